Background: an optimization exercise with open tools, aiming at small area and a short achievable clock period. Do not read the settings as production practice.
At most, simulation tests tie the RTL to the original design; equivalence was not proved.
The runs stand in the order in which they began. Some may have run side by side, so a run need not build on the results above it, and the first need not be the original design.
Not every run is shown, and edits may drop behaviour that the tests do not exercise.
For runs 2 to 4, 7 to 9 and 11, only the layout was checked, not whether the RTL still works.
No activity file was given, so power comes from the tool's default toggle rates.

==> design/flow/config.mk <==
export PLATFORM = sky130hd
export DESIGN_NAME = line_window_feeder
export DESIGN_NICKNAME = line_window_feeder
export VERILOG_FILES = /design/flow/design.v
export SDC_FILE = /design/flow/constraint.sdc
export NUM_CORES = 4
export LEC_CHECK = 0
export CAP_MARGIN = 20
export CORE_MARGIN = 2
export CORE_UTILIZATION = 40
export SLEW_MARGIN = 20
==> design/flow/constraint.sdc <==
create_clock -name core_clock -period 6.0 [get_ports {clk}]
set_input_delay 1.2000 -clock core_clock [delete_from_list [all_inputs] [get_ports {clk}]]
set_output_delay 1.2000 -clock core_clock [all_outputs]
set_load 0.01 [all_outputs]
==> design/flow/design.v <==
module line_window_feeder #(
  parameter int DATA_W    = 8,
  parameter int MAX_WIDTH = 256,
  parameter int ADDR_W    = 8
) (
  input  logic              clk,
  input  logic              rst_n,
  input  logic              frame_start,
  input  logic [ADDR_W-1:0] img_width,
  input  logic [ADDR_W-1:0] img_height,
  input  logic              in_valid,
  input  logic [DATA_W-1:0] in_pixel,
  output logic              in_ready,
  output logic              validData,
  output logic              start,
  output logic [DATA_W-1:0] pixel_in1,
  output logic [DATA_W-1:0] pixel_in2,
  output logic [DATA_W-1:0] pixel_in3,
  output logic [ADDR_W-1:0] col_addr,
  output logic              frame_done,
  output logic              cfg_err
);
  typedef enum logic [1:0] {IDLE, FILL, STREAM} state_t;
  state_t            state_q, state_d;
  logic [ADDR_W-1:0] width_q, width_d;     
  logic [ADDR_W-1:0] wm1_q, wm1_d;         
  logic [ADDR_W-1:0] hm1_q, hm1_d;         
  logic [ADDR_W-1:0] col_q, col_d;
  logic [ADDR_W-1:0] row_q, row_d;
  logic              cfg_err_q, cfg_err_d;
  logic              valid_q, valid_d;
  logic              start_q, start_d;
  logic              done_q, done_d;
  logic [DATA_W-1:0] p1_q, p1_d;
  logic [DATA_W-1:0] p2_q, p2_d;
  logic [DATA_W-1:0] p3_q, p3_d;
  logic [ADDR_W-1:0] caddr_q, caddr_d;
  logic accept;
  logic dims_ok;
  logic last_col;
  logic last_row;
  logic emit;
  assign in_ready = (state_q != IDLE);
  assign accept   = in_valid & in_ready;
  assign emit     = accept & (state_q == STREAM);
  assign last_col = (col_q == wm1_q);
  assign last_row = (row_q == hm1_q);
  assign dims_ok  = (img_width >= ADDR_W'(3)) && (img_height >= ADDR_W'(3));
  always_comb begin
    state_d   = state_q;
    width_d   = width_q;
    wm1_d     = wm1_q;
    hm1_d     = hm1_q;
    col_d     = col_q;
    row_d     = row_q;
    cfg_err_d = cfg_err_q;
    p1_d      = p1_q;
    p2_d      = p2_q;
    p3_d      = p3_q;
    caddr_d   = caddr_q;
    valid_d   = emit;
    start_d   = emit && (row_q == ADDR_W'(2)) && (col_q == '0);
    done_d    = emit && last_col && last_row;
    if (accept) begin
      if (last_col) begin
        col_d = '0;
        row_d = row_q + 1'b1;
      end else begin
        col_d = col_q + 1'b1;
      end
    end
    if (emit) begin
      p1_d    = line_a_out;
      p2_d    = line_b_out;
      p3_d    = in_pixel;
      caddr_d = col_q;
    end
    unique case (state_q)
      IDLE: begin
        if (frame_start) begin
          if (dims_ok) begin
            width_d   = img_width;
            wm1_d     = img_width - 1'b1;
            hm1_d     = img_height - 1'b1;
            col_d     = '0;
            row_d     = '0;
            cfg_err_d = 1'b0;
            state_d   = FILL;
          end else begin
            cfg_err_d = 1'b1;
          end
        end
      end
      FILL: begin
        if (accept && last_col && (row_q == ADDR_W'(1))) state_d = STREAM;
      end
      STREAM: begin
        if (accept && last_col && last_row) state_d = IDLE;
      end
      default: state_d = IDLE;
    endcase
  end
  always_ff @(posedge clk or negedge rst_n) begin
    if (!rst_n) begin
      state_q   <= IDLE;
      width_q   <= '0;
      wm1_q     <= '0;
      hm1_q     <= '0;
      col_q     <= '0;
      row_q     <= '0;
      cfg_err_q <= 1'b0;
      valid_q   <= 1'b0;
      start_q   <= 1'b0;
      done_q    <= 1'b0;
      p1_q      <= '0;
      p2_q      <= '0;
      p3_q      <= '0;
      caddr_q   <= '0;
    end else begin
      state_q   <= state_d;
      width_q   <= width_d;
      wm1_q     <= wm1_d;
      hm1_q     <= hm1_d;
      col_q     <= col_d;
      row_q     <= row_d;
      cfg_err_q <= cfg_err_d;
      valid_q   <= valid_d;
      start_q   <= start_d;
      done_q    <= done_d;
      p1_q      <= p1_d;
      p2_q      <= p2_d;
      p3_q      <= p3_d;
      caddr_q   <= caddr_d;
    end
  end
  logic [DATA_W-1:0] line_b_out;    
  logic [DATA_W-1:0] line_a_out;    
  logic [DATA_W-1:0] mid_q;         
  lwf_delay_line #(.DATA_W(DATA_W), .LEN_W(ADDR_W)) u_line_b (
    .clk(clk), .shift(in_valid), .len(width_q), .din(in_pixel), .dout(line_b_out)
  );
  always_ff @(posedge clk) begin
    if (in_valid) mid_q <= line_b_out;
  end
  lwf_delay_line #(.DATA_W(DATA_W), .LEN_W(ADDR_W)) u_line_a (
    .clk(clk), .shift(in_valid), .len(wm1_q), .din(mid_q), .dout(line_a_out)
  );
  assign validData  = valid_q;
  assign start      = start_q;
  assign frame_done = done_q;
  assign pixel_in1  = p1_q;
  assign pixel_in2  = p2_q;
  assign pixel_in3  = p3_q;
  assign col_addr   = caddr_q;
  assign cfg_err    = cfg_err_q;
endmodule
module lwf_delay_line #(
  parameter int DATA_W = 8,
  parameter int LEN_W  = 8
) (
  input  logic              clk,
  input  logic              shift,
  input  logic [LEN_W-1:0]  len,
  input  logic [DATA_W-1:0] din,
  output logic [DATA_W-1:0] dout
);
  logic [DATA_W-1:0] seg_in  [LEN_W+1];
  logic [DATA_W-1:0] seg_out [LEN_W];
  assign seg_in[0] = din;
  for (genvar k = 0; k < LEN_W; k++) begin : g_seg
    logic [DATA_W-1:0] st [2**k];
    always_ff @(posedge clk) begin
      if (shift) begin
        st[0] <= seg_in[k];
        for (int i = 1; i < 2**k; i++) st[i] <= st[i-1];
      end
    end
    assign seg_out[k]  = st[2**k-1];
    assign seg_in[k+1] = len[k] ? seg_out[k] : seg_in[k];
  end
  assign dout = seg_in[LEN_W];
endmodule
==> design/flow/run.sh <==
#!/bin/bash
# synth_recipe.tcl (not shown) runs the flow's synth.tcl, then flattens the netlist and writes it again
# the make line also repeats each setting of config.mk as NAME=value (left out here)
make -C /OpenROAD-flow-scripts/flow DESIGN_CONFIG=/design/flow/config.mk WORK_HOME=/design/flow/orfs CLKGATE_MAP_FILE= SYNTH_SCRIPT=/design/flow/synth_recipe.tcl finish
==> results by group, run 1 <==
Routing
  – Via-to-Cell Ratio: 4.58
  – Drt pass-1 iters: 7
  – Final WL: 174 mm
  – DR iter-0 viols: ~5000
  – Routed len/inst: 17.5 µm
  – Vias: roughly 46000
  – Antenna Nets Post-Route: 0
  – DRC: 0

Synthesis
  – Register area share after synthesis: ~97%
  – Area leader, netlist: edfxtp_1
  – Syn nets: 4914
  – Mean Syn Cell Area: 26.5 µm²
  – Post-synth EDFFs: 4088
  – Post-Syn Instances: 4877
  – Largest cells by area after synthesis: edfxtp_1 95%, dfrtp_1 1.5%, mux2_2 0.46%
  – Synth Flop Type: edfxtp_1
  – Yosys warns: 12
  – Post-synth design cell area: between 100000 and 150000 µm²
  – Top cell type's share of synthesized area: 95.1%
  – Synth cell types: 49
  – Seq cells post-synth: roughly 4200
  – Synth async-reset ratio: 1.87%

STA
  – Max frequency: 288 MHz
  – Fin. Hold Viols: 0
  – Min Tclk post-route: 3.48 ns
  – Unrepaired setup endpoints after global routing: false
  – Worst slew pin tran: 1.14 ns
  – Final Max Tran Viols: 0
  – Crit share post-route: 57.9%
  – Clock skew: 0.0793 ns
  – Setup Total Neg Slack: 0 ns
  – Final setup margin: 2.52 ns
  – Min Hold Slack: 0.262 ns
  – Final setup fails: 0
  – Slew headroom: between 20% and 30%

Die
  – Die area: ~330000 µm²
  – Core Region: 321000 µm²
  – Die X: about 570 µm
  – Die height: around 570 µm
  – I/O pin total: 65
  – Std-Cell Rows: around 210
  – Initial Util: 40.2%

Global routing
  – Total grt overflow: 0
  – Largest net degree at the start of global routing: 212
  – Initial antenna violation count: 10
  – Vias in the first global route: 44328
  – First-pass GRT wire length: between 200 and 300 mm
  – All-Layer GR Usage: 10.2%

Placement
  – DP Wirelength: 83.2 mm
  – Pre-CTS WS: 1.92 ns
  – Port Buffer Count: 64
  – RePlAce Congestion: 0.757

Clock network
  – Post-CTS resize count: 0
  – Setup bufs post-CTS: 0
  – H-tree depth: 5
  – CTS Buf Count: 394
  – Worst-path clk slew: 0.06 ns
  – Clock buffer depth: 4
  – CTS tree: built
  – CTS root buf: clkbuf_16
  – Hold-fix buffers, CTS: 0
  – Clock latency (worst-skew pair): 0.89 ns
  – # clock sinks: 4166

Setup path
  – Worst setup EP type: output pin
  – RR Startpoint: wm1_q[1]
  – Critical path origin: state_q[1]
  – Crit-path cells: or2_2, clkdlybuf4s50_1
  – Crit path DAT: 2.28 ns
  – Critical Path RT: 4.80 ns
  – Crit path max fanout: 9
  – Critical path type: flip-flop to output pin
  – Critical Path Slowest Stage Cell: dfrtp_1
  – CP max stage delay: 0.56 ns
  – Critical Path Start Type: flip-flop
  – Buf/Inv on CP: 1
  – Top cell family by delay on the critical path: flip-flops

Finish
  – Share of cells above drive strength 1: 12.3%
  – Layout area overhead: 15.1%
  – Layout Nets: 5377

Run
  – MaxCap Viol Count: 0

Outcome
  – Status: complete, no violations

Power and ir drop
  – PD cells: roughly 430 nW/µm²
  – Pleak: 49.6 nW
  – Peak VDD IR: approximately 0.00029 V

Worst hold path
  – HP Class: primary input to asynchronous set/reset pin
==> cells by family after synthesis <==
kind of cell	Yosys count	synth area share (%)
xor gates and xnor gates	35	0.237
DFF	4166	96.6
buffers and inverters	86	0.270
AOI/OAI and AO/OA	202	1.00
muxes	69	0.586
and+or+nand+nor	310	1.20
adders and majority gates	9	0.0872
==> area by class of cell <==
type / instances / area [µm²]
clock inverter: 228 / 2590
tap: 4305 / 5390
clock buffer: 485 / 10500
inverter: 30 / 113
multi-input combinational: 625 / 4030
antenna: 2 / 5.00
timing repair buffer: 123 / 1300
fill: 25816 / 173000
sequential: 4166 / 125000
==> flip-flops by register name, indices dropped and copies added (netlist names) <==
register           flops
start_q                1
p1_q                   8
valid_q                1
wm1_q                  8
done_q                 1
p3_q                   8
p2_q                   8
u_line_b.g_seg.st   2040
u_line_a.g_seg.st   2040
col_q                  8
cfg_err_q              1
width_q                8
state_q                2
caddr_q                8
hm1_q                  8
row_q                  8
mid_q                  8
==> layout by cell type (no fill, tap or decap), types with 9 or more instances in the layout <==
cell             netlist  layout
a21oi_1               33      33
clkbuf_1              42      76
nor3b_1               18      18
nand2_1              111     111
a21boi_0              16      16
clkbuf_16              0     404
clkinv_1               0      73
nand3b_1              10      10
and3_1                 9       9
mux2_2                53      53
clkdlybuf4s50_1        0      62
clkinvlp_4             0      15
inv_1                 30      30
mux2i_1               16      16
o21ai_0               66      66
buf_12                 0      16
nor2_1                57      57
o31ai_1               32      32
nor3_1                15      15
edfxtp_1            4088    4088
ha_1                   9       9
xor2_1                12      12
buf_4                  1      43
xnor2_1               23      23
nor4_1                13      13
dfrtp_1               78      78
clkinv_2               0      69
bufinv_16              0      52
nor2b_1               40      40
==> cell usage after synthesis, drive strengths merged (6+ instances only) <==
library cell	instances
o21ba	8
ha	9
a21o	8
a31oi	8
nor2b	40
nor3b	18
buf	14
mux2	53
inv	30
and3	10
edfxtp	4088
a21oi	33
or4	6
o31a	8
xor2	12
nand3b	10
a21boi	16
o21bai	8
clkbuf	42
nor3	16
dfrtp	78
nor4	14
mux2i	16
o21ai	67
nor2	58
and2	8
a211oi	8
o31ai	32
nand2	111
xnor2	23
==> per-stage QoR <==
| stage | util, % | power [mW] | instances | instance area, µm² |
|---|---|---|---|---|
| 6_report | 46.3 | 63.2 | 9964 | 149000 |
| 5_1_grt | 46.3 | 65.5 | 9963 | 149000 |
| 4_1_cts | 46.3 | 64.1 | 9961 | 149000 |
| 3_5_place_dp | 42.2 | 38.9 | 9248 | 136000 |
| 3_3_place_gp | 42.2 | 38.8 | 9248 | 136000 |
| 2_1_floorplan | - | 37.1 | 4877 | 129000 |
==> path summary, 6_finish.rpt <==
kind,endpoint,slack [ns],cells after the start
setup / recovery,in_ready,2.52,2
hold / removal,p3_q[6],0.26,1
setup reg to reg,row_q[0],3.03,4
hold reg to reg,u_line_b.g_seg[6].st[49][4],0.35,0
max in group asynchronous,p3_q[0],4.46,2
min in group core_clock,u_line_b.g_seg[6].st[49][4],0.35,0
==> layer usage <==
layer | share of wire, % | up-vias | global-route usage [%] | routed length, µm
met1 | 51 | 23848 | 16.4 | 89000
met2 | 41 | 919 | 13.8 | 71900
met3 | 4.6 | 352 | 2.03 | 8010
met5 | 0 | - | 0 | 0
li1 | - | 20529 | - | -
met4 | 2.8 | 0 | 3.74 | 4940
==> power breakdown <==
part           switching (mW)  internal, mW  total [mW]
Sequential              0.958          34.7        35.6
Combinational            1.85         0.835        2.68
Clock                    10.2          14.7        24.8
==> run 2: changes to the inputs <==
--- a/design/flow/design.v
+++ b/design/flow/design.v
@@ -22,6 +22,7 @@
 );
   typedef enum logic [1:0] {IDLE, FILL, STREAM} state_t;
   state_t            state_q, state_d;
+  logic              busy_q;               
   logic [ADDR_W-1:0] width_q, width_d;     
   logic [ADDR_W-1:0] wm1_q, wm1_d;         
   logic [ADDR_W-1:0] hm1_q, hm1_d;         
@@ -40,7 +41,7 @@
   logic last_col;
   logic last_row;
   logic emit;
-  assign in_ready = (state_q != IDLE);
+  assign in_ready = busy_q;
   assign accept   = in_valid & in_ready;
   assign emit     = accept & (state_q == STREAM);
   assign last_col = (col_q == wm1_q);
@@ -103,6 +104,7 @@
   always_ff @(posedge clk or negedge rst_n) begin
     if (!rst_n) begin
       state_q   <= IDLE;
+      busy_q    <= 1'b0;
       width_q   <= '0;
       wm1_q     <= '0;
       hm1_q     <= '0;
@@ -118,6 +120,7 @@
       caddr_q   <= '0;
     end else begin
       state_q   <= state_d;
+      busy_q    <= (state_d != IDLE);
       width_q   <= width_d;
       wm1_q     <= wm1_d;
       hm1_q     <= hm1_d;
--- a/design/flow/config.mk
+++ b/design/flow/config.mk
@@ -7,5 +7,6 @@
 export LEC_CHECK = 0
 export CAP_MARGIN = 20
 export CORE_MARGIN = 2
-export CORE_UTILIZATION = 40
+export CORE_UTILIZATION = 60
+export SETUP_SLACK_MARGIN = 3.4
 export SLEW_MARGIN = 20
==> results by group, run 2 <==
STA
  – Min Hold Slack: 0.106 ns
  – Slew headroom: between 20% and 30%
  – Final setup margin: 3.20 ns
  – Fin. Hold Viols: 0
  – Crit share post-route: 46.6%
  – Clock skew: 0.0439 ns
  – Final setup fails: 0
  – Final Max Tran Viols: 0
  – Min Tclk post-route: 2.80 ns
  – Setup Total Neg Slack: 0 ns
  – Max frequency: 358 MHz
  – Unrepaired setup endpoints after global routing: true
  – Worst slew pin tran: 1.14 ns

Setup path
  – Top cell family by delay on the critical path: flip-flops
  – Critical Path RT: 4.80 ns
  – Worst r2r path cells: 5
  – Critical Path Slowest Stage Cell: dfrtp_2
  – Buf/Inv on CP: 1
  – Worst setup EP type: output pin
  – Crit path DAT: roughly 1.6 ns
  – Critical Path Start Type: flip-flop
  – CP Depth: 1
  – Critical path type: flip-flop to output pin
  – Crit-path cells: buf_6
  – Crit path max fanout: 2
  – CP max stage delay: 0.50 ns

Synthesis
  – Synth cell types: 47
  – Post-Syn Instances: roughly 4800
  – Largest cells by area after synthesis: edfxtp_1 95%, dfrtp_1 1.5%, mux2_2 0.63%
  – Post-synth EDFFs: 4088
  – Syn nets: 4829
  – Register area share after synthesis: 96.9%
  – Post-synth design cell area: 129000 µm²
  – Area leader, netlist: edfxtp_1
  – Synth async-reset ratio: ~1.9%
  – Top cells by count, synth: 4088 x edfxtp_1, 109 x nand2_1, 79 x dfrtp_1, 72 x mux2_2, 56 x nor2_1
  – Top cell type's share of synthesized area: 95.4%
  – Mean Syn Cell Area: 26.9 µm²
  – Yosys warns: 12
  – Seq cells post-synth: 4167
  – Count leader, synth: edfxtp_1
  – Synth Flop Type: edfxtp_1

Power and ir drop
  – PD cells: 423 nW/µm²
  – Power, Total: between 60 and 70 mW
  – Peak VDD IR: ~0.00034 V
  – Pleak: 49.4 nW

Die
  – I/O pin total: 65
  – Initial Util: 60.1%
  – Die height: 467 µm
  – Core Region: 214000 µm²
  – Die X: 467 µm
  – Die area: 218000 µm²
  – Std-Cell Rows: 170

Placement
  – RePlAce Congestion: 0.736
  – DP Wirelength: between 80 and 90 mm
  – Pre-CTS WS: 1.95 ns
  – Port Buffer Count: between 60 and 70

Routing
  – Drt pass-1 iters: 5
  – DRC: 0
  – Final WL: 171 mm
  – Antenna Nets Post-Route: 0
  – Vias: ~45000
  – DR iter-0 viols: 4668
  – Via-to-Cell Ratio: 5.33
  – Routed len/inst: 20.3 µm

Finish
  – Share of cells above drive strength 1: 13.2%
  – Layout area overhead: 13.4%
  – Most frequent cells in the layout: 4088 x edfxtp_1, 409 x clkbuf_16, 109 x nand2_1
  – Fill cells: 13101
  – Layout Nets: 5326
  – Biggest regs: u_line_a.g_seg.st: 2040 flops, u_line_b.g_seg.st: 2040 flops
  – Commonest non-fill, non-tap cell in the layout: edfxtp_1

Global routing
  – Total grt overflow: 0
  – First-pass GRT wire length: 256 mm
  – Vias in the first global route: 43097
  – Largest net degree at the start of global routing: 215
  – All-Layer GR Usage: 15.4%
  – Initial antenna violation count: 12

Clock network
  – Hold-fix buffers, CTS: 0
  – # clock sinks: 4167
  – H-tree depth: 5
  – CTS tree: built
  – CTS root buf: clkbuf_16
  – Clock latency (worst-skew pair): between 0.9 and 1 ns
  – Worst-path clk slew: 0.06 ns
  – CTS Buf Count: 399
  – Clock buffer depth: 4

Outcome
  – Status: complete, no violations

Run
  – MaxCap Viol Count: 0

Worst hold path
  – HP Class: primary input to asynchronous set/reset pin
-- run 2: cells by family after synthesis --
logic type | synth area share, %
buffers and inverters | 0.269
AO/OA/AOI/OAI | 0.738
adder cells (fa/ha/maj) | 0.0875
flip-flops | 96.9
XOR/XNOR | 0.225
multiplexers | 0.692
AND/OR/NAND/NOR | 1.07
-- run 2: worst paths after layout --
path                                                    from                           end  slack, ns
worst max-delay path                                 p3_q[3]                  pixel_in3[3]       3.20
worst min-delay path                                   rst_n                    caddr_q[0]       0.11
worst max register to register                    width_q[1]                       p2_q[0]       3.53
worst min register to register  u_line_a.g_seg[7].st[125][1]  u_line_a.g_seg[7].st[126][1]       0.38
max in group asynchronous                              rst_n                       p2_q[5]       4.84
min in group core_clock         u_line_a.g_seg[7].st[125][1]  u_line_a.g_seg[7].st[126][1]       0.38
-- run 2: repair_timing --
action / 4_1_cts / 5_1_grt
pin swaps: 0 / 1
setup buffers: 12 / 7
endpoints found under the hold margin: 0 / 0
gates cloned: 0 / 2
resized for setup: 203 / 6
endpoints found under the setup margin: 60 / 101
-- run 2: cell type report --
class | count | area (µm²) | share of cell area, %
timing repair buffer | 144 | 1510 | 1.04
multi-input combinational | 547 | 3650 | 2.50
inverter | 30 | 114 | 0.0780
sequential | 4167 | 125000 | 85.5
tap | 2838 | 3550 | 2.43
clock buffer | 504 | 10700 | 7.32
clock inverter | 200 | 1690 | 1.16
antenna | 2 | 5.00 | 0.00343
-- run 2: where the power goes --
part / switching, mW / leakage (nW) / internal [mW]
registers: 1.08 / 41.0 / 34.7
logic: 1.50 / 2.36 / 0.764
clock network: 9.87 / 6.04 / 13.8
-- run 2: metal layers --
| metal | track usage [%] | wire [µm] |
|---|---|---|
| met1 | 26.0 | 86700 |
| met2 | 19.7 | 70200 |
| met3 | 3.52 | 9240 |
| met4 | 5.80 | 5000 |
| met5 | 0 | 0 |
-- run 2: stage by stage --
stage,cell area [µm²],instances,util (%)
2_1_floorplan,129000,4792,-
3_3_place_gp,133000,7704,62.3
3_5_place_dp,133000,7704,62.3
4_1_cts,146000,8420,68.1
5_1_grt,146000,8431,68.2
6_report,146000,8432,68.2
==> run 3: changes to the inputs <==
--- a/design/flow/config.mk
+++ b/design/flow/config.mk
@@ -8,5 +8,7 @@
 export CAP_MARGIN = 20
 export CORE_MARGIN = 2
 export CORE_UTILIZATION = 60
+export CTS_CLUSTER_DIAMETER = 80
+export CTS_CLUSTER_SIZE = 32
 export SETUP_SLACK_MARGIN = 3.4
 export SLEW_MARGIN = 20
==> results by group, run 3 <==
Clock network
  – Worst-path clk slew: ~0.11 ns
  – CTS Buf Count: 155
  – CTS tree: built
  – CTS root buf: clkbuf_16
  – Clock buffer depth: 3
  – Clock latency (worst-skew pair): 0.82 ns
  – # clock sinks: 4167
  – H-tree depth: 4

Synthesis
  – Post-Syn Instances: around 4800
  – Area leader, netlist: edfxtp_1
  – Top cells by count, synth: 4088 x edfxtp_1, 109 x nand2_1, 79 x dfrtp_1, 72 x mux2_2, 56 x nor2_1
  – Synth cell types: 47
  – Post-synth design cell area: 129000 µm²
  – Synth async-reset ratio: 1.90%
  – Count leader, synth: edfxtp_1
  – Syn nets: 4829
  – Yosys warns: 12
  – Mean Syn Cell Area: 26.9 µm²
  – Top cell type's share of synthesized area: 95.4%
  – Register area share after synthesis: a little over nine tenths
  – Synth Flop Type: edfxtp_1
  – Largest cells by area after synthesis: edfxtp_1 95%, dfrtp_1 1.5%, mux2_2 0.63%
  – Post-synth EDFFs: 4088
  – Seq cells post-synth: roughly 4200

Routing
  – Routed len/inst: 20.7 µm
  – DRC: 0
  – Antenna Nets Post-Route: 0
  – Vias: about 43000
  – Via-to-Cell Ratio: 5.43
  – Drt pass-1 iters: 5
  – DR iter-0 viols: roughly 4800
  – Final WL: 164 mm

Placement
  – DP Wirelength: 82.7 mm
  – Post-DP Area: 133000 µm²
  – RePlAce Congestion: 0.736
  – Port Buffer Count: 64
  – Number of instances in the placed design: 7704

Finish
  – Fin area: 138000 µm²
  – Most frequent cells in the layout: 4088 x edfxtp_1, 162 x clkbuf_16, 109 x nand2_1
  – Layout Nets: around 5100
  – Layout area overhead: 7.34%
  – Biggest regs: u_line_a.g_seg.st: 2040 flops, u_line_b.g_seg.st: 2040 flops
  – Share of cells above drive strength 1: 7.97%
  – Final Non-Filler Cells: approximately 7900
  – Commonest non-fill, non-tap cell in the layout: edfxtp_1

STA
  – Max frequency: about 370 MHz
  – Setup Total Neg Slack: 0 ns
  – Worst slew pin tran: between 1 and 1.5 ns
  – Fin. Hold Viols: 0
  – Clock skew: 0.0262 ns
  – Min Hold Slack: 0.217 ns
  – Slew headroom: between 20 and 30%
  – Unrepaired setup endpoints after global routing: true
  – Final setup fails: 0
  – Min Tclk post-route: around 2.7 ns
  – Final Max Tran Viols: 0
  – Crit share post-route: 45.0%

Setup path
  – Crit path max fanout: 2
  – Critical Path Start Type: flip-flop
  – Critical Path Slowest Stage Cell: dfrtp_2
  – Critical path type: flip-flop to output pin
  – Critical Path RT: between 4 and 5 ns
  – Buf/Inv on CP: 1
  – Top cell family by delay on the critical path: flip-flops
  – Crit path DAT: 1.50 ns
  – CP Depth: 1
  – Worst setup EP type: output pin
  – CP max stage delay: 0.51 ns
  – Worst r2r path cells: 5
  – Crit-path cells: buf_6

Power and ir drop
  – Seq pwr share: 70.0%
  – Sw Share: 20.4%
  – Power, Total: 51.0 mW
  – Clk pwr share: 25.5%
  – Pleak: 45.6 nW
  – Comb pwr share: under 10%
  – Peak VDD IR: 0.000324 V
  – Switch Pwr: 10.4 mW
  – PD cells: 369 nW/µm²
  – Cell-internal power: 40.6 mW

Global routing
  – Vias in the first global route: 40207
  – Initial antenna violation count: 12
  – Largest net degree at the start of global routing: around 220
  – First-pass GRT wire length: 243 mm
  – Total grt overflow: 0
  – All-Layer GR Usage: 14.6%

Die
  – Std-Cell Rows: 170
  – I/O pin total: 65
  – Die height: between 400 and 500 µm
  – Die area: 218000 µm²
  – Core Region: 214000 µm²
  – Die X: approximately 470 µm
  – Initial Util: approximately 60%

Outcome
  – Status: complete, no violations

Run
  – MaxCap Viol Count: 0

Worst hold path
  – HP Class: primary input to asynchronous set/reset pin
run 3: path summary, 6_finish.rpt:
kind	startpoint	endpoint	slack, ns
worst max-delay path	p3_q[3]	pixel_in3[3]	3.30
worst min-delay path	rst_n	row_q[2]	0.22
worst max register to register	width_q[1]	p2_q[4]	3.51
worst min register to register	u_line_a.g_seg[1].st[0][1]	u_line_a.g_seg[1].st[1][1]	0.40
max in group asynchronous	rst_n	p2_q[5]	4.76
min in group core_clock	u_line_a.g_seg[1].st[0][1]	u_line_a.g_seg[1].st[1][1]	0.40
run 3: kinds of logic (layout without fill, tap and decap cells):
group | after synthesis | in the layout | synth area share, %
and+or+nand+nor | 277 | 277 | 1.07
muxes | 80 | 80 | 0.692
buffers and inverters | 79 | 391 | 0.269
DFF | 4167 | 4167 | 96.9
other | 0 | 3 | 0
xor gates and xnor gates | 33 | 33 | 0.225
adders and majority gates | 9 | 9 | 0.0875
AOI/OAI and AO/OA | 147 | 149 | 0.738
run 3: repair_timing:
| item | CTS | global route |
|---|---|---|
| setup buffers | 14 | 4 |
| endpoints found under the setup margin | 104 | 232 |
| cloned | 1 | 3 |
| gates resized for setup | 205 | 7 |
| pin swaps | 1 | 0 |
| hold buffers | 0 | 0 |
| hold endpoints to repair | 0 | 0 |
run 3: per-layer routing:
metal / global-route usage [%] / share of wire (%)
met5: 0 / 0
met4: 4.46 / 2.7
met3: 2.34 / 4.0
met2: 19.2 / 41
met1: 25.5 / 52
run 3: through the flow:
stage                     setup slack (ns)  utilization, %
after floorplan                       3.34               -
after global placement                2.10            62.3
after detailed placement              1.95            62.3
after CTS                             3.17            64.5
after global routing                  3.20            64.6
final                                 3.30            64.6
run 3: layout make-up:
| type | count | area, µm² |
|---|---|---|
| diodes | 3 | 7.51 |
| clock buffers | 185 | 4110 |
| clock inverters | 32 | 410 |
| fillers | 13830 | 75800 |
| inverters | 30 | 114 |
| multi-input cells | 548 | 3660 |
| flip-flops and latches | 4167 | 125000 |
| well taps | 2838 | 3550 |
| repair buffers | 144 | 1540 |
run 3: power groups by stage:
stage          Sequential, mW  Combinational [mW]  Clock [mW]
2_1_floorplan            35.6                1.33           0
3_3_place_gp             36.3                2.20           0
3_5_place_dp             36.3                2.25           0
4_1_cts                  35.7                2.28        13.7
5_1_grt                  35.9                2.48        14.6
6_report                 35.7                2.26        13.0
==> run 4: changes to the inputs <==
--- a/design/flow/config.mk
+++ b/design/flow/config.mk
@@ -7,8 +7,9 @@
 export LEC_CHECK = 0
 export CAP_MARGIN = 20
 export CORE_MARGIN = 2
-export CORE_UTILIZATION = 60
-export CTS_CLUSTER_DIAMETER = 80
+export CORE_UTILIZATION = 80
+export CTS_CLUSTER_DIAMETER = 60
 export CTS_CLUSTER_SIZE = 32
-export SETUP_SLACK_MARGIN = 3.4
+export PLACE_DENSITY = 0.88
+export SETUP_SLACK_MARGIN = 3.6
 export SLEW_MARGIN = 20
==> results by group, run 4 <==
Die
  – Die X: 405 µm
  – Initial Util: 80.3%
  – Die height: between 400 and 500 µm
  – I/O pin total: 65
  – Std-Cell Rows: between 100 and 150

Synthesis
  – Mean Syn Cell Area: around 27 µm²
  – Register area share after synthesis: 96.9%
  – Post-synth EDFFs: 4088
  – Count leader, synth: edfxtp_1
  – Area leader, netlist: edfxtp_1
  – Seq cells post-synth: 4167
  – Simple-gate share of the synthesized area: 1.07%
  – Top cell type's share of synthesized area: 95.4%
  – Top cells by count, synth: 4088 x edfxtp_1, 109 x nand2_1, 79 x dfrtp_1, 72 x mux2_2, 56 x nor2_1
  – Xor/xnor share of the synthesized area: 0.225%
  – Synth Flop Type: edfxtp_1
  – Largest cells by area after synthesis: edfxtp_1 95%, dfrtp_1 1.5%, mux2_2 0.63%
  – Compound-Gate Fraction of Synth Area: 0.738%
  – Syn nets: 4829
  – Post-synth design cell area: 129000 µm²
  – Combinational family with the most area after synthesis: simple AND/OR/NAND/NOR gates
  – Adder-Cell Fraction of Synth Area: 0.0875%
  – Synth cell types: 47
  – Mux contribution to synthesized area: less than 1%
  – Post-Syn Instances: ~4800
  – Synth async-reset ratio: 1.90%
  – Yosys warns: 12

Outcome
  – Status: stopped before the end
  – Error msg: [ERROR DPL-0033] detailed placement checks failed during check placement.
  – Halt Stage: detailed placement (3_5_place_dp)

Placement
  – DP Wirelength: 137 mm
  – RePlAce Congestion: about 0.8
  – Port Buffer Count: 64
## run 4: cell counts after synthesis
Identical to the previous run, type by type.
## run 4: stage by stage
step	instance area (µm²)	hold WS, ns	setup slack (ns)
2_1_floorplan	129000	0.400	3.34
3_3_place_gp	132000	0.400	1.88
## run 4: power groups by stage
stage                   combinational, mW  clock, mW  sequential (mW)
after floorplan                      1.35          0             35.6
after global placement               2.03          0             36.2
## run 4: how the worst min path moves through the flow
| stage | slack, ns | from | endpoint | depth (start not counted) |
|---|---|---|---|---|
| floorplan | 0.40 | u_line_a.g_seg[1].st[0][0] | u_line_a.g_seg[1].st[1][0] | 0 |
| global placement | 0.40 | u_line_b.g_seg[7].st[9][6] | u_line_b.g_seg[7].st[10][6] | 0 |
## run 4: logic make-up after synthesis
kind of cell    count (synthesis)
xor+xnor                       33
flops                        4167
simple gates                  277
mux                            80
compound gates                147
fa+ha+maj                       9
buf+inv                        79
==> run 5: changes to the inputs <==
--- a/design/flow/design.v
+++ b/design/flow/design.v
@@ -105,9 +105,6 @@
     if (!rst_n) begin
       state_q   <= IDLE;
       busy_q    <= 1'b0;
-      width_q   <= '0;
-      wm1_q     <= '0;
-      hm1_q     <= '0;
       col_q     <= '0;
       row_q     <= '0;
       cfg_err_q <= 1'b0;
@@ -121,9 +118,6 @@
     end else begin
       state_q   <= state_d;
       busy_q    <= (state_d != IDLE);
-      width_q   <= width_d;
-      wm1_q     <= wm1_d;
-      hm1_q     <= hm1_d;
       col_q     <= col_d;
       row_q     <= row_d;
       cfg_err_q <= cfg_err_d;
@@ -135,6 +129,11 @@
       p3_q      <= p3_d;
       caddr_q   <= caddr_d;
     end
+  end
+  always_ff @(posedge clk) begin
+    width_q <= width_d;
+    wm1_q   <= wm1_d;
+    hm1_q   <= hm1_d;
   end
   logic [DATA_W-1:0] line_b_out;    
   logic [DATA_W-1:0] line_a_out;    
--- a/design/flow/config.mk
+++ b/design/flow/config.mk
@@ -7,9 +7,8 @@
 export LEC_CHECK = 0
 export CAP_MARGIN = 20
 export CORE_MARGIN = 2
-export CORE_UTILIZATION = 80
-export CTS_CLUSTER_DIAMETER = 60
-export CTS_CLUSTER_SIZE = 32
-export PLACE_DENSITY = 0.88
+export CORE_UTILIZATION = 70
+export CTS_CLUSTER_DIAMETER = 80
+export CTS_CLUSTER_SIZE = 30
 export SETUP_SLACK_MARGIN = 3.6
 export SLEW_MARGIN = 20
==> results by group, run 5 <==
Routing
  – Via-to-Cell Ratio: 5.73
  – Final WL: approximately 160 mm
  – Drt pass-1 iters: 5
  – DR iter-0 viols: 4540
  – Routed len/inst: 21.2 µm
  – Antenna Nets Post-Route: 0
  – DRC: 0
  – Vias: 42745

STA
  – Slew headroom: 29.7%
  – Fin. Hold Viols: 0
  – Unrepaired setup endpoints after global routing: true
  – Setup Total Neg Slack: 0 ns
  – Final Max Tran Viols: 0
  – Final setup fails: 0
  – Crit share post-route: between 40% and 50%
  – Clock skew: 0.0214 ns
  – Max frequency: 369 MHz
  – Worst slew pin tran: between 1 and 1.5 ns
  – Min Hold Slack: 0.411 ns
  – Min Tclk post-route: about 2.7 ns

Global routing
  – Vias in the first global route: 38850
  – Met2 GRT Util: a little over a fifth
  – Layer with the highest usage: met1
  – Largest net degree at the start of global routing: 205
  – All-Layer GR Usage: 16.6%
  – Grt met3 use: 3.00%
  – Total grt overflow: 0
  – First-pass GRT wire length: 232 mm
  – GR Layer Usage met1: 29.8%
  – Initial antenna violation count: 10

Setup path
  – Critical Path RT: 4.80 ns
  – RR Startpoint: width_q[1]
  – Critical Path Start Type: flip-flop
  – Crit path max fanout: 2
  – Critical path type: flip-flop to output pin
  – Worst R2R Setup Slack: 3.72 ns
  – CP max stage delay: 0.53 ns
  – RR Endpoint: p2_q[0]
  – Crit path DAT: 1.51 ns
  – Top cell family by delay on the critical path: flip-flops
  – Critical Path Slowest Stage Cell: dfrtp_2
  – Worst setup path end: pixel_in2[7]
  – Crit-path cells: buf_6
  – Worst setup EP type: output pin
  – Worst r2r path cells: 7
  – Buf/Inv on CP: 1
  – Critical path origin: p2_q[7]
  – CP Depth: 1

Synthesis
  – Seq cells post-synth: around 4200
  – Post-synth EDFFs: ~4000
  – Syn nets: 4773
  – Synth async-reset ratio: 1.32%
  – Synth cell types: 41
  – Largest cells by area after synthesis: edfxtp_1 96%, dfrtp_1 1.1%, mux2_2 0.60%
  – Area leader, netlist: edfxtp_1
  – Post-synth design cell area: 129000 µm²
  – Synth Flop Type: edfxtp_1
  – Count leader, synth: edfxtp_1
  – Top cell type's share of synthesized area: a little over nine tenths
  – Post-Syn Instances: 4736
  – Register area share after synthesis: 97.1%
  – Yosys warns: 12
  – Top cells by count, synth: 4112 x edfxtp_1, 80 x nand2_1, 69 x mux2_2, 57 x a21oi_1, 55 x dfrtp_1
  – Mean Syn Cell Area: 27.1 µm²

Finish
  – Commonest non-fill, non-tap cell in the layout: edfxtp_1
  – Layout area overhead: 7.17%
  – Biggest regs: u_line_a.g_seg.st: 2040 flops, u_line_b.g_seg.st: 2040 flops
  – Most frequent cells in the layout: 4112 x edfxtp_1, 171 x clkbuf_16, 80 x nand2_1
  – Layout Nets: approximately 5000
  – Fin area: 138000 µm²
  – Share of cells above drive strength 1: under 10%
  – Final Non-Filler Cells: 7463

Power and ir drop
  – Sw Share: a little under a fifth
  – Seq pwr share: between 70 and 80%
  – Peak VDD IR: 0.000288 V
  – Clk pwr share: between 20 and 30%
  – Pleak: 45.6 nW
  – Switch Pwr: ~8.8 mW
  – Comb pwr share: 1.9%
  – Cell-internal power: 39.3 mW
  – Power, Total: 48.1 mW
  – PD cells: 349 nW/µm²

Clock network
  – CTS Buf Count: 158
  – CTS tree: built
  – Hold-fix buffers, CTS: 0
  – CTS root buf: clkbuf_16
  – Clock buffer depth: 3
  – Worst-path clk slew: 0.10 ns
  – # clock sinks: ~4200
  – H-tree depth: 4
  – Clock latency (worst-skew pair): 0.83 ns

Die
  – I/O pin total: 65
  – Std-Cell Rows: 157
  – Die area: approximately 190000 µm²
  – Initial Util: 70.4%
  – Die X: 433 µm
  – Core Region: roughly 180000 µm²
  – Die height: 433 µm

Outcome
  – Status: complete, no violations

Placement
  – Post-DP Area: between 100000 and 150000 µm²
  – RePlAce Congestion: 0.742
  – DP Wirelength: roughly 79 mm
  – Port Buffer Count: 64
  – Number of instances in the placed design: between 7000 and 8000

Run
  – MaxCap Viol Count: 0

Worst hold path
  – HP Class: flip-flop to flip-flop
==> run 5: cell count changes after synthesis, moves of 4 or more <==
cell / before / now
a21oi_1: 53 / 57
clkbuf_1: 28 / 22
dfrtp_1: 79 / 55
edfxtp_1: 4088 / 4112
inv_1: 29 / 33
nand2_1: 109 / 80
nor4_1: 11 / 6
o21ai_1: 17 / 0
or3_1: 4 / 9
or3b_1: 4 / 8
or3b_2: 4 / 0
xnor2_1: 19 / 7
xor2_1: 14 / 26
==> run 5: final cells by class <==
type / instances / area, µm²
sequential: 4167 / 125000
fill: 9563 / 44900
clock buffer: 219 / 4450
multi-input combinational: 494 / 3450
tap: 2385 / 2980
timing repair buffer: 153 / 1730
inverter: 33 / 129
clock inverter: 10 / 124
antenna: 2 / 5.00
==> run 5: cell families (layout without fill, tap and decap cells) <==
group | after synthesis | after routing | synth area share, %
flip-flops | 4167 | 4167 | 97.1
AND/OR/NAND/NOR | 244 | 244 | 0.964
AO/OA/AOI/OAI | 128 | 128 | 0.641
multiplexers | 80 | 80 | 0.702
buffers and inverters | 75 | 415 | 0.243
XOR/XNOR | 33 | 33 | 0.225
adder cells (fa/ha/maj) | 9 | 9 | 0.0876
other | 0 | 2 | 0
==> run 5: worst min path at each step <==
stage                                      start                      endpoint  slack (ns)  cells past startpoint
floorplan             u_line_a.g_seg[1].st[0][0]    u_line_a.g_seg[1].st[1][0]        0.40                      0
global placement      u_line_b.g_seg[7].st[8][1]    u_line_b.g_seg[7].st[9][1]        0.40                      0
detailed placement    u_line_a.g_seg[2].st[1][6]    u_line_a.g_seg[2].st[2][6]        0.40                      0
CTS                 u_line_b.g_seg[7].st[123][2]  u_line_b.g_seg[7].st[124][2]        0.41                      0
global route         u_line_b.g_seg[5].st[17][6]   u_line_b.g_seg[5].st[18][6]        0.41                      0
finish                u_line_b.g_seg[3].st[6][1]    u_line_b.g_seg[3].st[7][1]        0.41                      0
==> run 5: power groups by stage <==
stage | Clock [mW] | Combinational [mW] | Sequential (mW)
3_3_place_gp | 0 | 0.832 | 35.0
2_1_floorplan | 0 | 0.203 | 34.7
6_report | 12.9 | 0.893 | 34.4
3_5_place_dp | 0 | 0.859 | 35.0
4_1_cts | 13.4 | 0.893 | 34.4
5_1_grt | 14.3 | 0.993 | 34.5
==> run 5: timing repair <==
| action | in CTS | in global routing |
|---|---|---|
| resized for setup | 207 | 7 |
| hold endpoints to repair | 0 | 0 |
| setup buffers | 36 | 3 |
| cloned | 2 | 2 |
| endpoints found under the setup margin | 898 | 280 |
==> run 5: per-layer routing <==
| layer | vias to the layer above | wire length (µm) | part of all wire (%) |
|---|---|---|---|
| met2 | 857 | 63900 | 40 |
| met3 | 206 | 8160 | 5.2 |
| li1 | 19372 | - | - |
| met5 | - | 0 | 0 |
| met4 | 0 | 3900 | 2.5 |
| met1 | 22310 | 82100 | 52 |
==> run 5: metrics by stage <==
| stage | utilization [%] | setup WS (ns) |
|---|---|---|
| final | 75.4 | 3.29 |
| after CTS | 75.3 | 3.19 |
| after detailed placement | 72.6 | 2.23 |
| after floorplan | - | 3.64 |
| after global placement | 72.6 | 2.30 |
| after global routing | 75.4 | 3.23 |
==> run 6: changes to the inputs <==
==> design/flow/flow/run.sh (new file) <==
#!/bin/bash
# Own flow: the standard ORFS flow, with one hook before detailed placement that puts
# each flip-flop driving an output port next to that port's output buffer.
set -euo pipefail
here=$(pwd)
export PRE_DETAIL_PLACE_TCL=$here/flow/pre_dpl.tcl
bash standard.sh synth > synth.log 2>&1
bash standard.sh floorplan > floorplan.log 2>&1
bash standard.sh place > place.log 2>&1
bash standard.sh cts > cts.log 2>&1
bash standard.sh route > route.log 2>&1
bash standard.sh finish > finish.log 2>&1
==> design/flow/flow/pre_dpl.tcl (new file) <==
# Move every flip-flop that drives an output port's buffer next to that buffer (the buffer
# sits at the port). Detailed placement then legalizes the moved cells.
set block [ord::get_db_block]
set moved 0
foreach bterm [$block getBTerms] {
  if {[$bterm getIoType] ne "OUTPUT"} { continue }
  set net [$bterm getNet]
  if {$net eq "NULL"} { continue }
  set drv ""
  foreach it [$net getITerms] {
    if {[$it isOutputSignal]} { set drv $it }
  }
  if {$drv eq ""} { continue }
  set buf [$drv getInst]
  # the buffer's input net and the cell driving it
  set in_net ""
  foreach it [$buf getITerms] {
    if {[$it isInputSignal]} { set in_net [$it getNet] }
  }
  if {$in_net eq "" || $in_net eq "NULL"} { continue }
  set src ""
  foreach it [$in_net getITerms] {
    if {[$it isOutputSignal]} { set src [$it getInst] }
  }
  if {$src eq ""} { continue }
  if {![string match "*__df*" [[$src getMaster] getName]]} { continue }
  set loc [$buf getLocation]
  $src setLocation [lindex $loc 0] [lindex $loc 1]
  incr moved
}
puts "pre_dpl: moved $moved output flip-flops next to their port buffers"
==> design/flow/standard.sh (new file) <==
#!/bin/bash
# synth_recipe.tcl (not shown) runs the flow's synth.tcl, then flattens the netlist and writes it again
# the make line also repeats each setting of config.mk as NAME=value (left out here)
make -C /OpenROAD-flow-scripts/flow DESIGN_CONFIG=/design/flow/config.mk WORK_HOME=/design/flow/orfs CLKGATE_MAP_FILE= SYNTH_SCRIPT=/design/flow/synth_recipe.tcl "${@:-finish}"
removed: design/flow/run.sh
==> results by group, run 6 <==
Outcome
  – Status: complete, no violations

Finish
  – Fill cells: 9539
  – Share of cells above drive strength 1: around 9%
  – Layout area overhead: 7.31%
  – Most frequent cells in the layout: 4112 x edfxtp_1, 167 x clkbuf_16, 89 x buf_4
  – Multi-input logic area: ~3500 µm²
  – Biggest regs: u_line_a.g_seg.st: 2040 flops, u_line_b.g_seg.st: 2040 flops
  – Reg area: between 100000 and 150000 µm²
  – Commonest non-fill, non-tap cell in the layout: edfxtp_1
  – Layout Nets: 5076

Clock network
  – Worst-path clk slew: approximately 0.11 ns
  – Hold-fix buffers, CTS: 0
  – Clock latency (worst-skew pair): 0.83 ns
  – CTS tree: built
  – Clock buffer depth: 3
  – CTS root buf: clkbuf_16
  – # clock sinks: ~4200
  – H-tree depth: 4
  – CTS Buf Count: 157

Routing
  – DR iter-0 viols: ~4500
  – Vias: 42769
  – Drt pass-1 iters: 7
  – Via-to-Cell Ratio: 5.71
  – DRC: 0
  – Routed len/inst: 21.8 µm
  – Final WL: 164 mm
  – Antenna Nets Post-Route: 0

Synthesis
  – Mux contribution to synthesized area: 0.702%
  – Yosys warns: 12
  – Largest cells by area after synthesis: edfxtp_1 96%, dfrtp_1 1.1%, mux2_2 0.60%
  – Adder-Cell Fraction of Synth Area: 0.0876%
  – Register area share after synthesis: 97.1%
  – Post-synth EDFFs: 4112
  – Post-synth design cell area: 129000 µm²
  – Seq cells post-synth: 4167
  – Top cell type's share of synthesized area: a little over nine tenths
  – Count leader, synth: edfxtp_1
  – Area leader, netlist: edfxtp_1
  – Mean Syn Cell Area: approximately 27 µm²
  – Synth async-reset ratio: under 10%
  – Simple-gate share of the synthesized area: less than 1%
  – Synth Flop Type: edfxtp_1
  – Compound-Gate Fraction of Synth Area: 0.641%
  – Syn nets: 4773
  – Combinational family with the most area after synthesis: simple AND/OR/NAND/NOR gates
  – Synth cell types: 41
  – Xor/xnor share of the synthesized area: 0.225%
  – Top cells by count, synth: 4112 x edfxtp_1, 80 x nand2_1, 69 x mux2_2, 57 x a21oi_1, 55 x dfrtp_1
  – Post-Syn Instances: 4736

Global routing
  – Vias in the first global route: roughly 39000
  – First-pass GRT wire length: roughly 240 mm
  – All-Layer GR Usage: between 15 and 20%
  – Initial antenna violation count: 14
  – Total grt overflow: 0
  – Largest net degree at the start of global routing: 205

Setup path
  – Crit path max fanout: 2
  – CP max stage delay: 0.43 ns
  – CP Depth: 1
  – Worst r2r path cells: 7
  – Critical Path Start Type: flip-flop
  – Critical Path Slowest Stage Cell: dfrtp_1
  – Crit-path cells: buf_6
  – Critical path origin: caddr_q[7]
  – Crit path DAT: 1.40 ns
  – Worst setup EP type: output pin
  – Top cell family by delay on the critical path: flip-flops
  – Critical Path RT: 4.80 ns
  – Critical path type: flip-flop to output pin
  – RR Startpoint: width_q[3]
  – Worst R2R Setup Slack: roughly 3.6 ns
  – RR Endpoint: p2_q[7]
  – Buf/Inv on CP: 1

STA
  – Slew headroom: 31.8%
  – Min Tclk post-route: 2.60 ns
  – Setup Total Neg Slack: 0 ns
  – Clock skew: 0.0259 ns
  – Final setup margin: 3.40 ns
  – Max frequency: ~390 MHz
  – Final setup fails: 0
  – Unrepaired setup endpoints after global routing: true
  – Min Hold Slack: 0.409 ns
  – Worst slew pin tran: 1.02 ns
  – Final Max Tran Viols: 0
  – Crit share post-route: 43.3%
  – Fin. Hold Viols: 0

Worst hold path
  – HP Class: flip-flop to flip-flop
  – Hold Path End: u_line_b.g_seg[7].st[111][0]
  – Hold path depth: 0
  – Hold path startpoint: u_line_b.g_seg[7].st[110][0]

Power and ir drop
  – Peak VDD IR: between 0.0003 and 0.0004 V
  – PD cells: 347 nW/µm²
  – Pleak: ~46 nW

Die
  – Die area: 187000 µm²
  – Core Region: roughly 180000 µm²
  – Initial Util: 70.4%
  – Die X: 433 µm
  – Std-Cell Rows: 157
  – I/O pin total: between 60 and 70
  – Die height: approximately 430 µm

Placement
  – Pre-CTS WS: 2.05 ns
  – Port Buffer Count: 64
  – DP Wirelength: 83.2 mm
  – RePlAce Congestion: 0.742

Run
  – MaxCap Viol Count: 0
run 6: how the worst max path moves through the flow:
| stage | to | slack [ns] |
|---|---|---|
| floorplan | p2_q[2] | 3.64 |
| global placement | p2_q[3] | 2.30 |
| detailed placement | start_q | 2.05 |
| CTS | pixel_in1[0] | 3.33 |
| global route | col_addr[7] | 3.33 |
| finish | col_addr[7] | 3.40 |
run 6: layout make-up:
class                   count  share of cell area [%]
repair buffers            185                    1.44
flip-flops and latches   4167                    90.5
well taps                2385                    2.16
inverters                  33                   0.102
multi-input cells         495                    2.56
clock buffers             210                    3.12
clock inverters            12                  0.0689
diodes                      9                  0.0163
run 6: kinds of logic (layout without fill, tap and decap cells):
| kind of cell | after synthesis | in the layout |
|---|---|---|
| DFF | 4167 | 4167 |
| and+or+nand+nor | 244 | 244 |
| AOI/OAI and AO/OA | 128 | 129 |
| muxes | 80 | 80 |
| buffers and inverters | 75 | 440 |
| xor gates and xnor gates | 33 | 33 |
| adders and majority gates | 9 | 9 |
| other | 0 | 9 |
run 6: repair_timing:
item,CTS,global route
setup buffers,62,9
pin swaps,0,2
cloned,2,3
gates resized for setup,218,17
endpoints found under the setup margin,1064,291
run 6: power breakdown:
group	switching [mW]	internal, mW
sequential	0.538	33.8
combinational	0.713	0.192
clock	7.58	5.09
run 6: per-layer routing:
layer | vias to the layer above | wire, µm | global-route usage, %
met5 | - | 0 | 0
met4 | 0 | 4150 | 5.02
met3 | 204 | 7900 | 3.12
met2 | 848 | 67900 | 22.7
met1 | 22279 | 83600 | 30.1
li1 | 19438 | - | -
run 6: per-stage QoR:
stage               utilization (%)  area, µm²  power [mW]  std cells
floorplan                         -     129000        34.9       4736
global placement               72.6     133000        35.8       7189
detailed placement             72.6     133000        35.9       7189
CTS                            75.4     138000        48.5       7475
global route                   75.5     138000        49.6       7494
finish                         75.5     138000        47.9       7496
==> run 7: changes to the inputs <==
==> design/flow/design.v (replaced) <==
module line_window_feeder #(
  parameter int DATA_W    = 8,
  parameter int MAX_WIDTH = 256,
  parameter int ADDR_W    = 8
) (
  input  logic              clk,
  input  logic              rst_n,
  input  logic              frame_start,
  input  logic [ADDR_W-1:0] img_width,
  input  logic [ADDR_W-1:0] img_height,
  input  logic              in_valid,
  input  logic [DATA_W-1:0] in_pixel,
  output logic              in_ready,
  output logic              validData,
  output logic              start,
  output logic [DATA_W-1:0] pixel_in1,
  output logic [DATA_W-1:0] pixel_in2,
  output logic [DATA_W-1:0] pixel_in3,
  output logic [ADDR_W-1:0] col_addr,
  output logic              frame_done,
  output logic              cfg_err
);
  logic              busy_q, busy_d;
  logic              row1_q, row1_d;
  logic              stream_q, stream_d;
  logic              first_q, first_d;      
  logic [ADDR_W-1:0] width_q, width_d;      
  logic [ADDR_W-1:0] col_q, col_d;          
  logic              lastc_q, lastc_d;      
  logic [ADDR_W-1:0] rows_q, rows_d;        
  logic              cfg_err_q, cfg_err_d;
  logic              valid_q, valid_d;
  logic              start_q, start_d;
  logic              done_q, done_d;
  logic [DATA_W-1:0] p1_q, p1_d;
  logic [DATA_W-1:0] p2_q, p2_d;
  logic [DATA_W-1:0] p3_q, p3_d;
  logic [ADDR_W-1:0] caddr_q, caddr_d;
  logic [DATA_W-1:0] line_b_out;    
  logic [DATA_W-1:0] line_a_out;    
  logic accept;
  logic dims_ok;
  logic last_row;
  logic emit;
  assign in_ready = busy_q;
  assign accept   = in_valid & busy_q;
  assign emit     = in_valid & stream_q;
  assign last_row = (rows_q == '0);
  assign dims_ok  = (img_width >= ADDR_W'(3)) && (img_height >= ADDR_W'(3));
  always_comb begin
    busy_d    = busy_q;
    row1_d    = row1_q;
    stream_d  = stream_q;
    first_d   = first_q;
    width_d   = width_q;
    col_d     = col_q;
    lastc_d   = lastc_q;
    rows_d    = rows_q;
    cfg_err_d = cfg_err_q;
    p1_d      = p1_q;
    p2_d      = p2_q;
    p3_d      = p3_q;
    caddr_d   = caddr_q;
    valid_d   = emit;
    start_d   = emit & first_q;
    done_d    = emit & lastc_q & last_row;
    if (accept) begin
      if (lastc_q) begin
        col_d   = '0;
        lastc_d = 1'b0;
        rows_d  = rows_q - 1'b1;
        if (stream_q) begin
          if (last_row) begin
            busy_d   = 1'b0;
            stream_d = 1'b0;
          end
        end else if (row1_q) begin
          row1_d   = 1'b0;
          stream_d = 1'b1;
        end else begin
          row1_d   = 1'b1;
        end
      end else begin
        col_d   = col_q + 1'b1;
        lastc_d = ({1'b0, col_q} + 2'd2 == {1'b0, width_q});
      end
    end
    if (emit) begin
      first_d = 1'b0;
      p1_d    = line_a_out;
      p2_d    = line_b_out;
      p3_d    = in_pixel;
      caddr_d = col_q;
    end
    if (frame_start && !busy_q) begin
      if (dims_ok) begin
        busy_d    = 1'b1;
        row1_d    = 1'b0;
        stream_d  = 1'b0;
        first_d   = 1'b1;
        width_d   = img_width;
        col_d     = '0;
        lastc_d   = 1'b0;
        rows_d    = img_height - 1'b1;
        cfg_err_d = 1'b0;
      end else begin
        cfg_err_d = 1'b1;
      end
    end
  end
  always_ff @(posedge clk or negedge rst_n) begin
    if (!rst_n) begin
      busy_q    <= 1'b0;
      row1_q    <= 1'b0;
      stream_q  <= 1'b0;
      cfg_err_q <= 1'b0;
      valid_q   <= 1'b0;
      start_q   <= 1'b0;
      done_q    <= 1'b0;
      p1_q      <= '0;
      p2_q      <= '0;
      p3_q      <= '0;
      caddr_q   <= '0;
    end else begin
      busy_q    <= busy_d;
      row1_q    <= row1_d;
      stream_q  <= stream_d;
      cfg_err_q <= cfg_err_d;
      valid_q   <= valid_d;
      start_q   <= start_d;
      done_q    <= done_d;
      p1_q      <= p1_d;
      p2_q      <= p2_d;
      p3_q      <= p3_d;
      caddr_q   <= caddr_d;
    end
  end
  always_ff @(posedge clk) begin
    first_q <= first_d;
    width_q <= width_d;
    col_q   <= col_d;
    lastc_q <= lastc_d;
    rows_q  <= rows_d;
  end
  lwf_delay_line #(.DATA_W(DATA_W), .LEN_W(ADDR_W)) u_line_b (
    .clk(clk), .shift(in_valid), .len(width_q), .din(in_pixel), .dout(line_b_out)
  );
  lwf_delay_line #(.DATA_W(DATA_W), .LEN_W(ADDR_W)) u_line_a (
    .clk(clk), .shift(in_valid), .len(width_q), .din(line_b_out), .dout(line_a_out)
  );
  assign validData  = valid_q;
  assign start      = start_q;
  assign frame_done = done_q;
  assign pixel_in1  = p1_q;
  assign pixel_in2  = p2_q;
  assign pixel_in3  = p3_q;
  assign col_addr   = caddr_q;
  assign cfg_err    = cfg_err_q;
endmodule
module lwf_delay_line #(
  parameter int DATA_W = 8,
  parameter int LEN_W  = 8
) (
  input  logic              clk,
  input  logic              shift,
  input  logic [LEN_W-1:0]  len,
  input  logic [DATA_W-1:0] din,
  output logic [DATA_W-1:0] dout
);
  logic [DATA_W-1:0] seg_in  [LEN_W+1];
  logic [DATA_W-1:0] seg_out [LEN_W];
  for (genvar k = 0; k <= LEN_W; k++) begin : g_sel
    always_comb begin
      logic none;
      seg_in[k] = '0;
      none = 1'b1;
      for (int i = k - 1; i >= 0; i--) begin
        if (len[i] && none) seg_in[k] = seg_in[k] | seg_out[i];
        none = none & ~len[i];
      end
      if (none) seg_in[k] = seg_in[k] | din;
    end
  end
  for (genvar k = 0; k < LEN_W; k++) begin : g_seg
    logic [DATA_W-1:0] st [2**k];
    always_ff @(posedge clk) begin
      if (shift) begin
        st[0] <= seg_in[k];
        for (int i = 1; i < 2**k; i++) st[i] <= st[i-1];
      end
    end
    assign seg_out[k] = st[2**k-1];
  end
  assign dout = seg_in[LEN_W];
endmodule
==> results by group, run 7 <==
Synthesis
  – Post-Syn Instances: approximately 4800
  – Area leader, netlist: edfxtp_1
  – Synth Flop Type: edfxtp_1
  – Synth async-reset ratio: less than 1%
  – Count leader, synth: edfxtp_1
  – Top cells by count, synth: 4088 x edfxtp_1, 155 x nand2_1, 62 x o21ai_0, 53 x nor2_1, 39 x dfrtp_1
  – Top cell type's share of synthesized area: 95.7%
  – Largest cells by area after synthesis: edfxtp_1 96%, dfrtp_1 0.76%, nand2_1 0.45%
  – Post-synth EDFFs: 4088
  – Mux contribution to synthesized area: 0.379%
  – Post-synth design cell area: 128000 µm²
  – Compound-Gate Fraction of Synth Area: 1.17%
  – Xor/xnor share of the synthesized area: 0.150%
  – Register area share after synthesis: 96.7%
  – Synth cell types: 87
  – Seq cells post-synth: slightly above 4000
  – Syn nets: 4873
  – Yosys warns: 12
  – Simple-gate share of the synthesized area: ~1.2%
  – Combinational family with the most area after synthesis: simple AND/OR/NAND/NOR gates
  – Adder-Cell Fraction of Synth Area: 0.0585%
  – Mean Syn Cell Area: 26.5 µm²

Setup path
  – CP max stage delay: between 0.4 and 0.5 ns
  – Top cell family by delay on the critical path: flip-flops
  – Crit path DAT: 1.41 ns
  – Crit path max fanout: 2
  – Crit-path cells: buf_6
  – Buf/Inv on CP: 1
  – Worst setup EP type: output pin
  – Critical path type: flip-flop to output pin
  – Critical Path RT: 4.80 ns
  – Critical Path Slowest Stage Cell: dfrtp_2
  – Critical Path Start Type: flip-flop

Finish
  – Core Util, Final: 75.9%
  – Biggest regs: u_line_a.g_seg.st: 2040 flops, u_line_b.g_seg.st: 2040 flops
  – Layout Nets: 5223
  – Layout area overhead: 7.93%
  – Final Non-Filler Cells: 7608
  – Most frequent cells in the layout: 4088 x edfxtp_1, 173 x clkbuf_16, 149 x nand2_1
  – Share of cells above drive strength 1: 10.1%
  – Commonest non-fill, non-tap cell in the layout: edfxtp_1

Routing
  – Routed len/inst: 22.0 µm
  – Drt pass-1 iters: 5
  – DR iter-0 viols: 5038
  – DRC: 0
  – Vias: between 40000 and 50000
  – Final WL: 167 mm
  – Via-to-Cell Ratio: between 5 and 6
  – Antenna Nets Post-Route: 0

Placement
  – DP Wirelength: 88.5 mm
  – Port Buffer Count: 64
  – Number of instances in the placed design: 7310
  – RePlAce Congestion: 0.869

Worst hold path
  – HP Class: flip-flop to flip-flop

Clock network
  – # clock sinks: 4145
  – CTS root buf: clkbuf_16
  – Clock latency (worst-skew pair): 0.83 ns
  – CTS tree: built
  – CTS Buf Count: 161
  – Worst-path clk slew: around 0.11 ns
  – H-tree depth: 4
  – Clock buffer depth: 3

Global routing
  – First-pass GRT wire length: 247 mm
  – Initial antenna violation count: 11
  – Vias in the first global route: roughly 41000
  – All-Layer GR Usage: roughly 18%
  – Total grt overflow: 0
  – Largest net degree at the start of global routing: between 150 and 200

Die
  – Initial Util: around 70%
  – I/O pin total: 65
  – Die area: around 190000 µm²
  – Die height: 432 µm
  – Core Region: roughly 180000 µm²
  – Die X: 432 µm
  – Std-Cell Rows: 157

STA
  – Unrepaired setup endpoints after global routing: true
  – Max frequency: 383 MHz
  – Worst slew pin tran: about 1.1 ns
  – Clock skew: 0.0181 ns
  – Setup Total Neg Slack: 0 ns
  – Crit share post-route: 43.5%
  – Min Hold Slack: 0.409 ns
  – Slew headroom: 26.4%
  – Final setup fails: 0
  – Fin. Hold Viols: 0
  – Min Tclk post-route: 2.61 ns
  – Final Max Tran Viols: 0

Outcome
  – Status: complete, no violations

Run
  – MaxCap Viol Count: 0

Power and ir drop
  – Peak VDD IR: 0.000278 V
  – PD cells: about 350 nW/µm²
  – Pleak: about 46 nW
[run 7: cell types whose count changed after synthesis, sizes merged, moves of 12 or more]
cell,delta
o31ai,-16
o21ai,+58
mux2,-42
dfxtp,+18
o31a,-16
dfrtp,-16
xor2,-20
nand2,+75
a21oi,-22
edfxtp,-24
clkbuf,+12
[run 7: cell type report]
cell class / instances / area (µm²)
flip-flops and latches: 4145 / 124000
fillers: 9378 / 44100
clock buffers: 178 / 4360
multi-input cells: 612 / 4290
well taps: 2385 / 2980
repair buffers: 234 / 2310
clock inverters: 17 / 246
inverters: 34 / 140
repair inverters: 1 / 7.51
diodes: 2 / 5.00
[run 7: timing repair]
item | CTS | global route
hold endpoints to repair | 0 | 0
endpoints found under the setup margin | 245 | 120
gates resized for setup | 226 | 65
gates cloned | 4 | 0
hold buffers | 0 | 0
pin swaps | 17 | 32
setup buffers | 62 | 35
[run 7: worst paths after layout]
kind                                                 start  slack [ns]                          to  depth (start not counted)
worst min register to register  u_line_b.g_seg[2].st[0][1]        0.41  u_line_b.g_seg[2].st[1][1]                          0
max in group asynchronous                            rst_n        4.87                      busy_q                          1
min in group asynchronous                            rst_n        0.50                     p1_q[6]                          1
worst min-delay path            u_line_b.g_seg[2].st[0][1]        0.41  u_line_b.g_seg[2].st[1][1]                          0
worst max-delay path                               p1_q[4]        3.39                pixel_in1[4]                          1
worst max register to register                  width_q[2]        3.49  u_line_a.g_seg[5].st[0][4]                          6
[run 7: through the flow]
| step | area (µm²) | total power [mW] | worst slack [ns] |
|---|---|---|---|
| CTS | 138000 | 49.0 | 3.34 |
| global route | 138000 | 50.2 | 3.33 |
| floorplan | 128000 | 34.9 | 3.11 |
| global placement | 133000 | 36.0 | 1.69 |
| detailed placement | 133000 | 36.1 | 1.66 |
| finish | 138000 | 48.5 | 3.39 |
[run 7: power breakdown]
group	total [mW]	leakage [nW]	internal, mW	switching, mW
Combinational	1.27	3.13	0.411	0.863
Clock	13.0	2.26	5.36	7.60
Sequential	34.3	40.7	33.7	0.611
[run 7: routing by layer]
| layer | vias up | wire [µm] | GRT usage (%) | part of all wire [%] |
|---|---|---|---|---|
| met3 | 242 | 9200 | 2.88 | 5.5 |
| met2 | 960 | 71800 | 24.3 | 43 |
| met5 | - | 0 | 0 | 0 |
| li1 | 19875 | - | - | - |
| met4 | 0 | 3770 | 4.87 | 2.3 |
| met1 | 22808 | 82500 | 30.4 | 49 |
[run 7: cell families (layout without fill, tap and decap cells)]
| group | after synthesis | count (layout) |
|---|---|---|
| other | 0 | 2 |
| buffers and inverters | 82 | 464 |
| AND/OR/NAND/NOR | 323 | 323 |
| AO/OA/AOI/OAI | 218 | 218 |
| flip-flops | 4145 | 4145 |
| XOR/XNOR | 22 | 22 |
| adder cells (fa/ha/maj) | 6 | 6 |
| multiplexers | 43 | 43 |
==> run 8: changes to the inputs <==
--- a/design/flow/flow/run.sh
+++ b/design/flow/flow/run.sh
@@ -4,6 +4,7 @@
 set -euo pipefail
 here=$(pwd)
 export PRE_DETAIL_PLACE_TCL=$here/flow/pre_dpl.tcl
+export PRE_RESIZE_TCL=$here/flow/pre_resize.tcl
 bash standard.sh synth > synth.log 2>&1
 bash standard.sh floorplan > floorplan.log 2>&1
 bash standard.sh place > place.log 2>&1
==> design/flow/flow/pre_resize.tcl (new file) <==
# Limit fanout during repair_design so the high-fanout shift-enable net (in_valid, which
# reaches every line-buffer flip-flop) gets a proper buffer tree.
set_max_fanout 20 [current_design]
==> results by group, run 8 <==
Outcome
  – Status: complete, no violations

STA
  – Max frequency: approximately 370 MHz
  – Min Tclk post-route: 2.69 ns
  – Final setup margin: 3.31 ns
  – Crit share post-route: 44.8%
  – Slew headroom: slightly below 30%
  – Clock skew: 0.0376 ns
  – Min Hold Slack: 0.406 ns
  – Worst slew pin tran: 1.05 ns
  – Final setup fails: 0
  – Final Max Tran Viols: 0
  – Fin. Hold Viols: 0
  – Unrepaired setup endpoints after global routing: true

Finish
  – Core Util, Final: between 70% and 80%
  – Commonest non-fill, non-tap cell in the layout: edfxtp_1
  – Biggest regs: u_line_a.g_seg.st: 2040 flops, u_line_b.g_seg.st: 2040 flops
  – Antenna fix cells: 0
  – Reg area: ~120000 µm²
  – Layout Nets: approximately 5500
  – Most frequent cells in the layout: 4088 x edfxtp_1, 171 x clkbuf_16, 165 x buf_4
  – Multi-input logic area: 4390 µm²
  – Fill cells: slightly above 9000
  – Share of cells above drive strength 1: around 14%
  – Layout area overhead: 9.71%

Placement
  – Port Buffer Count: 64
  – DP Wirelength: 105 mm
  – RePlAce Congestion: 0.869
  – Pre-CTS WS: -2.00 ns

Clock network
  – Clock latency (worst-skew pair): 0.85 ns
  – CTS root buf: clkbuf_16
  – CTS Buf Count: 160
  – Worst-path clk slew: 0.11 ns
  – Clock buffer depth: 3
  – CTS tree: built
  – H-tree depth: 4
  – # clock sinks: 4145
  – Hold-fix buffers, CTS: 0

Synthesis
  – Synth async-reset ratio: 0.941%
  – Post-synth EDFFs: 4088
  – Combinational family with the most area after synthesis: simple AND/OR/NAND/NOR gates
  – Register area share after synthesis: ~97%
  – Synth Flop Type: edfxtp_1
  – Xor/xnor share of the synthesized area: 0.150%
  – Count leader, synth: edfxtp_1
  – Syn nets: 4873
  – Mux contribution to synthesized area: 0.379%
  – Adder-Cell Fraction of Synth Area: less than 1%
  – Compound-Gate Fraction of Synth Area: around 1.2%
  – Post-Syn Instances: between 4000 and 5000
  – Top cells by count, synth: 4088 x edfxtp_1, 155 x nand2_1, 62 x o21ai_0, 53 x nor2_1, 39 x dfrtp_1
  – Synth cell types: 87
  – Area leader, netlist: edfxtp_1
  – Simple-gate share of the synthesized area: 1.20%
  – Yosys warns: 12
  – Largest cells by area after synthesis: edfxtp_1 96%, dfrtp_1 0.76%, nand2_1 0.45%
  – Top cell type's share of synthesized area: a little over nine tenths
  – Post-synth design cell area: between 100000 and 150000 µm²
  – Seq cells post-synth: about 4100
  – Mean Syn Cell Area: 26.5 µm²

Global routing
  – Vias in the first global route: 42956
  – All-Layer GR Usage: between 10% and 20%
  – Initial antenna violation count: 10
  – First-pass GRT wire length: 262 mm
  – Total grt overflow: 0
  – Largest net degree at the start of global routing: 32

Die
  – I/O pin total: 65
  – Die height: roughly 430 µm
  – Die area: 187000 µm²
  – Initial Util: 70.3%
  – Die X: 432 µm
  – Std-Cell Rows: between 150 and 200
  – Core Region: 182000 µm²

Power and ir drop
  – Peak VDD IR: 0.000281 V
  – PD cells: around 350 nW/µm²
  – Power, Total: 48.6 mW
  – Pleak: between 40 and 50 nW

Setup path
  – Critical Path RT: approximately 6.6 ns
  – Critical Path Start Type: flip-flop
  – Worst setup EP type: flip-flop
  – Crit-path cells: buf_6, buf_6, buf_12, and2b_2, a221o_1, a2111o_1, a211oi_2, a21oi_1
  – Worst path most repeated cell: buf_6
  – Critical path type: flip-flop to flip-flop
  – Worst r2r path cells: 8
  – Critical Path Slowest Stage Cell: a2111o_1
  – CP max stage delay: 0.57 ns
  – Crit path DAT: 3.26 ns
  – Crit path max fanout: 5

Run
  – MaxCap Viol Count: 0

Routing
  – DR iter-0 viols: 4588
  – Final WL: 179 mm
  – Via-to-Cell Ratio: 5.77
  – Antenna Nets Post-Route: 0
  – Drt pass-1 iters: 6
  – DRC: 0
  – Routed len/inst: 22.8 µm
  – Vias: 45303

Worst hold path
  – Hold path depth: 0
  – HP Class: flip-flop to flip-flop
run 8: power by group:
part,leakage (nW),switching [mW],internal [mW]
Clock,2.22,7.61,5.28
Sequential,40.7,0.616,33.6
Combinational,4.64,0.927,0.507
run 8: worst paths after layout:
kind / startpoint / to / slack (ns)
hold / removal: u_line_b.g_seg[2].st[2][6] / u_line_b.g_seg[2].st[3][6] / 0.41
hold reg to reg: u_line_b.g_seg[2].st[2][6] / u_line_b.g_seg[2].st[3][6] / 0.41
setup reg to reg: width_q[2] / u_line_a.g_seg[5].st[0][3] / 3.31
max in group asynchronous: rst_n / caddr_q[5] / 4.50
setup / recovery: width_q[2] / u_line_a.g_seg[5].st[0][3] / 3.31
min in group asynchronous: rst_n / p2_q[1] / 0.71
run 8: final cells by class:
class,instances,share of cell area (%)
Clock buffer,174,3.02
Tap cell,2385,2.12
Multi-Input combinational cell,612,3.12
Inverter,34,0.0943
Timing Repair Buffer,487,3.25
Clock inverter,20,0.199
Sequential cell,4145,88.2
run 8: cell families after synthesis:
family / Yosys count
simple gates: 323
xor+xnor: 22
buf+inv: 82
fa+ha+maj: 6
compound gates: 218
mux: 43
flops: 4145
run 8: worst max-delay path, delay by kind of cell, from the launching register on:
kind                   cells  cell delay, ns
AO/OA/AOI/OAI              4            1.39
buffers and inverters      3            0.33
flip-flops                 1            0.44
AND/OR/NAND/NOR            1            0.26
run 8: stage by stage:
| stage | setup TNS [ns] | instance area (µm²) | std cells |
|---|---|---|---|
| global placement | 0 | 133000 | 7310 |
| detailed placement | -862.10 | 135000 | 7561 |
| global route | 0 | 141000 | 7857 |
| floorplan | 0 | 128000 | 4839 |
| finish | 0 | 141000 | 7857 |
| CTS | 0 | 140000 | 7785 |
run 8: what timing repair did:
item                                    in CTS  in global routing
cloned                                       1                  2
setup buffers                               29                 69
gates resized for setup                   1055                424
pin swaps                                    5                 36
endpoints found under the setup margin    3982               2865
run 8: routing by layer:
layer	global-route usage, %	part of all wire, %	up-vias
met3	2.91	5.7	260
li1	-	-	20425
met4	5.33	2.5	0
met5	0	0	-
met1	32.1	49	23576
met2	26.7	43	1042
==> run 9: changes to the inputs <==
--- a/design/flow/design.v
+++ b/design/flow/design.v
@@ -178,7 +178,7 @@
         if (len[i] && none) seg_in[k] = seg_in[k] | seg_out[i];
         none = none & ~len[i];
       end
-      if (none) seg_in[k] = seg_in[k] | din;
+      if (none && k < LEN_W) seg_in[k] = seg_in[k] | din;
     end
   end
   for (genvar k = 0; k < LEN_W; k++) begin : g_seg
--- a/design/flow/flow/run.sh
+++ b/design/flow/flow/run.sh
@@ -4,7 +4,6 @@
 set -euo pipefail
 here=$(pwd)
 export PRE_DETAIL_PLACE_TCL=$here/flow/pre_dpl.tcl
-export PRE_RESIZE_TCL=$here/flow/pre_resize.tcl
 bash standard.sh synth > synth.log 2>&1
 bash standard.sh floorplan > floorplan.log 2>&1
 bash standard.sh place > place.log 2>&1
==> design/flow/flow/pre_dpl.tcl (replaced) <==
# Move every flip-flop that drives an output port's buffer next to that buffer (the buffer
# sits at the port), together with the cell that drives the flip-flop's D input when that
# cell feeds nothing else (the hold/load multiplexer). Detailed placement then legalizes
# the moved cells.
set block [ord::get_db_block]
proc driver_of {net} {
  foreach it [$net getITerms] {
    if {[$it isOutputSignal]} { return $it }
  }
  return ""
}
set moved 0
foreach bterm [$block getBTerms] {
  if {[$bterm getIoType] ne "OUTPUT"} { continue }
  set net [$bterm getNet]
  if {$net eq "NULL"} { continue }
  set drv [driver_of $net]
  if {$drv eq ""} { continue }
  set buf [$drv getInst]
  set in_net ""
  foreach it [$buf getITerms] {
    if {[$it isInputSignal]} { set in_net [$it getNet] }
  }
  if {$in_net eq "" || $in_net eq "NULL"} { continue }
  set src [driver_of $in_net]
  if {$src eq ""} { continue }
  set ff [$src getInst]
  if {![string match "*__df*" [[$ff getMaster] getName]]} { continue }
  set loc [$buf getLocation]
  $ff setLocation [lindex $loc 0] [lindex $loc 1]
  incr moved
  # the flip-flop's D driver, if it drives only this flip-flop
  set dterm [$ff findITerm D]
  if {$dterm eq "NULL"} { continue }
  set dnet [$dterm getNet]
  if {$dnet eq "NULL"} { continue }
  set dd [driver_of $dnet]
  if {$dd eq ""} { continue }
  if {[llength [$dnet getITerms]] != 2} { continue }
  set dinst [$dd getInst]
  if {[string match "*__df*" [[$dinst getMaster] getName]]} { continue }
  $dinst setLocation [lindex $loc 0] [lindex $loc 1]
}
puts "pre_dpl: moved $moved output flip-flops next to their port buffers"
removed: design/flow/flow/pre_resize.tcl
==> results by group, run 9 <==
Die
  – Die X: 432 µm
  – Die area: 187000 µm²
  – Initial Util: 70.3%
  – Die height: 432 µm
  – I/O pin total: 65
  – Core Region: between 150000 and 200000 µm²
  – Std-Cell Rows: 157

Placement
  – DP Wirelength: around 90 mm
  – Pre-CTS WS: 1.47 ns
  – Port Buffer Count: between 60 and 70
  – Number of instances in the placed design: 7309
  – RePlAce Congestion: 0.858

Worst hold path
  – HP Class: flip-flop to flip-flop

Synthesis
  – Yosys warns: 12
  – Area leader, netlist: edfxtp_1
  – Mean Syn Cell Area: 26.4 µm²
  – Synth async-reset ratio: 0.941%
  – Seq cells post-synth: 4145
  – Top cell type's share of synthesized area: 95.5%
  – Post-Syn Instances: a little under 5000
  – Syn nets: 4899
  – Largest cells by area after synthesis: edfxtp_1 96%, dfrtp_1 0.76%, nand2_1 0.30%
  – Post-synth EDFFs: 4088
  – Count leader, synth: edfxtp_1
  – Synth Flop Type: edfxtp_1
  – Register area share after synthesis: 96.6%
  – Synth cell types: 68
  – Top cells by count, synth: 4088 x edfxtp_1, 102 x nand2_1, 71 x o21ai_0, 62 x nor2_1, 55 x a21oi_1
  – Post-synth design cell area: 128000 µm²

Global routing
  – Total grt overflow: 0
  – Initial antenna violation count: 7
  – Vias in the first global route: between 40000 and 50000
  – Largest net degree at the start of global routing: 219
  – All-Layer GR Usage: a little under a fifth
  – First-pass GRT wire length: ~250 mm

Power and ir drop
  – Pleak: 45.7 nW
  – Clk pwr share: between 20% and 30%
  – Seq pwr share: between 70% and 80%
  – Comb pwr share: 2.4%
  – Cell-internal power: 38.8 mW
  – Sw Share: 18.6%
  – Switch Pwr: 8.90 mW
  – Power, Total: 47.7 mW
  – Peak VDD IR: 0.000304 V
  – PD cells: around 350 nW/µm²

Setup path
  – Top cell family by delay on the critical path: flip-flops
  – Crit path max fanout: 2
  – Buf/Inv on CP: 1
  – Worst setup EP type: output pin
  – Critical Path Start Type: flip-flop
  – Crit-path cells: buf_6
  – Crit path DAT: 1.39 ns
  – CP max stage delay: 0.45 ns
  – Critical path type: flip-flop to output pin
  – Critical Path Slowest Stage Cell: dfrtp_2
  – Critical Path RT: 4.80 ns

Clock network
  – CTS Buf Count: about 160
  – Clock buffer depth: 3
  – H-tree depth: 4
  – CTS tree: built
  – CTS root buf: clkbuf_16
  – Worst-path clk slew: 0.10 ns
  – Clock latency (worst-skew pair): slightly above 0.8 ns
  – Hold-fix buffers, CTS: 0
  – # clock sinks: 4145

STA
  – Slew headroom: 43.5%
  – Final Max Tran Viols: 0
  – Crit share post-route: 43.1%
  – Final setup margin: 3.41 ns
  – Fin. Hold Viols: 0
  – Setup Total Neg Slack: 0 ns
  – Worst slew pin tran: 0.826 ns
  – Unrepaired setup endpoints after global routing: true
  – Clock skew: around 0.026 ns
  – Max frequency: 387 MHz
  – Min Tclk post-route: 2.59 ns
  – Final setup fails: 0
  – Min Hold Slack: 0.416 ns

Routing
  – Final WL: ~170 mm
  – Routed len/inst: 22.9 µm
  – DR iter-0 viols: between 4000 and 5000
  – Via-to-Cell Ratio: 5.82
  – Vias: 44096
  – Antenna Nets Post-Route: 0
  – DRC: 0
  – Drt pass-1 iters: 6

Finish
  – Final Non-Filler Cells: ~7600
  – Commonest non-fill, non-tap cell in the layout: edfxtp_1
  – Share of cells above drive strength 1: between 8 and 9%
  – Layout Nets: slightly above 5000
  – Biggest regs: u_line_a.g_seg.st: 2040 flops, u_line_b.g_seg.st: 2040 flops
  – Most frequent cells in the layout: 4088 x edfxtp_1, 166 x clkbuf_16, 99 x nand2_1
  – Layout area overhead: 7.29%

Run
  – MaxCap Viol Count: 0

Outcome
  – Status: complete, no violations
==> run 9: cell types whose count changed after synthesis, sizes merged, moves of 8 or more <==
cell and change:
o31a +9, and2 -11, or3 +8, a21oi +18, buf +20, a221o -8, nand2 -53, a22oi +8
nor2 +8, nor2b +10, nand3 -10
==> run 9: path summary, 6_finish.rpt <==
check	from	end	slack, ns	depth (start not counted)
setup / recovery	p1_q[6]	pixel_in1[6]	3.41	1
hold / removal	u_line_a.g_seg[6].st[40][2]	u_line_a.g_seg[6].st[41][2]	0.42	0
setup reg to reg	width_q[3]	p1_q[6]	3.57	6
hold reg to reg	u_line_a.g_seg[6].st[40][2]	u_line_a.g_seg[6].st[41][2]	0.42	0
max in group asynchronous	rst_n	p2_q[4]	4.95	2
min in group asynchronous	rst_n	p3_q[1]	0.47	2
==> run 9: area by class of cell <==
class / count / area [µm²]
fill: 9540 / 44800
inverter: 38 / 171
timing repair inverter: 1 / 6.26
antenna: 2 / 5.00
sequential: 4145 / 124000
clock inverter: 11 / 109
tap: 2385 / 2980
clock buffer: 193 / 4070
timing repair buffer: 183 / 2150
multi-input combinational: 620 / 4250
==> run 9: power by group through the flow <==
stage                     combinational (mW)  sequential (mW)  clock (mW)
after floorplan                        0.254             34.5           0
after global placement                 0.964             34.9           0
after detailed placement                1.04             34.9           0
after CTS                               1.11             34.3        12.9
after global routing                    1.23             34.4        13.8
final                                   1.13             34.2        12.4
==> run 9: kinds of logic after synthesis <==
logic type                 after synthesis  share of synthesized area [%]
muxes                                   54                          0.454
adders and majority gates                6                         0.0584
AOI/OAI and AO/OA                      269                           1.43
DFF                                   4145                           96.6
and+or+nand+nor                        269                           1.01
buffers and inverters                  100                          0.320
xor gates and xnor gates                22                          0.150
==> run 9: timing repair <==
item / CTS / global route
pin swaps: 5 / 4
gates resized for setup: 266 / 30
setup endpoints to repair: 632 / 1443
setup buffers: 33 / 16
cloned: 4 / 9
==> run 9: metrics by stage <==
stage,cell area (µm²),util (%)
after floorplan,128000,-
final,138000,75.5
after global placement,133000,72.5
after CTS,137000,75.2
after global routing,138000,75.5
after detailed placement,133000,72.5
==> run 9: routing by layer <==
| metal | vias up | track usage (%) | share of wire (%) |
|---|---|---|---|
| li1 | 19887 | - | - |
| met1 | 22979 | 29.6 | 48 |
| met2 | 976 | 25.9 | 44 |
| met3 | 252 | 2.76 | 4.9 |
| met4 | 2 | 6.22 | 3.2 |
| met5 | - | 0 | 0.0075 |
==> run 10: changes to the inputs <==
==> design/flow/design.v: back to that of run 5 <==
==> results by group, run 10 <==
Outcome
  – Status: complete, no violations

Finish
  – Core Util, Final: 75.6%
  – Layout Nets: 5078
  – Most frequent cells in the layout: 4112 x edfxtp_1, 176 x clkbuf_16, 86 x buf_4
  – Share of cells above drive strength 1: 8.86%
  – Biggest regs: u_line_a.g_seg.st: 2040 flops, u_line_b.g_seg.st: 2040 flops
  – Layout area overhead: 7.41%
  – Commonest non-fill, non-tap cell in the layout: edfxtp_1

Synthesis
  – Register area share after synthesis: a little over nine tenths
  – Post-synth design cell area: 129000 µm²
  – Top cell type's share of synthesized area: 96.1%
  – Count leader, synth: edfxtp_1
  – Synth async-reset ratio: 1.32%
  – Synth Flop Type: edfxtp_1
  – Largest cells by area after synthesis: edfxtp_1 96%, dfrtp_1 1.1%, mux2_2 0.60%
  – Yosys warns: 12
  – Post-synth EDFFs: 4112
  – Seq cells post-synth: 4167
  – Synth cell types: 41
  – Syn nets: 4773
  – Area leader, netlist: edfxtp_1
  – Top cells by count, synth: 4112 x edfxtp_1, 80 x nand2_1, 69 x mux2_2, 57 x a21oi_1, 55 x dfrtp_1
  – Mean Syn Cell Area: 27.1 µm²
  – Post-Syn Instances: 4736

Routing
  – Routed len/inst: ~22 µm
  – Drt pass-1 iters: 5
  – Highest routed layer: met4
  – Final WL: 166 mm
  – Via-to-Cell Ratio: 5.75
  – Met1 WL: 84.1 mm
  – Metal3 WL: 7.92 mm
  – Vias: roughly 43000
  – DRC: 0
  – Routed length on met2: a little under 70 mm
  – Antenna Nets Post-Route: 0
  – DR iter-0 viols: 4536

Global routing
  – Largest net degree at the start of global routing: 205
  – All-Layer GR Usage: 17.4%
  – Total grt overflow: 0
  – First-pass GRT wire length: between 200 and 250 mm
  – Vias in the first global route: 39391
  – Initial antenna violation count: 10

Die
  – Die area: around 190000 µm²
  – Die X: ~430 µm
  – Std-Cell Rows: roughly 160
  – Die height: about 430 µm
  – I/O pin total: 65
  – Core Region: 183000 µm²
  – Initial Util: 70.4%

Placement
  – DP Wirelength: 85.2 mm
  – RePlAce Congestion: 0.742
  – Port Buffer Count: 64

Clock network
  – Clock buffer depth: 3
  – CTS tree: built
  – CTS Buf Count: 158
  – CTS root buf: clkbuf_16
  – Clock latency (worst-skew pair): 0.82 ns
  – # clock sinks: ~4200
  – Worst-path clk slew: 0.10 ns
  – Hold-fix buffers, CTS: 0
  – H-tree depth: 4

STA
  – Final setup fails: 0
  – Fin. Hold Viols: 0
  – Unrepaired setup endpoints after global routing: true
  – Min Tclk post-route: between 2 and 3 ns
  – Max frequency: a little under 400 MHz
  – Setup Total Neg Slack: 0 ns
  – Slew headroom: 32.3%
  – Clock skew: 0.0200 ns
  – Final Max Tran Viols: 0
  – Worst slew pin tran: between 1 and 1.5 ns
  – Crit share post-route: 43.1%

Setup path
  – RR Startpoint: width_q[2]
  – Worst R2R Setup Slack: 3.68 ns
  – Critical path type: flip-flop to output pin
  – Critical path origin: caddr_q[2]
  – Buf/Inv on CP: 1
  – RR Endpoint: p2_q[1]
  – Crit path max fanout: 2
  – Top cell family by delay on the critical path: flip-flops
  – Crit-path cells: buf_6
  – Critical Path RT: 4.80 ns
  – Crit path DAT: roughly 1.4 ns
  – CP max stage delay: around 0.44 ns
  – Worst r2r path cells: 6
  – Critical Path Start Type: flip-flop
  – Critical Path Slowest Stage Cell: dfrtp_2
  – Worst setup EP type: output pin

Power and ir drop
  – Pleak: 45.8 nW
  – Switch Pwr: between 8 and 9 mW
  – PD cells: 349 nW/µm²
  – Clk pwr share: 26.7%
  – Peak VDD IR: 0.000332 V
  – Cell-internal power: 39.3 mW
  – Comb pwr share: 1.9%
  – Sw Share: 18.4%
  – Seq pwr share: 71.3%
  – Power, Total: 48.2 mW

Worst hold path
  – HP Class: flip-flop to flip-flop
  – Hold path depth: 0
  – Hold path startpoint: u_line_b.g_seg[5].st[17][6]
  – Hold Path End: u_line_b.g_seg[5].st[18][6]

Run
  – MaxCap Viol Count: 0
## run 10: how the worst max path moves through the flow
| stage | end | slack, ns | depth (start not counted) |
|---|---|---|---|
| 6_report | col_addr[2] | 3.41 | 1 |
| 5_1_grt | pixel_in1[6] | 3.33 | 1 |
| 4_1_cts | pixel_in1[6] | 3.33 | 1 |
| 3_5_place_dp | caddr_q[2] | 2.00 | 7 |
| 3_3_place_gp | p2_q[3] | 2.30 | 6 |
| 2_1_floorplan | p2_q[2] | 3.64 | 6 |
## run 10: worst reg2reg max path, stage by stage (launching register included)
cell and delay [ns]:
edfxtp_1 0.38, buf_4 0.24, or3_4 0.55, o22ai_2 0.19, o31ai_1 0.16, mux2_2 0.41
mux2_2 0.30
## run 10: metrics by stage
| step | worst slack [ns] | hold WS [ns] | area (µm²) | std cells |
|---|---|---|---|---|
| 6_report | 3.41 | 0.411 | 138000 | 7487 |
| 5_1_grt | 3.33 | 0.406 | 138000 | 7487 |
| 4_1_cts | 3.33 | 0.410 | 138000 | 7465 |
| 2_1_floorplan | 3.64 | 0.400 | 129000 | 4736 |
| 3_3_place_gp | 2.30 | 0.400 | 133000 | 7189 |
| 3_5_place_dp | 2.00 | 0.405 | 133000 | 7189 |
## run 10: cell type report
cell class,instances,area (µm²)
flip-flops and latches,4167,125000
well taps,2385,2980
inverters,33,135
multi-input cells,494,3460
repair buffers,187,2060
clock inverters,15,160
clock buffers,205,4390
diodes,1,2.50
fillers,9514,44600
## run 10: cell families (layout without fill, tap and decap cells)
group | after synthesis | count (layout) | share of synthesized area, %
AOI/OAI and AO/OA | 128 | 128 | 0.641
other | 0 | 1 | 0
adders and majority gates | 9 | 9 | 0.0876
buffers and inverters | 75 | 440 | 0.243
DFF | 4167 | 4167 | 97.1
xor gates and xnor gates | 33 | 33 | 0.225
muxes | 80 | 80 | 0.702
and+or+nand+nor | 244 | 244 | 0.964
## run 10: timing repair
action | 4_1_cts | 5_1_grt
cloned | 2 | 6
endpoints found under the setup margin | 1039 | 451
setup buffers | 54 | 15
gates resized for setup | 195 | 16
endpoints found under the hold margin | 0 | 0
pin swaps | 0 | 2
## run 10: power groups by stage
stage	Clock [mW]	Combinational, mW	Sequential, mW
floorplan	0	0.203	34.7
global placement	0	0.832	35.0
detailed placement	0	0.883	35.0
CTS	13.4	0.925	34.4
global route	14.3	1.03	34.5
finish	12.9	0.929	34.4
## run 10: layer usage
layer | up-vias | global-route usage [%]
li1 | 19420 | -
met4 | 0 | 5.09
met2 | 906 | 23.2
met3 | 239 | 2.78
met5 | - | 0
met1 | 22473 | 30.5
==> run 11: changes to the inputs <==
==> design/flow/design.v: back to that of run 9 <==
==> design/flow/flow/run.sh (replaced) <==
#!/bin/bash
# Own flow: the standard ORFS flow, with one hook before detailed placement that puts
# each flip-flop driving an output port next to that port's output buffer, and one before
# pin placement that keeps the ports together.
set -euo pipefail
here=$(pwd)
export PRE_DETAIL_PLACE_TCL=$here/flow/pre_dpl.tcl
export PRE_IO_PLACEMENT_TCL=$here/flow/pre_io.tcl
bash standard.sh synth > synth.log 2>&1
bash standard.sh floorplan > floorplan.log 2>&1
bash standard.sh place > place.log 2>&1
bash standard.sh cts > cts.log 2>&1
bash standard.sh route > route.log 2>&1
bash standard.sh finish > finish.log 2>&1
==> design/flow/flow/pre_io.tcl (new file) <==
# Keep all ports together in the middle of the bottom edge, so the flip-flops and buffers
# at the ports (output registers, the shift-enable root, the emit logic) sit close together.
set block [ord::get_db_block]
set die [$block getDieArea]
set w [expr {[$die dx] / 1000.0}]
set x0 [expr {int($w * 0.35)}]
set x1 [expr {int($w * 0.65)}]
set_io_pin_constraint -region bottom:$x0-$x1 -pin_names [get_ports *]
puts "pre_io: ports on bottom:$x0-$x1"
==> results by group, run 11 <==
Outcome
  – Status: complete, no violations

Setup path
  – CP max stage delay: 0.42 ns
  – Critical Path Slowest Stage Cell: dfrtp_1
  – Buf/Inv on CP: 1
  – Critical path type: flip-flop to output pin
  – Worst r2r path cells: 5
  – Crit path DAT: around 1.4 ns
  – CP Depth: 1
  – Crit path max fanout: 2
  – Top cell family by delay on the critical path: flip-flops
  – Critical Path Start Type: flip-flop
  – Worst setup EP type: output pin
  – Critical Path RT: 4.80 ns
  – Crit-path cells: buf_6

Synthesis
  – Adder-Cell Fraction of Synth Area: less than 1%
  – Mean Syn Cell Area: 26.4 µm²
  – Synth Flop Type: edfxtp_1
  – Post-synth EDFFs: 4088
  – Register area share after synthesis: 96.6%
  – Xor/xnor share of the synthesized area: 0.150%
  – Seq cells post-synth: 4145
  – Synth async-reset ratio: 0.941%
  – Top cells by count, synth: 4088 x edfxtp_1, 102 x nand2_1, 71 x o21ai_0, 62 x nor2_1, 55 x a21oi_1
  – Yosys warns: 12
  – Area leader, netlist: edfxtp_1
  – Largest cells by area after synthesis: edfxtp_1 96%, dfrtp_1 0.76%, nand2_1 0.30%
  – Top cell type's share of synthesized area: a little over nine tenths
  – Count leader, synth: edfxtp_1
  – Synth cell types: 68
  – Compound-Gate Fraction of Synth Area: between 1 and 1.5%
  – Post-synth design cell area: 128000 µm²
  – Simple-gate share of the synthesized area: about 1.0%
  – Post-Syn Instances: 4865
  – Mux contribution to synthesized area: 0.454%
  – Combinational family with the most area after synthesis: compound AO/OA/AOI/OAI gates
  – Syn nets: 4899

Clock network
  – H-tree depth: 4
  – CTS tree: built
  – Clock buffer depth: 3
  – # clock sinks: 4145
  – Clock latency (worst-skew pair): 0.84 ns
  – CTS Buf Count: 162
  – CTS root buf: clkbuf_16
  – Worst-path clk slew: 0.10 ns

Placement
  – Port Buffer Count: 64
  – Number of instances in the placed design: around 7300
  – RePlAce Congestion: 0.863
  – DP Wirelength: approximately 87 mm
  – Pre-CTS WS: 2.10 ns

STA
  – Setup Total Neg Slack: 0 ns
  – Min Hold Slack: 0.402 ns
  – Fin. Hold Viols: 0
  – Max frequency: 385 MHz
  – Clock skew: 0.0241 ns
  – Worst slew pin tran: 1.07 ns
  – Unrepaired setup endpoints after global routing: true
  – Final setup fails: 0
  – Crit share post-route: 43.2%
  – Final Max Tran Viols: 0
  – Slew headroom: roughly 29%
  – Final setup margin: 3.41 ns
  – Min Tclk post-route: 2.59 ns

Routing
  – DR iter-0 viols: 4765
  – DRC: 0
  – Via-to-Cell Ratio: slightly below 6
  – Drt pass-1 iters: 5
  – Routed len/inst: 21.7 µm
  – Vias: 43452
  – Final WL: 164 mm
  – Antenna Nets Post-Route: 0

Die
  – Die area: 187000 µm²
  – I/O pin total: 65
  – Initial Util: 70.3%
  – Std-Cell Rows: 157
  – Die height: 432 µm
  – Die X: between 400 and 500 µm
  – Core Region: 183000 µm²

Global routing
  – First-pass GRT wire length: 241 mm
  – All-Layer GR Usage: 17.3%
  – Largest net degree at the start of global routing: 219
  – Vias in the first global route: 40309
  – Total grt overflow: 0
  – Initial antenna violation count: 11

Finish
  – Most frequent cells in the layout: 4088 x edfxtp_1, 165 x clkbuf_16, 102 x nand2_1
  – Layout Nets: between 5000 and 6000
  – Multi-input logic area: around 4200 µm²
  – Share of cells above drive strength 1: 7.92%
  – Antenna fix cells: 0
  – Biggest regs: u_line_a.g_seg.st: 2040 flops, u_line_b.g_seg.st: 2040 flops
  – Final Non-Filler Cells: 7537
  – Layout area overhead: 7.11%
  – Fill cells: 9566
  – Reg area: 124000 µm²
  – Commonest non-fill, non-tap cell in the layout: edfxtp_1

Power and ir drop
  – Peak VDD IR: ~0.00030 V
  – PD cells: between 300 and 400 nW/µm²
  – Power, Total: 48.0 mW
  – Pleak: 45.6 nW

Worst hold path
  – HP Class: flip-flop to flip-flop
  – Hold path depth: 0

Run
  – MaxCap Viol Count: 0
-- run 11: cell types whose count changed in the layout (fill, tap and decap cells not counted), moves of 11 or more --
| cell | delta |
|---|---|
| mux2_2 | -33 |
| o31ai_1 | -16 |
| mux2i_1 | +12 |
| nand2_1 | +22 |
| clkbuf_16 | -11 |
| clkbuf_1 | -33 |
| o21ai_0 | +57 |
| buf_4 | -29 |
| xor2_1 | -18 |
| edfxtp_1 | -24 |
| o221ai_1 | +13 |
| dfxtp_1 | +18 |
-- run 11: cell families after synthesis --
family,after synthesis
adders and majority gates,6
xor gates and xnor gates,22
and+or+nand+nor,269
buffers and inverters,100
muxes,54
AOI/OAI and AO/OA,269
DFF,4145
-- run 11: layout make-up --
| cell class | count | area share, % |
|---|---|---|
| sequential | 4145 | 90.2 |
| tap | 2385 | 2.17 |
| multi-input combinational | 620 | 3.03 |
| timing repair buffer | 152 | 1.20 |
| timing repair inverter | 1 | 0.00455 |
| clock buffer | 167 | 3.01 |
| clock inverter | 29 | 0.299 |
| inverter | 38 | 0.122 |
-- run 11: power breakdown --
part / switching [mW] / total (mW) / internal [mW]
registers: 0.600 / 34.2 / 33.6
logic: 0.738 / 1.02 / 0.281
clock network: 7.65 / 12.8 / 5.14
total: 8.99 / 48.0 / 39.0
-- run 11: per-layer routing --
metal  part of all wire (%)  GRT usage [%]
met1                     49           28.8
met2                     44           24.2
met3                    4.7           2.89
met4                    2.5           5.37
met5                      0              0
-- run 11: worst paths after layout --
path,slack [ns],from,endpoint
min in group asynchronous,0.50,rst_n,p3_q[2]
max reg2reg,3.61,width_q[7],u_line_a.g_seg[6].st[0][2]
max,3.41,p2_q[5],pixel_in2[5]
min,0.40,u_line_b.g_seg[5].st[17][4],u_line_b.g_seg[5].st[18][4]
max in group asynchronous,4.84,rst_n,p2_q[1]
min reg2reg,0.40,u_line_b.g_seg[5].st[17][4],u_line_b.g_seg[5].st[18][4]
-- run 11: timing repair --
item / in CTS / in global routing
gates cloned: 2 / 0
pin swaps: 2 / 4
hold buffers: 0 / 0
setup buffers: 26 / 8
setup endpoints to repair: 1382 / 632
resized for setup: 224 / 29
-- run 11: stage by stage --
step	instance area, µm²	utilization (%)
global placement	133000	72.5
floorplan	128000	-
finish	138000	75.3
detailed placement	133000	72.5
global route	138000	75.3
CTS	137000	75.2
==> run 12: changes to the inputs <==
--- a/design/flow/design.v
+++ b/design/flow/design.v
@@ -24,7 +24,9 @@
   logic              row1_q, row1_d;
   logic              stream_q, stream_d;
   logic              first_q, first_d;      
-  logic [ADDR_W-1:0] width_q, width_d;      
+  logic [ADDR_W-1:0] seg_en_q, seg_en_d;    
+  logic [ADDR_W-1:0] wm1;                   
+  logic [ADDR_W-1:0] img_wm1;
   logic [ADDR_W-1:0] col_q, col_d;          
   logic              lastc_q, lastc_d;      
   logic [ADDR_W-1:0] rows_q, rows_d;        
@@ -36,8 +38,9 @@
   logic [DATA_W-1:0] p2_q, p2_d;
   logic [DATA_W-1:0] p3_q, p3_d;
   logic [ADDR_W-1:0] caddr_q, caddr_d;
-  logic [DATA_W-1:0] line_b_out;    
-  logic [DATA_W-1:0] line_a_out;    
+  logic [DATA_W-1:0] var_b_out, var_a_out;
+  logic [DATA_W-1:0] mid_q;         
+  logic [DATA_W-1:0] end_q;         
   logic accept;
   logic dims_ok;
   logic last_row;
@@ -47,12 +50,15 @@
   assign emit     = in_valid & stream_q;
   assign last_row = (rows_q == '0);
   assign dims_ok  = (img_width >= ADDR_W'(3)) && (img_height >= ADDR_W'(3));
+  assign img_wm1  = img_width - 1'b1;
+  assign wm1      = seg_en_q[ADDR_W-1] ? {1'b0, seg_en_q[ADDR_W-2:0]} + ADDR_W'(127)
+                                       : {1'b0, seg_en_q[ADDR_W-2:0]};
   always_comb begin
     busy_d    = busy_q;
     row1_d    = row1_q;
     stream_d  = stream_q;
     first_d   = first_q;
-    width_d   = width_q;
+    seg_en_d  = seg_en_q;
     col_d     = col_q;
     lastc_d   = lastc_q;
     rows_d    = rows_q;
@@ -82,13 +88,13 @@
         end
       end else begin
         col_d   = col_q + 1'b1;
-        lastc_d = ({1'b0, col_q} + 2'd2 == {1'b0, width_q});
+        lastc_d = (col_q + 1'b1 == wm1);
       end
     end
     if (emit) begin
       first_d = 1'b0;
-      p1_d    = line_a_out;
-      p2_d    = line_b_out;
+      p1_d    = end_q;
+      p2_d    = mid_q;
       p3_d    = in_pixel;
       caddr_d = col_q;
     end
@@ -98,7 +104,8 @@
         row1_d    = 1'b0;
         stream_d  = 1'b0;
         first_d   = 1'b1;
-        width_d   = img_width;
+        seg_en_d  = (img_wm1 >= ADDR_W'(127)) ? {1'b1, 7'(img_wm1 - ADDR_W'(127))}
+                                               : {1'b0, img_wm1[ADDR_W-2:0]};
         col_d     = '0;
         lastc_d   = 1'b0;
         rows_d    = img_height - 1'b1;
@@ -137,17 +144,23 @@
   end
   always_ff @(posedge clk) begin
     first_q <= first_d;
-    width_q <= width_d;
+    seg_en_q <= seg_en_d;
     col_q   <= col_d;
     lastc_q <= lastc_d;
     rows_q  <= rows_d;
   end
-  lwf_delay_line #(.DATA_W(DATA_W), .LEN_W(ADDR_W)) u_line_b (
-    .clk(clk), .shift(in_valid), .len(width_q), .din(in_pixel), .dout(line_b_out)
+  lwf_delay_line #(.DATA_W(DATA_W)) u_line_b (
+    .clk(clk), .shift(in_valid), .seg_en(seg_en_q), .din(in_pixel), .dout(var_b_out)
   );
-  lwf_delay_line #(.DATA_W(DATA_W), .LEN_W(ADDR_W)) u_line_a (
-    .clk(clk), .shift(in_valid), .len(width_q), .din(line_b_out), .dout(line_a_out)
+  lwf_delay_line #(.DATA_W(DATA_W)) u_line_a (
+    .clk(clk), .shift(in_valid), .seg_en(seg_en_q), .din(mid_q), .dout(var_a_out)
   );
+  always_ff @(posedge clk) begin
+    if (in_valid) begin
+      mid_q <= var_b_out;
+      end_q <= var_a_out;
+    end
+  end
   assign validData  = valid_q;
   assign start      = start_q;
   assign frame_done = done_q;
@@ -158,38 +171,26 @@
   assign cfg_err    = cfg_err_q;
 endmodule
 module lwf_delay_line #(
-  parameter int DATA_W = 8,
-  parameter int LEN_W  = 8
+  parameter int DATA_W = 8
 ) (
   input  logic              clk,
   input  logic              shift,
-  input  logic [LEN_W-1:0]  len,
+  input  logic [7:0]        seg_en,
   input  logic [DATA_W-1:0] din,
   output logic [DATA_W-1:0] dout
 );
-  logic [DATA_W-1:0] seg_in  [LEN_W+1];
-  logic [DATA_W-1:0] seg_out [LEN_W];
-  for (genvar k = 0; k <= LEN_W; k++) begin : g_sel
-    always_comb begin
-      logic none;
-      seg_in[k] = '0;
-      none = 1'b1;
-      for (int i = k - 1; i >= 0; i--) begin
-        if (len[i] && none) seg_in[k] = seg_in[k] | seg_out[i];
-        none = none & ~len[i];
-      end
-      if (none && k < LEN_W) seg_in[k] = seg_in[k] | din;
-    end
-  end
-  for (genvar k = 0; k < LEN_W; k++) begin : g_seg
-    logic [DATA_W-1:0] st [2**k];
+  logic [DATA_W-1:0] v [9];
+  assign v[0] = din;
+  for (genvar k = 0; k < 8; k++) begin : g_seg
+    localparam int LEN = (k == 7) ? 127 : 2**k;
+    logic [DATA_W-1:0] st [LEN];
     always_ff @(posedge clk) begin
       if (shift) begin
-        st[0] <= seg_in[k];
-        for (int i = 1; i < 2**k; i++) st[i] <= st[i-1];
+        st[0] <= v[k];
+        for (int i = 1; i < LEN; i++) st[i] <= st[i-1];
       end
     end
-    assign seg_out[k] = st[2**k-1];
+    assign v[k+1] = seg_en[k] ? st[LEN-1] : v[k];
   end
-  assign dout = seg_in[LEN_W];
+  assign dout = v[8];
 endmodule
==> results by group, run 12 <==
Outcome
  – Status: complete, no violations

Power and ir drop
  – PD cells: 350 nW/µm²
  – Peak VDD IR: 0.000313 V
  – Power, Total: 48.0 mW
  – Pleak: 45.4 nW

Synthesis
  – Count leader, synth: edfxtp_1
  – Synth Flop Type: edfxtp_1
  – Largest cells by area after synthesis: edfxtp_1 96%, dfrtp_1 0.76%, mux2_2 0.43%
  – Synth cell types: 51
  – Synth async-reset ratio: less than 1%
  – Seq cells post-synth: between 4000 and 5000
  – Syn nets: 4720
  – Post-synth EDFFs: between 4000 and 5000
  – Post-Syn Instances: ~4700
  – Yosys warns: 11
  – Area leader, netlist: edfxtp_1
  – Top cell type's share of synthesized area: 96.2%
  – Register area share after synthesis: a little over nine tenths
  – Top cells by count, synth: 4088 x edfxtp_1, 49 x mux2_2, 49 x nand2_1, 49 x o21ai_0, 48 x inv_1
  – Mean Syn Cell Area: 27.2 µm²
  – Post-synth design cell area: about 130000 µm²

Global routing
  – Total grt overflow: 0
  – Largest net degree at the start of global routing: 208
  – Initial antenna violation count: 4
  – All-Layer GR Usage: 16.2%
  – Vias in the first global route: 38863
  – First-pass GRT wire length: 228 mm

Die
  – Initial Util: roughly 70%
  – Die height: 431 µm
  – Std-Cell Rows: between 150 and 200
  – Die area: 186000 µm²
  – I/O pin total: 65
  – Core Region: 181000 µm²
  – Die X: 431 µm

STA
  – Final setup fails: 0
  – Min Tclk post-route: about 2.6 ns
  – Slew headroom: 27.8%
  – Final Max Tran Viols: 0
  – Worst slew pin tran: between 1 and 1.5 ns
  – Unrepaired setup endpoints after global routing: true
  – Clock skew: 0.0169 ns
  – Setup Total Neg Slack: 0 ns
  – Max frequency: 386 MHz
  – Fin. Hold Viols: 0
  – Crit share post-route: 43.1%

Routing
  – Via-to-Cell Ratio: roughly 5.7
  – Final WL: about 150 mm
  – Routed len/inst: 21.0 µm
  – Drt pass-1 iters: 6
  – DRC: 0
  – Antenna Nets Post-Route: 0
  – DR iter-0 viols: 4347
  – Vias: 41870

Finish
  – Layout Nets: 4989
  – Fill cells: 9186
  – Commonest non-fill, non-tap cell in the layout: edfxtp_1
  – Most frequent cells in the layout: 4088 x edfxtp_1, 178 x clkbuf_16, 49 x mux2_2
  – Layout area overhead: 7.37%
  – Biggest regs: u_line_a.g_seg.st: 2032 flops, u_line_b.g_seg.st: 2032 flops
  – Share of cells above drive strength 1: under 10%

Clock network
  – Clock latency (worst-skew pair): 0.83 ns
  – Hold-fix buffers, CTS: 0
  – CTS tree: built
  – # clock sinks: 4145
  – H-tree depth: 4
  – Worst-path clk slew: 0.10 ns
  – CTS root buf: clkbuf_16
  – CTS Buf Count: 159
  – Clock buffer depth: 3

Setup path
  – CP Depth: 1
  – Buf/Inv on CP: 1
  – CP max stage delay: 0.43 ns
  – Critical Path Start Type: flip-flop
  – Critical Path Slowest Stage Cell: dfrtp_2
  – Worst r2r path cells: 7
  – Critical Path RT: approximately 4.8 ns
  – Top cell family by delay on the critical path: flip-flops
  – Crit-path cells: buf_6
  – Critical path type: flip-flop to output pin
  – Worst setup EP type: output pin
  – Crit path max fanout: 2
  – Crit path DAT: 1.39 ns

Run
  – MaxCap Viol Count: 0

Placement
  – Port Buffer Count: 64
  – RePlAce Congestion: about 0.78
  – DP Wirelength: 76.8 mm

Worst hold path
  – HP Class: flip-flop to flip-flop
  – Hold path depth: 0
==> run 12: cell count changes after synthesis, sizes merged, moves of 21 or more <==
cell   before  now
nand2     102   49
a21oi      55   24
o21a        9   33
o21ai      72   49
buf        34   13
xnor2      14   35
==> run 12: path summary, 6_finish.rpt <==
kind / start / endpoint / slack, ns
max: busy_q / in_ready / 3.41
min: u_line_b.g_seg[7].st[44][0] / u_line_b.g_seg[7].st[45][0] / 0.41
max reg2reg: seg_en_q[0] / u_line_a.g_seg[7].st[0][4] / 3.70
min reg2reg: u_line_b.g_seg[7].st[44][0] / u_line_b.g_seg[7].st[45][0] / 0.41
max in group asynchronous: rst_n / busy_q / 4.87
min in group asynchronous: rst_n / p3_q[4] / 0.50
==> run 12: cell type report <==
| type | count | area, µm² | area share, % |
|---|---|---|---|
| Inverter | 49 | 210 | 0.153 |
| Tap cell | 2370 | 2970 | 2.16 |
| Antenna cell | 6 | 15.0 | 0.0110 |
| Clock buffer | 175 | 4260 | 3.11 |
| Clock inverter | 18 | 243 | 0.177 |
| Sequential cell | 4145 | 124000 | 90.5 |
| Multi-Input combinational cell | 446 | 3420 | 2.49 |
| Timing Repair Buffer | 152 | 1840 | 1.34 |
==> run 12: power by group <==
group / leakage (nW) / switching, mW / total (mW) / internal, mW
Combinational: 2.51 / 0.698 / 0.972 / 0.274
Clock: 2.21 / 7.55 / 12.8 / 5.27
Sequential: 40.7 / 0.576 / 34.2 / 33.6
==> run 12: cell families after synthesis <==
family,share of synthesized area [%]
DFF,97.2
AOI/OAI and AO/OA,0.873
and+or+nand+nor,0.534
buffers and inverters,0.287
muxes,0.722
xor gates and xnor gates,0.281
adders and majority gates,0.0784
==> run 12: metal layers <==
metal | GRT usage, % | share of wire [%]
met5 | 0 | 0
met4 | 4.20 | 1.9
met2 | 22.1 | 43
met1 | 28.0 | 51
met3 | 2.84 | 4.6
==> run 12: stage by stage <==
step                instances  instance area, µm²  hold WS (ns)  setup slack [ns]  utilization [%]
CTS                      7334              136000         0.415              3.32             75.4
floorplan                4684              128000         0.400              3.07                -
global placement         7129              132000         0.400              2.33             72.8
detailed placement       7129              132000         0.405              2.19             72.8
finish                   7361              137000         0.413              3.41             75.7
global route             7356              137000         0.421              3.34             75.7
==> run 12: worst reg2reg max path, cell delays in order, from the launching register on <==
cell and delay, ns:
edfxtp_1 0.37, buf_8 0.21, mux2_2 0.41, mux2i_2 0.25, o211ai_1 0.14, a22o_1 0.26
mux2i_1 0.25, o21ai_0 0.16
==> run 12: repair_timing <==
action,in CTS,in global routing
cloned,2,9
endpoints found under the setup margin,945,1868
pin swaps,2,6
resized for setup,200,69
setup buffers,10,12
==> run 13: changes to the inputs <==
--- a/design/flow/config.mk
+++ b/design/flow/config.mk
@@ -8,7 +8,7 @@
 export CAP_MARGIN = 20
 export CORE_MARGIN = 2
 export CORE_UTILIZATION = 70
-export CTS_CLUSTER_DIAMETER = 80
-export CTS_CLUSTER_SIZE = 30
+export CTS_CLUSTER_DIAMETER = 70
+export CTS_CLUSTER_SIZE = 32
 export SETUP_SLACK_MARGIN = 3.6
 export SLEW_MARGIN = 20
==> results by group, run 13 <==
Setup path
  – Buf/Inv on CP: 1
  – Crit path max fanout: 2
  – CP max stage delay: 0.42 ns
  – CP Depth: 1
  – Worst setup EP type: output pin
  – Critical Path RT: ~4.8 ns
  – Worst R2R Setup Slack: 3.69 ns
  – Top cell family by delay on the critical path: flip-flops
  – Critical Path Slowest Stage Cell: dfrtp_1
  – Critical path type: flip-flop to output pin
  – RR Endpoint: u_line_a.g_seg[7].st[0][4]
  – Worst r2r path cells: 7
  – Critical Path Start Type: flip-flop
  – RR Startpoint: seg_en_q[0]
  – Crit path DAT: between 1 and 1.5 ns
  – Crit-path cells: buf_2

Clock network
  – Clock buffer depth: 3
  – Hold-fix buffers, CTS: 0
  – # clock sinks: 4145
  – Clock latency (worst-skew pair): slightly above 0.8 ns
  – CTS Buf Count: 162
  – H-tree depth: 4
  – CTS tree: built
  – Worst-path clk slew: 0.11 ns
  – CTS root buf: clkbuf_16

Placement
  – Post-DP Area: 132000 µm²
  – RePlAce Congestion: 0.778
  – Number of instances in the placed design: 7129
  – Port Buffer Count: 64
  – DP Wirelength: roughly 77 mm

STA
  – Min Tclk post-route: 2.59 ns
  – Unrepaired setup endpoints after global routing: true
  – Final Max Tran Viols: 0
  – Clock skew: 0.0184 ns
  – Worst slew pin tran: around 1.2 ns
  – Crit share post-route: 43.2%
  – Setup Total Neg Slack: 0 ns
  – Fin. Hold Viols: 0
  – Max frequency: 386 MHz
  – Final setup fails: 0
  – Slew headroom: 20.9%

Worst hold path
  – HP Class: flip-flop to flip-flop
  – Hold path startpoint: u_line_b.g_seg[5].st[24][0]
  – Hold path depth: 0
  – Hold Path End: u_line_b.g_seg[5].st[25][0]

Synthesis
  – Synth Flop Type: edfxtp_1
  – Seq cells post-synth: 4145
  – Yosys warns: 11
  – Count leader, synth: edfxtp_1
  – Synth cell types: 51
  – Post-synth design cell area: 128000 µm²
  – Synth async-reset ratio: 0.941%
  – Post-synth EDFFs: 4088
  – Top cell type's share of synthesized area: 96.2%
  – Post-Syn Instances: roughly 4700
  – Area leader, netlist: edfxtp_1
  – Syn nets: 4720
  – Largest cells by area after synthesis: edfxtp_1 96%, dfrtp_1 0.76%, mux2_2 0.43%
  – Top cells by count, synth: 4088 x edfxtp_1, 49 x mux2_2, 49 x nand2_1, 49 x o21ai_0, 48 x inv_1
  – Register area share after synthesis: 97.2%
  – Mean Syn Cell Area: 27.2 µm²

Finish
  – Biggest regs: u_line_a.g_seg.st: 2032 flops, u_line_b.g_seg.st: 2032 flops
  – Share of cells above drive strength 1: 9.20%
  – Layout Nets: 4991
  – Multi-input logic area: 3450 µm²
  – Layout area overhead: 7.90%
  – Fill cells: approximately 9000
  – Core Util, Final: 76.1%
  – Final Non-Filler Cells: 7418
  – Commonest non-fill, non-tap cell in the layout: edfxtp_1
  – Reg area: 124000 µm²
  – Fin area: 138000 µm²
  – Most frequent cells in the layout: 4088 x edfxtp_1, 185 x clkbuf_16, 49 x mux2_2

Global routing
  – First-pass GRT wire length: 228 mm
  – Largest net degree at the start of global routing: ~210
  – Vias in the first global route: 38948
  – Initial antenna violation count: 4
  – Total grt overflow: 0
  – All-Layer GR Usage: 16.2%

Routing
  – DRC: 0
  – Drt pass-1 iters: 6
  – Via-to-Cell Ratio: 5.66
  – Final WL: 156 mm
  – Vias: 42021
  – Routed len/inst: ~21 µm
  – DR iter-0 viols: 4357
  – Antenna Nets Post-Route: 0

Power and ir drop
  – Pleak: 45.7 nW
  – Peak VDD IR: 0.000357 V
  – PD cells: ~350 nW/µm²

Run
  – MaxCap Viol Count: 0

Die
  – Die X: 431 µm
  – Die height: 431 µm
  – Std-Cell Rows: between 150 and 200
  – Initial Util: 70.5%
  – Core Region: 181000 µm²
  – I/O pin total: 65
  – Die area: 186000 µm²

Outcome
  – Status: complete, no violations
[run 13: cell counts after synthesis]
No cell type changed its count.
[run 13: worst max path at each step]
stage	start	to	slack (ns)
after floorplan	img_width[4]	seg_en_q[5]	3.07
after global placement	img_width[0]	seg_en_q[3]	2.33
after detailed placement	img_width[0]	seg_en_q[3]	2.19
after CTS	busy_q	in_ready	3.33
after global routing	p2_q[1]	pixel_in2[1]	3.33
final	p2_q[1]	pixel_in2[1]	3.41
[run 13: cells by family (layout without fill, tap and decap cells)]
family          after synthesis  count (layout)  share of synthesized area [%]
other cells                   0               2                              0
fa+ha+maj                     8               8                         0.0784
mux                          86              86                          0.722
compound gates              165             165                          0.873
simple gates                146             146                          0.534
xor+xnor                     41              41                          0.281
buf+inv                      93             455                          0.287
flops                      4145            4145                           97.2
[run 13: metrics by stage]
| step | hold WS (ns) | setup WS, ns | power (mW) |
|---|---|---|---|
| after floorplan | 0.400 | 3.07 | 34.8 |
| after global placement | 0.400 | 2.33 | 35.7 |
| after detailed placement | 0.405 | 2.19 | 35.8 |
| after CTS | 0.413 | 3.33 | 49.2 |
| after global routing | 0.420 | 3.33 | 50.4 |
| final | 0.408 | 3.41 | 48.7 |
[run 13: layout make-up]
cell class / count / area share (%)
Clock buffer: 187 / 3.22
Antenna cell: 2 / 0.00363
Inverter: 49 / 0.153
Sequential cell: 4145 / 90.1
Clock inverter: 68 / 0.501
Multi-Input combinational cell: 446 / 2.50
Tap cell: 2370 / 2.15
Timing Repair Buffer: 151 / 1.36
[run 13: report_power, final]
part / total, mW / internal, mW / switching, mW
Clock: 13.5 / 5.60 / 7.95
Sequential: 34.2 / 33.6 / 0.577
Combinational: 0.979 / 0.278 / 0.701
[run 13: what timing repair did]
| action | 4_1_cts | 5_1_grt |
|---|---|---|
| pin swaps | 2 | 8 |
| endpoints found under the setup margin | 923 | 1785 |
| gates cloned | 3 | 10 |
| setup buffers | 9 | 10 |
| gates resized for setup | 204 | 70 |
[run 13: routing by layer]
layer | global-route usage, % | vias to the layer above | part of all wire, % | wire [µm]
met2 | 22.1 | 671 | 43 | 66600
met5 | 0.520 | - | 0.094 | 146
met1 | 28.0 | 21926 | 51 | 78900
met4 | 4.45 | 4 | 2.1 | 3230
met3 | 2.72 | 201 | 4.4 | 6830
li1 | - | 19219 | - | -
==> run 14: changes to the inputs <==
--- a/design/flow/config.mk
+++ b/design/flow/config.mk
@@ -7,8 +7,8 @@
 export LEC_CHECK = 0
 export CAP_MARGIN = 20
 export CORE_MARGIN = 2
-export CORE_UTILIZATION = 70
-export CTS_CLUSTER_DIAMETER = 70
-export CTS_CLUSTER_SIZE = 32
+export CORE_UTILIZATION = 75
+export CTS_CLUSTER_DIAMETER = 80
+export CTS_CLUSTER_SIZE = 30
 export SETUP_SLACK_MARGIN = 3.6
 export SLEW_MARGIN = 20
==> results by group, run 14 <==
Routing
  – Drt pass-1 iters: 5
  – Final WL: 173 mm
  – Antenna Nets Post-Route: 0
  – Vias: 42796
  – DR iter-0 viols: between 4000 and 5000
  – DRC: 0
  – Via-to-Cell Ratio: 5.95
  – Routed len/inst: 24.1 µm

Worst hold path
  – HP Class: flip-flop to flip-flop
  – Hold path startpoint: u_line_b.g_seg[7].st[100][5]

Clock network
  – Clock buffer depth: 3
  – CTS Buf Count: ~160
  – Hold-fix buffers, CTS: 0
  – Worst-path clk slew: roughly 0.10 ns
  – H-tree depth: 4
  – Clock latency (worst-skew pair): a little over 0.8 ns
  – CTS tree: built
  – # clock sinks: 4145
  – CTS root buf: clkbuf_16

Setup path
  – CP max stage delay: 0.42 ns
  – Worst setup EP type: output pin
  – Critical Path Slowest Stage Cell: dfrtp_1
  – RR Startpoint: seg_en_q[0]
  – Critical Path Start Type: flip-flop
  – Critical path type: flip-flop to output pin
  – Crit-path cells: buf_6
  – Crit path max fanout: 2
  – Critical Path RT: around 4.8 ns
  – Crit path DAT: 1.38 ns
  – Top cell family by delay on the critical path: flip-flops
  – Buf/Inv on CP: 1
  – Critical path origin: p1_q[1]

Synthesis
  – Top cells by count, synth: 4088 x edfxtp_1, 49 x mux2_2, 49 x nand2_1, 49 x o21ai_0, 48 x inv_1
  – Register area share after synthesis: 97.2%
  – Synth async-reset ratio: 0.941%
  – Post-Syn Instances: between 4000 and 5000
  – Syn nets: 4720
  – Post-synth design cell area: 128000 µm²
  – Synth Flop Type: edfxtp_1
  – Largest cells by area after synthesis: edfxtp_1 96%, dfrtp_1 0.76%, mux2_2 0.43%
  – Count leader, synth: edfxtp_1
  – Seq cells post-synth: 4145
  – Area leader, netlist: edfxtp_1
  – Synth cell types: 51
  – Yosys warns: 11
  – Mean Syn Cell Area: approximately 27 µm²
  – Top cell type's share of synthesized area: 96.2%
  – Post-synth EDFFs: 4088

Power and ir drop
  – Cell-internal power: approximately 40 mW
  – Comb pwr share: 2.0%
  – Peak VDD IR: 0.000391 V
  – Sw Share: 18.8%
  – Seq pwr share: between 70 and 80%
  – Switch Pwr: 9.02 mW
  – PD cells: 352 nW/µm²
  – Clk pwr share: 26.7%
  – Pleak: roughly 45 nW

Finish
  – Commonest non-fill, non-tap cell in the layout: edfxtp_1
  – Layout Nets: 4983
  – Most frequent cells in the layout: 4088 x edfxtp_1, 169 x clkbuf_16, 55 x buf_4
  – Share of cells above drive strength 1: 8.21%
  – Multi-input logic area: ~3400 µm²
  – Reg area: roughly 120000 µm²
  – Fin area: 136000 µm²
  – Layout area overhead: 6.92%
  – Biggest regs: u_line_a.g_seg.st: 2032 flops, u_line_b.g_seg.st: 2032 flops
  – Final Non-Filler Cells: around 7000
  – Fill cells: 7576

Global routing
  – First-pass GRT wire length: 255 mm
  – Largest net degree at the start of global routing: 214
  – Initial antenna violation count: 4
  – Total grt overflow: 0
  – Vias in the first global route: 40991
  – All-Layer GR Usage: between 10% and 20%

Placement
  – RePlAce Congestion: 0.788
  – Post-DP Area: between 100000 and 150000 µm²
  – Port Buffer Count: 64
  – DP Wirelength: 80.6 mm
  – Number of instances in the placed design: approximately 7000

STA
  – Crit share post-route: 42.9%
  – Final Max Tran Viols: 0
  – Setup Total Neg Slack: 0 ns
  – Slew headroom: between 20% and 30%
  – Clock skew: 0.0239 ns
  – Worst slew pin tran: between 1 and 1.5 ns
  – Unrepaired setup endpoints after global routing: true
  – Fin. Hold Viols: 0
  – Min Hold Slack: 0.413 ns
  – Final setup fails: 0
  – Max frequency: 388 MHz
  – Min Tclk post-route: between 2 and 3 ns

Die
  – I/O pin total: 65
  – Initial Util: 75.4%
  – Core Region: 169000 µm²
  – Die height: roughly 420 µm
  – Die area: 174000 µm²
  – Die X: 417 µm
  – Std-Cell Rows: roughly 150

Outcome
  – Status: complete, no violations

Run
  – MaxCap Viol Count: 0
==> run 14: cell types whose count changed in the layout (fill, tap and decap cells not counted), sizes merged, moves of 2 or more <==
cell           delta
inv              -22
clkinvlp          -2
bufinv            -2
buf               +7
clkbuf           -22
clkdlybuf4s50     -3
clkinv           -24
dlymetal6s2s      +3
==> run 14: stage by stage <==
stage	total power [mW]	worst slack, ns	util (%)
CTS	48.5	3.35	80.4
finish	48.0	3.42	80.6
global route	49.5	3.34	80.6
detailed placement	35.8	2.25	77.7
global placement	35.7	2.35	77.7
floorplan	34.8	3.07	-
==> run 14: cells by family (layout without fill, tap and decap cells) <==
logic type | after synthesis | after routing | share of synthesized area (%)
flip-flops | 4145 | 4145 | 97.2
AO/OA/AOI/OAI | 165 | 165 | 0.873
AND/OR/NAND/NOR | 146 | 146 | 0.534
buffers and inverters | 93 | 388 | 0.287
multiplexers | 86 | 86 | 0.722
XOR/XNOR | 41 | 41 | 0.281
adder cells (fa/ha/maj) | 8 | 8 | 0.0784
other | 0 | 1 | 0
==> run 14: per-layer routing <==
| layer | part of all wire [%] | routed length, µm | vias up | global-route usage, % |
|---|---|---|---|---|
| met5 | 0 | 0 | - | 0 |
| met1 | 46 | 79300 | 22451 | 32.0 |
| met3 | 4.7 | 8110 | 227 | 2.51 |
| met2 | 48 | 82800 | 1017 | 30.9 |
| li1 | - | - | 19101 | - |
| met4 | 1.8 | 3200 | 0 | 4.48 |
==> run 14: path summary, 6_finish.rpt <==
| check | endpoint | slack [ns] | depth (start not counted) |
|---|---|---|---|
| worst max-delay path | pixel_in1[1] | 3.42 | 1 |
| worst min-delay path | u_line_b.g_seg[7].st[101][5] | 0.41 | 0 |
| worst max register to register | u_line_b.g_seg[7].st[0][2] | 3.63 | 8 |
| worst min register to register | u_line_b.g_seg[7].st[101][5] | 0.41 | 0 |
| max in group asynchronous | busy_q | 4.88 | 1 |
| min in group asynchronous | p3_q[6] | 0.50 | 1 |
==> run 14: power by group through the flow <==
stage	Combinational, mW	Sequential, mW	Clock [mW]
after floorplan	0.236	34.5	0
after global placement	0.907	34.8	0
after detailed placement	0.944	34.8	0
after CTS	0.940	34.3	13.3
after global routing	1.06	34.4	14.0
final	0.952	34.3	12.8
==> run 14: repair_timing <==
item	4_1_cts	5_1_grt
setup endpoints to repair	729	176
setup buffers	13	7
resized for setup	201	55
pin swaps	2	12
cloned	2	1
==> run 14: final cells by class <==
class / count / area share [%]
inverters: 49 / 0.147
well taps: 2218 / 2.03
clock buffers: 174 / 3.10
repair buffers: 147 / 1.13
clock inverters: 18 / 0.130
multi-input cells: 446 / 2.53
flip-flops and latches: 4145 / 90.9
diodes: 1 / 0.00183
==> run 15: changes to the inputs <==
--- a/design/flow/config.mk
+++ b/design/flow/config.mk
@@ -7,7 +7,7 @@
 export LEC_CHECK = 0
 export CAP_MARGIN = 20
 export CORE_MARGIN = 2
-export CORE_UTILIZATION = 75
+export CORE_UTILIZATION = 80
 export CTS_CLUSTER_DIAMETER = 80
 export CTS_CLUSTER_SIZE = 30
 export SETUP_SLACK_MARGIN = 3.6
==> results by group, run 15 <==
Clock network
  – Post-CTS resize count: 395
  – Setup bufs post-CTS: 55
  – Clock buffer depth: 3
  – Hold-fix buffers, CTS: 0
  – CTS root buf: clkbuf_16
  – # clock sinks: 4145
  – H-tree depth: 4
  – CTS Buf Count: 156

Synthesis
  – Post-synth design cell area: around 130000 µm²
  – Synth cell types: ~50
  – Post-synth EDFFs: approximately 4100
  – Syn nets: 4720
  – Count leader, synth: edfxtp_1
  – Largest cells by area after synthesis: edfxtp_1 96%, dfrtp_1 0.76%, mux2_2 0.43%
  – Mean Syn Cell Area: about 27 µm²
  – Synth Flop Type: edfxtp_1
  – Synth async-reset ratio: 0.941%
  – Seq cells post-synth: ~4100
  – Area leader, netlist: edfxtp_1
  – Yosys warns: 11
  – Register area share after synthesis: 97.2%
  – Top cell type's share of synthesized area: between 90% and 100%
  – Post-Syn Instances: 4684
  – Top cells by count, synth: 4088 x edfxtp_1, 49 x mux2_2, 49 x nand2_1, 49 x o21ai_0, 48 x inv_1

Placement
  – Port Buffer Count: 64
  – DP Wirelength: 101 mm
  – Number of instances in the placed design: 6832
  – RePlAce Congestion: a little over 0.8
  – Post-DP Area: 131000 µm²

Die
  – Die height: a little over 400 µm
  – Initial Util: about four fifths
  – I/O pin total: 65
  – Die X: 403 µm
  – Std-Cell Rows: 146

Outcome
  – Status: stopped before the end
  – Halt Stage: clock tree synthesis (4_1_cts)
  – Error msg: [ERROR DPL-0033] detailed placement checks failed during check placement.
==> run 15: cell counts after synthesis <==
No cell type changed its count.
==> run 15: power by group through the flow <==
| stage | registers (mW) | clock network (mW) | logic (mW) |
|---|---|---|---|
| detailed placement | 34.9 | 0 | 0.984 |
| global placement | 34.8 | 0 | 0.909 |
| floorplan | 34.5 | 0 | 0.236 |
==> run 15: cell families after synthesis <==
group | Yosys count | synth area share (%)
buf+inv | 93 | 0.287
mux | 86 | 0.722
compound gates | 165 | 0.873
xor+xnor | 41 | 0.281
simple gates | 146 | 0.534
flops | 4145 | 97.2
fa+ha+maj | 8 | 0.0784
==> run 15: how the worst min path moves through the flow <==
stage / from / endpoint / slack, ns / cells after the start
after floorplan: u_line_a.g_seg[1].st[0][0] / u_line_a.g_seg[1].st[1][0] / 0.40 / 0
after detailed placement: u_line_a.g_seg[4].st[10][7] / u_line_a.g_seg[4].st[11][7] / 0.40 / 0
after global placement: u_line_b.g_seg[4].st[13][0] / u_line_b.g_seg[4].st[14][0] / 0.40 / 0
==> run 15: through the flow <==
stage	utilization, %	worst slack [ns]
2_1_floorplan	-	3.07
3_3_place_gp	83.0	2.23
3_5_place_dp	83.0	2.13

## what the ideal ports hide
In the flow no input, the clock included, has a driving cell. The finished layouts below were timed again as built, in two steps.
Step 1, drivers: a clkbuf_16 drives clk and a buf_2 each remaining input, both assumed.
Step 2, shift: input delay + t, output delay - t, t = (earliest + latest rising clock arrival at the registers) / 2. This alone moves slack from input paths to output paths.
Three values: ideal, step 1, step 2; two values: the first two.
run	shift t [ns]	slack for setup (ns)	worst data-port slew with drivers (ns)
run 1	0.945	2.524 / 2.427 / 2.138	0.26
run 2	1.007	3.203 / 3.116 / 2.480	0.24
run 3	0.889	3.297 / 3.208 / 2.477	0.26
run 5	0.902	3.287 / 3.201 / 2.530	0.25
run 6	0.903	3.404 / 3.314 / 2.498	0.26
run 7	0.905	3.391 / 3.305 / 2.616	0.22
run 8	0.914	3.314 / 3.296 / 2.579	0.08
run 9	0.897	3.413 / 3.324 / 2.572	0.08
run 10	0.894	3.415 / 3.329 / 2.606	0.26
run 11	0.892	3.406 / 3.339 / 2.644	0.17
run 12	0.895	3.412 / 3.343 / 2.625	0.10
run 13	0.891	3.406 / 3.338 / 2.726	0.25
run 14	0.883	3.424 / 3.357 / 2.632	0.18
After both steps every run listed still meets setup and hold. For run 6, which loses most, drivers alone change the setup slack by -0.090 ns; drivers and shift together by -0.906 ns.
